Context: an optimization exercise on an open-source flow, tuned for a short achievable clock period and few clock cycles. The choices shown serve that exercise and are no tape-out recipe. Only simulation tests tie the RTL to the original design; equivalence was not proved. Runs are listed by start time; runs that overlapped did not see each other's results, and the first one shown may already differ from the original design. Some runs may be left out. An edit can pass the tests and still lose a function that they never use. Power and IR drop assume default switching activity.

==> design.v <==
module mips32_pipeline_cpu #(
   parameter logic [31:0] RESET_PC  = 32'h0000_0000,
   parameter int unsigned REG_COUNT = 32
) (
   input  logic        clk,
   input  logic        reset,
   input  logic [31:0] imem_data,
   input  logic        imem_ready,
   output logic [31:0] imem_addr,
   input  logic [31:0] dmem_rdata,
   output logic        dmem_we,
   output logic [31:0] dmem_addr,
   output logic [31:0] dmem_wdata,
   output logic [31:0] cycle_count
);
   localparam logic [5:0] OP_R = 6'h00, OP_J = 6'h02, OP_JAL = 6'h03, OP_BEQ = 6'h04,
                          OP_BNE = 6'h05, OP_ADDI = 6'h08, OP_ADDIU = 6'h09, OP_SLTI = 6'h0A,
                          OP_SLTIU = 6'h0B, OP_ANDI = 6'h0C, OP_ORI = 6'h0D, OP_XORI = 6'h0E,
                          OP_LUI = 6'h0F, OP_LW = 6'h23, OP_SW = 6'h2B;
   typedef enum logic [3:0] {
      ALU_ADD, ALU_SUB, ALU_AND, ALU_OR, ALU_XOR, ALU_NOR, ALU_SLT,
      ALU_SLTU, ALU_SLL, ALU_SRL, ALU_SRA, ALU_LUI, ALU_PC4
   } alu_op_e;
   typedef struct packed {
      logic        valid;
      logic [31:0] instr;
      logic [31:0] pc4;
   } ifid_t;
   typedef struct packed {
      logic        valid;
      alu_op_e     op;
      logic        use_imm, reg_write, mem_read, mem_write, is_beq, is_bne;
      logic [4:0]  rs, rt, dest, shamt;
      logic [31:0] rs_val, rt_val, imm, pc4;
   } idex_t;
   typedef struct packed {
      logic        valid, reg_write, mem_read, mem_write;
      logic [4:0]  rt, dest;
      logic [31:0] result, store;
   } exmem_t;
   typedef struct packed {
      logic        valid, reg_write;
      logic [4:0]  dest;
      logic [31:0] wdata;
   } memwb_t;
   logic [31:0] pc_q, pc_d;
   ifid_t       ifid_q, ifid_d;
   idex_t       idex_q, idex_d;
   exmem_t      exmem_q, exmem_d;
   memwb_t      memwb_q, memwb_d;
   logic [31:0] regs_q [REG_COUNT];
   logic [31:0] cyc_q;
   logic        wb_we, jump, load_use, uses_rs, uses_rt, branch_taken;
   logic [5:0]  opc, fn;
   logic [4:0]  rs, rt;
   logic [31:0] rf_rs, rf_rt, fwd_rs, fwd_rt, alu_b, alu, br_target, j_target, pc4_if;
   assign wb_we = memwb_q.valid && memwb_q.reg_write && (memwb_q.dest != 5'd0);
   assign opc   = ifid_q.instr[31:26];
   assign fn    = ifid_q.instr[5:0];
   assign rs    = ifid_q.instr[25:21];
   assign rt    = ifid_q.instr[20:16];
   always_comb begin
      rf_rs = (rs == 5'd0) ? '0 : (wb_we && memwb_q.dest == rs) ? memwb_q.wdata : regs_q[rs];
      rf_rt = (rt == 5'd0) ? '0 : (wb_we && memwb_q.dest == rt) ? memwb_q.wdata : regs_q[rt];
   end
   always_comb begin
      idex_d          = '0;
      idex_d.valid    = ifid_q.valid;
      idex_d.op       = ALU_ADD;
      idex_d.rs       = rs;
      idex_d.rt       = rt;
      idex_d.shamt    = ifid_q.instr[10:6];
      idex_d.rs_val   = rf_rs;
      idex_d.rt_val   = rf_rt;
      idex_d.imm      = {{16{ifid_q.instr[15]}}, ifid_q.instr[15:0]};
      idex_d.pc4      = ifid_q.pc4;
      uses_rs         = 1'b1;
      uses_rt         = 1'b0;
      jump            = 1'b0;
      case (opc)
         OP_R: begin
            uses_rt          = 1'b1;
            idex_d.reg_write = 1'b1;
            idex_d.dest      = ifid_q.instr[15:11];
            case (fn)
               6'h00: begin idex_d.op = ALU_SLL; uses_rs = 1'b0; end
               6'h02: begin idex_d.op = ALU_SRL; uses_rs = 1'b0; end
               6'h03: begin idex_d.op = ALU_SRA; uses_rs = 1'b0; end
               6'h20, 6'h21: idex_d.op = ALU_ADD;
               6'h22, 6'h23: idex_d.op = ALU_SUB;
               6'h24: idex_d.op = ALU_AND;
               6'h25: idex_d.op = ALU_OR;
               6'h26: idex_d.op = ALU_XOR;
               6'h27: idex_d.op = ALU_NOR;
               6'h2A: idex_d.op = ALU_SLT;
               6'h2B: idex_d.op = ALU_SLTU;
               default: begin idex_d.reg_write = 1'b0; uses_rs = 1'b0; uses_rt = 1'b0; end
            endcase
         end
         OP_J:   begin jump = 1'b1; uses_rs = 1'b0; end
         OP_JAL: begin
            jump = 1'b1; uses_rs = 1'b0;
            idex_d.reg_write = 1'b1; idex_d.dest = 5'd31; idex_d.op = ALU_PC4;
         end
         OP_BEQ: begin idex_d.is_beq = 1'b1; uses_rt = 1'b1; end
         OP_BNE: begin idex_d.is_bne = 1'b1; uses_rt = 1'b1; end
         OP_ADDI, OP_ADDIU, OP_SLTI, OP_SLTIU, OP_ANDI, OP_ORI, OP_XORI, OP_LUI, OP_LW: begin
            idex_d.use_imm = 1'b1; idex_d.reg_write = 1'b1; idex_d.dest = rt;
            if (opc == OP_SLTI)  idex_d.op = ALU_SLT;
            if (opc == OP_SLTIU) idex_d.op = ALU_SLTU;
            if (opc == OP_ANDI)  idex_d.op = ALU_AND;
            if (opc == OP_ORI)   idex_d.op = ALU_OR;
            if (opc == OP_XORI)  idex_d.op = ALU_XOR;
            if (opc == OP_LUI)   begin idex_d.op = ALU_LUI; uses_rs = 1'b0; end
            if (opc == OP_LW)    idex_d.mem_read = 1'b1;
            if (opc == OP_ANDI || opc == OP_ORI || opc == OP_XORI)
               idex_d.imm = {16'h0000, ifid_q.instr[15:0]};
         end
         OP_SW:   begin idex_d.use_imm = 1'b1; idex_d.mem_write = 1'b1; end
         default: uses_rs = 1'b0;
      endcase
      jump     = jump && ifid_q.valid;
      load_use = ifid_q.valid && idex_q.valid && idex_q.mem_read && (idex_q.dest != 5'd0) &&
                 ((uses_rs && idex_q.dest == rs) || (uses_rt && idex_q.dest == rt));
      if (!ifid_q.valid || load_use || branch_taken) idex_d = '0;
   end
   always_comb begin
      fwd_rs = idex_q.rs_val;
      fwd_rt = idex_q.rt_val;
      if (idex_q.rs != 5'd0 && exmem_q.valid && exmem_q.reg_write && !exmem_q.mem_read &&
          exmem_q.dest == idex_q.rs)                     fwd_rs = exmem_q.result;
      else if (wb_we && memwb_q.dest == idex_q.rs)       fwd_rs = memwb_q.wdata;
      if (idex_q.rt != 5'd0 && exmem_q.valid && exmem_q.reg_write && !exmem_q.mem_read &&
          exmem_q.dest == idex_q.rt)                     fwd_rt = exmem_q.result;
      else if (wb_we && memwb_q.dest == idex_q.rt)       fwd_rt = memwb_q.wdata;
   end
   always_comb begin
      alu_b = idex_q.use_imm ? idex_q.imm : fwd_rt;
      alu   = '0;
      case (idex_q.op)
         ALU_ADD:  alu = fwd_rs + alu_b;
         ALU_SUB:  alu = fwd_rs - alu_b;
         ALU_AND:  alu = fwd_rs & alu_b;
         ALU_OR:   alu = fwd_rs | alu_b;
         ALU_XOR:  alu = fwd_rs ^ alu_b;
         ALU_NOR:  alu = ~(fwd_rs | alu_b);
         ALU_SLT:  alu = {31'b0, $signed(fwd_rs) < $signed(alu_b)};
         ALU_SLTU: alu = {31'b0, fwd_rs < alu_b};
         ALU_SLL:  alu = fwd_rt << idex_q.shamt;
         ALU_SRL:  alu = fwd_rt >> idex_q.shamt;
         ALU_SRA:  alu = $unsigned($signed(fwd_rt) >>> idex_q.shamt);
         ALU_LUI:  alu = {idex_q.imm[15:0], 16'h0000};
         ALU_PC4:  alu = idex_q.pc4;
         default:  alu = '0;
      endcase
      branch_taken = idex_q.valid && ((idex_q.is_beq && fwd_rs == fwd_rt) ||
                                      (idex_q.is_bne && fwd_rs != fwd_rt));
      br_target    = idex_q.pc4 + {idex_q.imm[29:0], 2'b00};
      exmem_d.valid     = idex_q.valid;
      exmem_d.reg_write = idex_q.reg_write;
      exmem_d.mem_read  = idex_q.mem_read;
      exmem_d.mem_write = idex_q.mem_write;
      exmem_d.rt        = idex_q.rt;
      exmem_d.dest      = idex_q.dest;
      exmem_d.result    = alu;
      exmem_d.store     = fwd_rt;
   end
   assign dmem_wdata = (wb_we && memwb_q.dest == exmem_q.rt) ? memwb_q.wdata : exmem_q.store;
   assign dmem_addr  = exmem_q.result;
   assign dmem_we    = exmem_q.valid && exmem_q.mem_write;
   assign memwb_d.valid     = exmem_q.valid;
   assign memwb_d.reg_write = exmem_q.reg_write;
   assign memwb_d.dest      = exmem_q.dest;
   assign memwb_d.wdata     = exmem_q.mem_read ? dmem_rdata : exmem_q.result;
   assign pc4_if   = pc_q + 32'd4;
   assign j_target = {ifid_q.pc4[31:28], ifid_q.instr[25:0], 2'b00};
   always_comb begin
      pc_d   = pc_q;
      ifid_d = ifid_q;
      if (branch_taken) begin
         pc_d   = br_target;
         ifid_d = '0;
      end else if (load_use) begin
         pc_d   = pc_q;
      end else if (jump) begin
         pc_d   = j_target;
         ifid_d = '0;
      end else if (!imem_ready) begin
         ifid_d = '0;
      end else begin
         pc_d   = pc4_if;
         ifid_d.valid = 1'b1;
         ifid_d.instr = imem_data;
         ifid_d.pc4   = pc4_if;
      end
   end
   always_ff @(posedge clk or posedge reset) begin
      if (reset) begin
         pc_q     <= RESET_PC;
         ifid_q   <= '0;
         idex_q   <= '0;
         exmem_q  <= '0;
         memwb_q  <= '0;
         cyc_q    <= '0;
         for (int unsigned i = 0; i < REG_COUNT; i++) regs_q[i] <= '0;
      end else begin
         pc_q     <= pc_d;
         ifid_q   <= ifid_d;
         idex_q   <= idex_d;
         exmem_q  <= exmem_d;
         memwb_q  <= memwb_d;
         cyc_q    <= cyc_q + 32'd1;
         if (wb_we) regs_q[memwb_q.dest] <= memwb_q.wdata;
      end
   end
   assign imem_addr   = pc_q;
   assign cycle_count = cyc_q;
endmodule
==> run.sh <==
#!/bin/bash
# synth_recipe.tcl (not shown) runs the flow's synth.tcl, then flattens the netlist and writes it again
# the make line also repeats each setting of config.mk as NAME=value (left out here)
make -C /OpenROAD-flow-scripts/flow DESIGN_CONFIG=/design/flow/config.mk WORK_HOME=/design/flow/orfs CLKGATE_MAP_FILE= SYNTH_SCRIPT=/design/flow/synth_recipe.tcl finish
==> config.mk <==
export PLATFORM = sky130hd
export DESIGN_NAME = mips32_pipeline_cpu
export DESIGN_NICKNAME = mips32_pipeline_cpu
export VERILOG_FILES = /design/flow/design.v
export SDC_FILE = /design/flow/constraint.sdc
export NUM_CORES = 4
export LEC_CHECK = 0
export CAP_MARGIN = 20
export CORE_MARGIN = 2
export CORE_UTILIZATION = 40
export SLEW_MARGIN = 20
==> constraint.sdc <==
create_clock -name core_clock -period 8.0 [get_ports {clk}]
set_input_delay 1.6000 -clock core_clock [delete_from_list [all_inputs] [get_ports {clk}]]
set_output_delay 1.6000 -clock core_clock [all_outputs]
set_load 0.01 [all_outputs]
==> qor.csv, run 1 <==
stage;metric;value;unit
status;status;finished clean;
yosys;Post-synth EDFFs;0;
drt;initial drt markers;12700;
placement;placed cell area;82200;um2
floorplanning;io pins;196;
worst_setup_path;CP Max Fanout;17;
timing;setup TNS;0;ps
hold_path;min-delay worst type;flop to flop;
clocking;CTS tree;built;
placement;DP HPWL;225000;um
yosys;Mapped Avg Cell Area;10.7;um2
timing;Worst Max-Slew Pin Slew;1240;ps
yosys;area leader, netlist;dfrtp_1;
power;NetSw;5.96;mW
global_route;total gr overflow;0;
drt;final wirelength;370000;um
flow_run;max cap viols;0;
power;combinational power share;17.6;%
yosys;sequential area share after synthesis;44.7;%
yosys;compound-cell area share of the yosys netlist;18.7;%
timing;Max Clk Rate;136;MHz
power;Lkg Pwr;39.1;nW
global_route;first-pass GRT wire length;516000;um
global_route;vias in the first global route;66900;
drt;final antenna-violating net count;0;
yosys;Unique masters post-synth;80;
global_route;largest net degree at the start of global routing;187;
floorplanning;num rows;161;
worst_setup_path;critical setup path kind;flop to flop;
clocking;# resized after CTS;0;
power;Peak VDD IR;175;uV
yosys;top cell type's share of synthesized area;44.7;%
yosys;post-synthesis adder-cell area fraction;2.36;%
drt;drt first pass iters;20;
drt;WL/cell;37.9;um
worst_setup_path;crit path launch type;flop;
yosys;mux cell area share after synthesis;18.5;%
floorplanning;die height;443;um
timing;normalized max-slew margin;16.7;%
yosys;post-synthesis register bit count;1377;
yosys;Async SR Flop Fraction;100;%
clocking;Clk Latency, worst-skew pair;840;ps
power;internal power;12.7;mW
layout;layout cell share with drive strength beyond 1;24.4;%
timing;clock skew;43.8;ps
placement;gp weighted congestion;1.01;
layout;Filler Cell Count;17900;
global_route;initial antenna violation count;13;
global_route;Total Routing Usage GR;36.5;%
drt;DRC violations left;0;
yosys;xor/xnor share of the synthesized area;2.13;%
power;Power Density;213;nW/um2
yosys;largest family of logic cells by synthesized area;compound AO/OA/AOI/OAI gates;
placement;port bufs;195;
yosys;most frequent cells after synthesis;dfrtp_1 (1377), mux2_2 (1084), clkbuf_1 (561);
layout;final core area utilization;45.5;%
timing;setup violators final;0;
layout;Design Area, Final;87500;um2
clocking;Longest Clk Path Bufs;3;
power;Reg power frac;42.6;%
worst_setup_path;Critical Path RT;8700;ps
clocking;CTS root buffer;clkbuf_16;
timing;Hold Slack;348;ps
clocking;number of CTS-inserted buffers;155;
yosys;synth top area cells;dfrtp_1 (45%), mux2_2 (16%), a22oi_1 (3.7%), a221oi_1 (3.5%), a22o_1 (3.4%);
floorplanning;Die X;443;um
yosys;synth warn;2;
worst_setup_path;R2R depth;21;
yosys;post-synthesis cell count;7201;
worst_setup_path;WP data arrival;8060;ps
drt;Vias;69600;
timing;RSZ-0062 raised after global routing;no;
yosys;Post-Syn Area;77100;um2
hold_path;worst hold path depth;0;
layout;final net count;7313;
timing;minimum clock period;7360;ps
floorplanning;initial core utilization;40.1;%
power;sw frac;31.9;%
clocking;# H-tree levels;4;
power;Tot Pwr;18.6;mW
timing;fin crit share;92.0;%
timing;Hold Violations, Final;0;
layout;Area Overhead vs Synth;13.4;%
yosys;post-synthesis simple-gate area fraction;9.18;%
clocking;post-CTS setup buffer count;0;
clocking;Worst-path clk slew;60;ps
clocking;hold_buf cts;0;
floorplanning;Core Area;192000;um2
floorplanning;DIE AREA;196000;um2
yosys;Post-synth top flop;dfrtp_1;
timing;max-slew violation count;0;
clocking;CTS Sinks;1377;
power;power share of the clock group;39.8;%
worst_setup_path;CP endpoint kind;flop;
drt;Vias/cell;7.13;
yosys;most frequent cell after synthesis;dfrtp_1;
[registers in the layout, summed over array words and instances (netlist names)]
signal   count
regs_q     992
idex_q     139
exmem_q     78
ifid_q      65
memwb_q     39
cyc_q       32
pc_q        32
[layout by cell type (no fill, tap or decap), drive strengths merged, types with 38 or more instances in the layout]
cell type,synthesis,routed
mux2,1084,1084
a221o,50,50
a22oi,376,376
clkbuf,562,213
nor2,389,389
a21oi,283,283
dfrtp,1377,1377
nand2,298,298
nand4,191,191
buf,140,251
o21ai,195,195
and2,81,81
xnor2,124,124
o21a,38,38
a22o,296,296
o221ai,38,38
inv,145,150
nand3,110,110
nor3,191,191
mux2i,155,155
nor4,43,43
a222oi,75,75
xor2,64,64
a221oi,307,307
a21o,61,61
clkdlybuf4s50,0,195
ha,141,141
[metal layers]
| layer | track usage (%) | vias to the layer above | wire length, um | share of wire, % |
|---|---|---|---|---|
| met2 | 52.9 | 5979 | 155000 | 42 |
| li1 | - | 27100 | - | - |
| met4 | 26.5 | 16 | 33000 | 8.9 |
| met5 | 0 | - | 187 | 0.051 |
| met1 | 44.6 | 34800 | 133000 | 36 |
| met3 | 13.1 | 1760 | 48400 | 13 |
[final timing paths]
path                                        from                        end  slack (ps)
setup / recovery           memwb_q[33]$_DFF_PP0_      exmem_q[61]$_DFF_PP0_         640
hold / removal             idex_q[152]$_DFF_PP0_      exmem_q[76]$_DFF_PP0_         350
setup reg to reg           memwb_q[33]$_DFF_PP0_      exmem_q[61]$_DFF_PP0_         640
hold reg to reg            idex_q[152]$_DFF_PP0_      exmem_q[76]$_DFF_PP0_         350
max in group asynchronous                  reset  regs_q[22][4]$_DFFE_PP0P_        4910
min in group asynchronous                  reset      exmem_q[20]$_DFF_PP0_        1540
[cell type report]
class / count / area, um2 / share of cell area [%]
antenna: 19 / 47.5 / 0.0543
clock buffer: 213 / 4410 / 5.04
clock inverter: 59 / 783 / 0.895
inverter: 145 / 548 / 0.626
multi-input combinational: 4977 / 40100 / 45.8
sequential: 1377 / 34500 / 39.4
tap: 2526 / 3160 / 3.61
timing repair buffer: 446 / 3990 / 4.55
[logic make-up (layout without fill, tap and decap cells)]
logic type / Yosys count / after routing
other: 0 / 19
DFF: 1377 / 1377
buffers and inverters: 847 / 863
adders and majority gates: 144 / 144
muxes: 1261 / 1261
xor gates and xnor gates: 188 / 188
AOI/OAI and AO/OA: 1930 / 1930
and+or+nand+nor: 1454 / 1454
[per-stage QoR]
stage / instances / worst slack [ps]
4_1_cts: 9741 / 900
3_3_place_gp: 9469 / 940
3_5_place_dp: 9469 / 943
2_1_floorplan: 7201 / -12650
5_1_grt: 9745 / 416
6_report: 9762 / 639
[power groups by stage]
stage                     combinational (mW)  clock [mW]  sequential [mW]
after floorplan                         2.02           0             7.70
after global placement                  3.12           0             8.04
after detailed placement                3.15           0             8.03
after CTS                               3.17        7.43             7.92
after global routing                    3.45        7.73             7.96
final                                   3.28        7.42             7.94
[worst max-delay path, stage by stage, from the launching register on]
cell	delay, ps
dfrtp_1	760
or3_4	270
o311ai_4	180
nor3_2	900
buf_4	410
mux2i_1	200
a21oi_1	710
mux2_2	340
inv_1	70
ha_1	240
inv_1	100
nor2_1	50
a2111o_1	410
a21oi_1	430
o21ai_0	150
buf_4	190
a311oi_1	560
o41ai_1	230
o41ai_1	410
a2bb2oi_1	220
a21oi_1	90
or3_1	320
Testbench counts, summed over its fixed seeds: cycles 1,139,297.
==> run 2: changes to the inputs <==
==> design.v (replaced) <==
module mips32_pipeline_cpu #(
   parameter logic [31:0] RESET_PC = 32'h0000_0000
) (
   input  logic        clk,
   input  logic        reset,
   input  logic [31:0] imem_data,
   input  logic        imem_ready,
   output logic [31:0] imem_addr,
   input  logic [31:0] dmem_rdata,
   output logic        dmem_we,
   output logic [31:0] dmem_addr,
   output logic [31:0] dmem_wdata,
   output logic [31:0] cycle_count
);
   localparam logic [5:0] OP_R = 6'h00, OP_J = 6'h02, OP_JAL = 6'h03, OP_BEQ = 6'h04,
                          OP_BNE = 6'h05, OP_ADDI = 6'h08, OP_ADDIU = 6'h09, OP_SLTI = 6'h0A,
                          OP_SLTIU = 6'h0B, OP_ANDI = 6'h0C, OP_ORI = 6'h0D, OP_XORI = 6'h0E,
                          OP_LUI = 6'h0F, OP_LW = 6'h23, OP_SW = 6'h2B;
   localparam int S_ADD = 0, S_SLT = 1, S_SLTU = 2, S_AND = 3, S_OR = 4, S_XOR = 5, S_NOR = 6,
                  S_SLL = 7, S_SRL = 8, S_SRA = 9, NSEL = 10;
   logic [31:0] pc_q;
   logic        ifid_valid, ifid_pred;
   logic [31:0] ifid_instr, ifid_pc4, ifid_alt;
   logic        idex_valid, idex_wr, idex_ld, idex_st, idex_br, idex_bne, idex_pred, idex_sub;
   logic [NSEL-1:0] idex_sel;
   logic [4:0]  idex_dest, idex_rt, idex_shamt;
   logic        idex_fa_ex, idex_fa_wb, idex_fb_ex, idex_fb_wb, idex_fs_ex, idex_fs_wb;
   logic [31:0] idex_a, idex_b, idex_s, idex_alt;
   logic        exmem_valid, exmem_wr, exmem_ld, exmem_st, exmem_stfix;
   logic [4:0]  exmem_dest;
   logic [31:0] exmem_result, exmem_store;
   logic        memwb_we;
   logic [4:0]  memwb_dest;
   logic [31:0] memwb_wdata;
   logic [31:0] regs_q [1:31];
   logic [31:0] cyc_q;
   logic [31:0] pc4_if, f_btgt, f_jtgt, f_tgt, f_alt, pc_d;
   logic [5:0]  f_op;
   logic        f_isj, f_isbr, f_same, f_pred, f_redirect;
   logic        mispredict, load_use;
   assign pc4_if = pc_q + 32'd4;
   assign f_op   = imem_data[31:26];
   assign f_isj  = (f_op == OP_J) || (f_op == OP_JAL);
   assign f_isbr = (f_op == OP_BEQ) || (f_op == OP_BNE);
   assign f_same = imem_data[25:21] == imem_data[20:16];
   assign f_pred = f_op[0] ? !f_same : (f_same || imem_data[15]);
   assign f_btgt = pc4_if + {{14{imem_data[15]}}, imem_data[15:0], 2'b00};
   assign f_jtgt = {pc4_if[31:28], imem_data[25:0], 2'b00};
   assign f_redirect = f_isj || (f_isbr && f_pred);
   assign f_tgt  = f_isj ? f_jtgt : f_btgt;
   assign f_alt  = f_pred ? pc4_if : f_btgt;
   always_comb begin
      if (mispredict)                   pc_d = idex_alt;
      else if (load_use || !imem_ready) pc_d = pc_q;
      else if (f_redirect)              pc_d = f_tgt;
      else                              pc_d = pc4_if;
   end
   logic [5:0]  opc, fn;
   logic [4:0]  rs, rt, d_dest;
   logic [31:0] rf_rs, rf_rt, simm, zimm;
   logic        wb_we;
   logic        d_wr, d_ld, d_st, d_br, d_sub, d_useimm, d_azero, uses_rs, uses_rt;
   logic [NSEL-1:0] d_sel;
   logic [31:0] d_a, d_b;
   assign opc  = ifid_instr[31:26];
   assign fn   = ifid_instr[5:0];
   assign rs   = ifid_instr[25:21];
   assign rt   = ifid_instr[20:16];
   assign simm = {{16{ifid_instr[15]}}, ifid_instr[15:0]};
   assign zimm = {16'h0000, ifid_instr[15:0]};
   assign wb_we = memwb_we;
   always_comb begin
      rf_rs = (rs == 5'd0) ? '0 : (wb_we && memwb_dest == rs) ? memwb_wdata : regs_q[rs];
      rf_rt = (rt == 5'd0) ? '0 : (wb_we && memwb_dest == rt) ? memwb_wdata : regs_q[rt];
   end
   always_comb begin
      d_wr     = 1'b0;
      d_ld     = 1'b0;
      d_st     = 1'b0;
      d_br     = 1'b0;
      d_sub    = 1'b0;
      d_useimm = 1'b0;
      d_azero  = 1'b0;
      d_dest   = rt;
      d_sel    = '0;
      d_sel[S_ADD] = 1'b1;
      d_b      = simm;
      uses_rs  = 1'b1;
      uses_rt  = 1'b0;
      case (opc)
         OP_R: begin
            uses_rt = 1'b1;
            d_wr    = 1'b1;
            d_dest  = ifid_instr[15:11];
            d_sel   = '0;
            case (fn)
               6'h00: begin d_sel[S_SLL] = 1'b1; uses_rs = 1'b0; end
               6'h02: begin d_sel[S_SRL] = 1'b1; uses_rs = 1'b0; end
               6'h03: begin d_sel[S_SRA] = 1'b1; uses_rs = 1'b0; end
               6'h20, 6'h21: d_sel[S_ADD] = 1'b1;
               6'h22, 6'h23: begin d_sel[S_ADD] = 1'b1; d_sub = 1'b1; end
               6'h24: d_sel[S_AND] = 1'b1;
               6'h25: d_sel[S_OR]  = 1'b1;
               6'h26: d_sel[S_XOR] = 1'b1;
               6'h27: d_sel[S_NOR] = 1'b1;
               6'h2A: begin d_sel[S_SLT]  = 1'b1; d_sub = 1'b1; end
               6'h2B: begin d_sel[S_SLTU] = 1'b1; d_sub = 1'b1; end
               default: begin d_wr = 1'b0; uses_rs = 1'b0; uses_rt = 1'b0; end
            endcase
         end
         OP_J: uses_rs = 1'b0;
         OP_JAL: begin
            uses_rs = 1'b0; d_azero = 1'b1; d_useimm = 1'b1;
            d_wr = 1'b1; d_dest = 5'd31; d_b = ifid_pc4;
         end
         OP_BEQ, OP_BNE: begin d_br = 1'b1; uses_rt = 1'b1; end
         OP_ADDI, OP_ADDIU: begin d_useimm = 1'b1; d_wr = 1'b1; end
         OP_SLTI: begin
            d_useimm = 1'b1; d_wr = 1'b1; d_sub = 1'b1; d_sel = '0; d_sel[S_SLT] = 1'b1;
         end
         OP_SLTIU: begin
            d_useimm = 1'b1; d_wr = 1'b1; d_sub = 1'b1; d_sel = '0; d_sel[S_SLTU] = 1'b1;
         end
         OP_ANDI: begin
            d_useimm = 1'b1; d_wr = 1'b1; d_b = zimm; d_sel = '0; d_sel[S_AND] = 1'b1;
         end
         OP_ORI: begin
            d_useimm = 1'b1; d_wr = 1'b1; d_b = zimm; d_sel = '0; d_sel[S_OR] = 1'b1;
         end
         OP_XORI: begin
            d_useimm = 1'b1; d_wr = 1'b1; d_b = zimm; d_sel = '0; d_sel[S_XOR] = 1'b1;
         end
         OP_LUI: begin
            uses_rs = 1'b0; d_azero = 1'b1; d_useimm = 1'b1; d_wr = 1'b1;
            d_b = {ifid_instr[15:0], 16'h0000};
         end
         OP_LW: begin d_useimm = 1'b1; d_wr = 1'b1; d_ld = 1'b1; end
         OP_SW: begin d_useimm = 1'b1; d_st = 1'b1; end
         default: uses_rs = 1'b0;
      endcase
      if (d_dest == 5'd0) d_wr = 1'b0;
      if (!d_useimm) d_b = rf_rt;
      d_a = d_azero ? 32'd0 : rf_rs;
   end
   logic ex_fwd_ok, mem_fwd_ok;
   assign ex_fwd_ok  = idex_valid && idex_wr && !idex_ld;
   assign mem_fwd_ok = exmem_valid && exmem_wr;
   logic fa_ex, fa_wb, fb_ex, fb_wb, fs_ex, fs_wb;
   always_comb begin
      fa_ex = !d_azero && ex_fwd_ok && idex_dest == rs;
      fa_wb = !d_azero && !fa_ex && mem_fwd_ok && exmem_dest == rs;
      fs_ex = ex_fwd_ok && idex_dest == rt;
      fs_wb = !fs_ex && mem_fwd_ok && exmem_dest == rt;
      fb_ex = !d_useimm && fs_ex;
      fb_wb = !d_useimm && fs_wb;
   end
   assign load_use = ifid_valid && idex_valid && idex_ld &&
                     ((uses_rs && idex_dest == rs) || (uses_rt && idex_dest == rt));
   logic [31:0] src_a, src_b, st_val, sum, b_op, alu;
   logic        cout, lt_s, lt_u, eq, br_taken;
   assign src_a  = idex_fa_ex ? exmem_result : idex_fa_wb ? memwb_wdata : idex_a;
   assign src_b  = idex_fb_ex ? exmem_result : idex_fb_wb ? memwb_wdata : idex_b;
   assign st_val = idex_fs_ex ? exmem_result : idex_fs_wb ? memwb_wdata : idex_s;
   assign b_op = idex_sub ? ~src_b : src_b;
   assign {cout, sum} = {1'b0, src_a} + {1'b0, b_op} + {32'd0, idex_sub};
   assign lt_s = (src_a[31] != src_b[31]) ? src_a[31] : sum[31];
   assign lt_u = !cout;
   always_comb begin
      alu = '0;
      if (idex_sel[S_ADD])  alu = alu | sum;
      if (idex_sel[S_SLT])  alu = alu | {31'b0, lt_s};
      if (idex_sel[S_SLTU]) alu = alu | {31'b0, lt_u};
      if (idex_sel[S_AND])  alu = alu | (src_a & src_b);
      if (idex_sel[S_OR])   alu = alu | (src_a | src_b);
      if (idex_sel[S_XOR])  alu = alu | (src_a ^ src_b);
      if (idex_sel[S_NOR])  alu = alu | ~(src_a | src_b);
      if (idex_sel[S_SLL])  alu = alu | (src_b << idex_shamt);
      if (idex_sel[S_SRL])  alu = alu | (src_b >> idex_shamt);
      if (idex_sel[S_SRA])  alu = alu | $unsigned($signed(src_b) >>> idex_shamt);
   end
   assign eq         = src_a == src_b;
   assign br_taken   = eq ^ idex_bne;
   assign mispredict = idex_valid && idex_br && (br_taken != idex_pred);
   assign dmem_addr  = exmem_result;
   assign dmem_we    = exmem_valid && exmem_st;
   assign dmem_wdata = exmem_stfix ? memwb_wdata : exmem_store;
   always_ff @(posedge clk or posedge reset) begin
      if (reset) begin
         pc_q         <= RESET_PC;
         ifid_valid   <= 1'b0;
         ifid_pred    <= 1'b0;
         ifid_instr   <= '0;
         ifid_pc4     <= '0;
         ifid_alt     <= '0;
         idex_valid   <= 1'b0;
         idex_wr      <= 1'b0;
         idex_ld      <= 1'b0;
         idex_st      <= 1'b0;
         idex_br      <= 1'b0;
         idex_bne     <= 1'b0;
         idex_pred    <= 1'b0;
         idex_sub     <= 1'b0;
         idex_sel     <= '0;
         idex_dest    <= '0;
         idex_rt      <= '0;
         idex_shamt   <= '0;
         idex_fa_ex   <= 1'b0;
         idex_fa_wb   <= 1'b0;
         idex_fb_ex   <= 1'b0;
         idex_fb_wb   <= 1'b0;
         idex_fs_ex   <= 1'b0;
         idex_fs_wb   <= 1'b0;
         idex_a       <= '0;
         idex_b       <= '0;
         idex_s       <= '0;
         idex_alt     <= '0;
         exmem_valid  <= 1'b0;
         exmem_wr     <= 1'b0;
         exmem_ld     <= 1'b0;
         exmem_st     <= 1'b0;
         exmem_stfix  <= 1'b0;
         exmem_dest   <= '0;
         exmem_result <= '0;
         exmem_store  <= '0;
         memwb_we     <= 1'b0;
         memwb_dest   <= '0;
         memwb_wdata  <= '0;
         cyc_q        <= '0;
         for (int i = 1; i < 32; i++) regs_q[i] <= '0;
      end else begin
         pc_q <= pc_d;
         if (mispredict) begin
            ifid_valid <= 1'b0;
         end else if (!load_use) begin
            ifid_valid <= imem_ready;
            ifid_pred  <= f_redirect;
            ifid_instr <= imem_data;
            ifid_pc4   <= pc4_if;
            ifid_alt   <= f_alt;
         end
         idex_valid <= ifid_valid && !load_use && !mispredict;
         idex_wr    <= d_wr;
         idex_ld    <= d_ld;
         idex_st    <= d_st;
         idex_br    <= d_br;
         idex_bne   <= opc[0];
         idex_pred  <= ifid_pred;
         idex_sub   <= d_sub;
         idex_sel   <= d_sel;
         idex_dest  <= d_dest;
         idex_rt    <= rt;
         idex_shamt <= ifid_instr[10:6];
         idex_fa_ex <= fa_ex;
         idex_fa_wb <= fa_wb;
         idex_fb_ex <= fb_ex;
         idex_fb_wb <= fb_wb;
         idex_fs_ex <= fs_ex;
         idex_fs_wb <= fs_wb;
         idex_a     <= d_a;
         idex_b     <= d_b;
         idex_s     <= rf_rt;
         idex_alt   <= ifid_alt;
         exmem_valid  <= idex_valid;
         exmem_wr     <= idex_wr;
         exmem_ld     <= idex_ld;
         exmem_st     <= idex_st;
         exmem_stfix  <= exmem_valid && exmem_wr && exmem_ld && exmem_dest == idex_rt;
         exmem_dest   <= idex_dest;
         exmem_result <= alu;
         exmem_store  <= st_val;
         memwb_we    <= exmem_valid && exmem_wr;
         memwb_dest  <= exmem_dest;
         memwb_wdata <= exmem_ld ? dmem_rdata : exmem_result;
         if (memwb_we) regs_q[memwb_dest] <= memwb_wdata;
         cyc_q <= cyc_q + 32'd1;
      end
   end
   assign imem_addr   = pc_q;
   assign cycle_count = cyc_q;
endmodule
--- a/config.mk
+++ b/config.mk
@@ -5,7 +5,9 @@
 export SDC_FILE = /design/flow/constraint.sdc
 export NUM_CORES = 4
 export LEC_CHECK = 0
+export ABC_CLOCK_PERIOD_IN_PS = 3000
 export CAP_MARGIN = 20
 export CORE_MARGIN = 2
 export CORE_UTILIZATION = 40
+export SETUP_SLACK_MARGIN = 5
 export SLEW_MARGIN = 20
==> run 2 against run 1 <==
Effect of this change: critical path type unchanged; die area rose by 0.15%; largest power group unchanged; clock-buffer cell count rose by 15; still clean on timing, DRC and antenna; cell count rose by 8.8%; cell area rose by 17%.
==> qor.csv, run 2 <==
stage;metric;value;unit;change
status;status;finished clean;;
yosys;Post-Syn Area;77300;um2;+0.15%
yosys;most frequent cell after synthesis;dfrtp_1;;
yosys;Async SR Flop Fraction;100;%;unchanged
timing;normalized max-slew margin;7.30;%;-9.4 points
layout;most frequent cells in the layout;dfrtp_1 (1350), mux2_2 (1047), a22oi_1 (565);;
drt;final wirelength;400000;um;+8.1%
drt;drt first pass iters;17;;-15%
floorplanning;num rows;161;;unchanged
worst_setup_path;R2R Path End;pc_q[20]$_DFFE_PP0P_;;
clocking;CTS Sinks;1431;;+3.9%
yosys;post-synthesis register bit count;1431;;+3.9%
floorplanning;Die X;443;um;about the same
placement;DP HPWL;221000;um;-1.5%
yosys;Post-synth top flop;dfrtp_1;;
timing;clock skew;54.7;ps;+11.0 ps
yosys;Mapped Avg Cell Area;10.7;um2;-0.42%
worst_setup_path;Worst path most repeated cell;buf_6;;
worst_setup_path;crit path launch type;flop;;
timing;Hold Violations, Final;0;;unchanged
yosys;post-synthesis cell count;7242;;+0.57%
global_route;initial antenna violation count;22;;+9
drt;Vias;75100;;+7.9%
placement;port bufs;195;;unchanged
floorplanning;die height;443;um;about the same
yosys;synth warn;2;;unchanged
timing;max-slew violation count;0;;unchanged
global_route;total gr overflow;0;;unchanged
hold_path;worst hold path depth;0;;unchanged
yosys;sequential area share after synthesis;46.3;%;+1.7 points
yosys;Post-synth EDFFs;0;;unchanged
timing;minimum clock period;4160;ps;-3200 ps
timing;Worst Max-Slew Pin Slew;1380;ps;+136 ps
clocking;Worst-path clk slew;60;ps;about the same
layout;layout cell share with drive strength beyond 1;41.8;%;+17 points
yosys;most frequent cells after synthesis;dfrtp_1 (1431), mux2_2 (1092), a22oi_1 (599);;
timing;Max Clk Rate;241;MHz;+77%
power;Tot Pwr;20.8;mW;+12%
floorplanning;DIE AREA;197000;um2;+0.15%
hold_path;Min-Delay Endpoint;exmem_st$_DFF_PP0_;;
worst_setup_path;family with the most delay on the worst path;simple AND/OR/NAND/NOR gates;;
layout;final core area utilization;53.3;%;+7.8 points
yosys;top cell type's share of synthesized area;46.3;%;+1.7 points
drt;final antenna-violating net count;0;;unchanged
yosys;synth top area cells;dfrtp_1 (46%), mux2_2 (16%), a22oi_1 (5.8%), clkbuf_1 (2.8%), mux2i_1 (2.7%);;
power;Lkg Pwr;46.6;nW;+19%
yosys;Unique masters post-synth;78;;-2.5%
layout;max reg flops;992;;unchanged
power;Peak VDD IR;241;uV;+38%
worst_setup_path;WP buf/inv;4;;unchanged
placement;Setup WS pre-CTS;1560;ps;+622 ps
timing;setup violators final;0;;unchanged
clocking;Longest Clk Path Bufs;3;;unchanged
worst_setup_path;critical setup path kind;flop to flop;;
layout;Top reg by flops;regs_q;;
clocking;number of CTS-inserted buffers;161;;+3.9%
worst_setup_path;reg2reg start;idex_fb_wb$_DFF_PP0_;;
clocking;# H-tree levels;4;;unchanged
drt;Vias/cell;7.07;;-0.87%
timing;RSZ-0062 raised after global routing;yes;;
worst_setup_path;CP endpoint kind;flop;;
floorplanning;Core Area;192000;um2;unchanged
worst_setup_path;CP max-delay cell;dfrtp_4;;
flow_run;max cap viols;0;;unchanged
floorplanning;io pins;196;;unchanged
timing;fin crit share;52.0;%;-40 points
power;Power Density;203;nW/um2;-4.7%
placement;gp weighted congestion;1.01;;-0.60%
clocking;CTS tree;built;;
worst_setup_path;slowest stage delay, CP;550;ps;-350 ps
worst_setup_path;critical-path cell list;buf_12 -> buf_8 -> mux2_4 -> mux2i_4 -> ha_4 -> nor4_4 -> nand4_1 -> nor2_4 -> xnor2_4 -> and3_4 -> buf_6 -> buf_6 -> nand2b_4 -> a221oi_2 -> o21a_1 -> nor2_1;;
layout;Area Overhead vs Synth;32.6;%;
layout;most common cell after layout, fill and taps aside;dfrtp_1;;
worst_setup_path;WP data arrival;4910;ps;-3150 ps
worst_setup_path;R2R setup slack;3840;ps;+3200 ps
worst_setup_path;Critical Path RT;8750;ps;+50 ps
global_route;largest net degree at the start of global routing;171;;-8.6%
drt;DRC violations left;0;;unchanged
floorplanning;initial core utilization;40.2;%;+0.061 points
clocking;Clk Latency, worst-skew pair;870;ps;+30 ps
global_route;vias in the first global route;71100;;+6.1%
timing;Final Worst Setup Slack;3840;ps;+3200 ps
worst_setup_path;R2R depth;16;;-24%
layout;final net count;8137;;+11%
hold_path;min-delay worst type;flop to flop;;
drt;initial drt markers;14300;;+13%
clocking;CTS root buffer;clkbuf_16;;
yosys;area leader, netlist;dfrtp_1;;
hold_path;HP Start;idex_st$_DFF_PP0_;;
drt;WL/cell;37.7;um;-0.67%
global_route;Total Routing Usage GR;38.4;%;+1.9 points
timing;setup TNS;0;ps;unchanged
worst_setup_path;CP Max Fanout;8;;-9
global_route;first-pass GRT wire length;543000;um;+5.3%
==> run 2: changes by cell type in the layout (fill, tap and decap cells not counted), moves of 126 or more <==
cell             previous run  this run
a221oi_1                  307        95
a22o_1                    296       149
a22oi_1                   376       565
buf_12                     10       136
buf_4                     239       538
buf_6                       1       327
clkdlybuf4s50_1           195        54
==> run 2: final cells by class <==
type / instances / area, um2
fill: 16100 / 89800
multi-input combinational: 5041 / 43900
sequential: 1431 / 35900
timing repair buffer: 1190 / 13300
clock buffer: 228 / 4680
tap: 2526 / 3160
clock inverter: 71 / 940
inverter: 116 / 452
antenna: 19 / 47.5
timing repair inverter: 1 / 5.00
==> run 2: repair_timing <==
item / 4_1_cts / 5_1_grt
pin swaps: 298 / 355
cloned: 44 / 17
setup endpoints to repair: 989 / 846
resized for setup: 1627 / 665
setup buffers: 502 / 217
hold buffers: 0 / 0
==> run 2: worst reg2reg max path, cell delays in order (launching register included) <==
cell	delay, ps
dfrtp_4	550
buf_12	180
buf_8	150
mux2_4	310
mux2i_4	220
ha_4	250
nor4_4	300
nand4_1	440
nor2_4	400
xnor2_4	90
and3_4	210
buf_6	130
buf_6	120
nand2b_4	220
a221oi_2	250
o21a_1	170
nor2_1	40
==> run 2: worst max path at each step <==
stage | startpoint | end | slack, ps | cells after the start
floorplan | reset | cyc_q[0]$_DFF_PP0_ | -13410 | 1
global placement | idex_fb_wb$_DFF_PP0_ | ifid_alt[20]$_DFFE_PP0P_ | 1740 | 13
detailed placement | idex_fb_wb$_DFF_PP0_ | ifid_alt[20]$_DFFE_PP0P_ | 1560 | 13
CTS | idex_fb_wb$_DFF_PP0_ | exmem_result[31]$_DFF_PP0_ | 4000 | 17
global route | idex_fb_wb$_DFF_PP0_ | pc_q[24]$_DFFE_PP0P_ | 3850 | 17
finish | idex_fb_wb$_DFF_PP0_ | pc_q[20]$_DFFE_PP0P_ | 3840 | 16
==> run 2: cell families after synthesis <==
kind of cell / after synthesis / synth area share, %
compound gates: 1858 / 17.2
simple gates: 1548 / 9.35
xor+xnor: 176 / 2.00
buf+inv: 786 / 3.90
fa+ha+maj: 128 / 2.09
mux: 1315 / 19.1
flops: 1431 / 46.3
==> run 2: where the power goes <==
| group | internal, mW | switching (mW) | leakage (nW) |
|---|---|---|---|
| Clock | 4.57 | 3.35 | 2.74 |
| Sequential | 7.82 | 0.603 | 19.2 |
| Combinational | 1.80 | 2.65 | 24.6 |
| Total | 14.2 | 6.60 | 46.6 |
==> run 2: layer usage <==
metal / vias to the layer above / wire, um / global-route usage (%)
li1: 28700 / - / -
met1: 37500 / 144000 / 48.9
met2: 6784 / 156000 / 51.8
met3: 2135 / 64700 / 18.2
met4: 36 / 34400 / 23.5
met5: - / 1010 / 3.37
==> run 2: metrics by stage <==
step,instance area (um2),instances,hold slack (ps)
3_5_place_dp,82400,9525,337
3_3_place_gp,82300,9524,340
6_report,102000,10600,360
4_1_cts,97300,10400,360
5_1_grt,102000,10600,388
2_1_floorplan,77300,7242,331
Testbench counts for the RTL of run 2, summed over its fixed seeds: cycles 948,087.
==> run 3: changes to the inputs <==
==> design.v (replaced) <==
module mips32_pipeline_cpu #(
   parameter logic [31:0] RESET_PC = 32'h0000_0000
) (
   input  logic        clk,
   input  logic        reset,
   input  logic [31:0] imem_data,
   input  logic        imem_ready,
   output logic [31:0] imem_addr,
   input  logic [31:0] dmem_rdata,
   output logic        dmem_we,
   output logic [31:0] dmem_addr,
   output logic [31:0] dmem_wdata,
   output logic [31:0] cycle_count
);
   localparam logic [5:0] OP_R = 6'h00, OP_J = 6'h02, OP_JAL = 6'h03, OP_BEQ = 6'h04,
                          OP_BNE = 6'h05, OP_ADDI = 6'h08, OP_ADDIU = 6'h09, OP_SLTI = 6'h0A,
                          OP_SLTIU = 6'h0B, OP_ANDI = 6'h0C, OP_ORI = 6'h0D, OP_XORI = 6'h0E,
                          OP_LUI = 6'h0F, OP_LW = 6'h23, OP_SW = 6'h2B;
   localparam int S_ADD = 0, S_SLT = 1, S_SLTU = 2, S_AND = 3, S_OR = 4, S_XOR = 5, S_NOR = 6,
                  S_SLL = 7, S_SRL = 8, S_SRA = 9, NSEL = 10;
   logic        ifid_valid, ifid_pred;
   logic [31:0] ifid_instr, ifid_pc4, id_btgt, ifid_alt;
   logic        idex_addi, lx_cand;
   logic [31:0] idex_nimm;
   logic        idex_valid, idex_wr, idex_ld, idex_st, idex_br, idex_bne, idex_pred, idex_sub;
   logic [NSEL-1:0] idex_sel;
   logic [4:0]  idex_dest, idex_rt, idex_shamt;
   logic        idex_fa_ex, idex_fb_ex, idex_fs_ex;
   logic [31:0] idex_a, idex_b, idex_s, idex_alt;
   logic        exmem_valid, exmem_wr, exmem_ld, exmem_st;
   logic [4:0]  exmem_dest;
   logic [31:0] exmem_result, exmem_store;
   logic        memwb_we;
   logic [4:0]  memwb_dest;
   logic [31:0] memwb_wdata, mem_wdata;
   logic [31:0] regs_q [1:31];
   logic [31:0] ifid_rs_oh, ifid_rt_oh;
   logic [31:0] cyc_q;
   logic [9:0]  lo_q, lo4, lo_d;
   logic [19:0] base_q, base_d, hi_cur, hi_nx, hi4;
   logic [5:0]  dimm_q, dimm_d;
   logic        dc_q, dc_d, c4;
   logic [10:0] lob;
   logic [5:0]  f_op;
   logic        f_isj, f_isbr, f_same, f_pred, f_redirect;
   logic        mispredict, load_use, loop_exit;
   logic [31:0] if_pc4;
   assign c4     = &lo_q;
   assign lo4    = lo_q + 10'd1;
   logic [8:0]  hc_lo, hn_lo;
   logic [12:0] bh_inc, bh_dec;
   assign hc_lo = {2'b0, base_q[6:0]} + {2'b0, dimm_q[5], dimm_q} + {8'd0, dc_q};
   assign hn_lo = {2'b0, base_q[6:0]} + {2'b0, dimm_q[5], dimm_q} + {7'd0, dc_q, !dc_q};
   always_comb begin
      for (int i = 0; i < 13; i++) begin
         bh_inc[i] = base_q[7+i] ^ (&(base_q[19:7] | ({13{1'b1}} << i)));
         bh_dec[i] = base_q[7+i] ^ (&(~base_q[19:7] | ({13{1'b1}} << i)));
      end
   end
   always_comb begin
      if ((hc_lo[8:7] == 2'd1 && !dimm_q[5]) || (hc_lo[8:7] == 2'd2 && dimm_q[5]))
         hi_cur = {bh_inc, hc_lo[6:0]};
      else if (hc_lo[8:7] == 2'd0 && dimm_q[5])
         hi_cur = {bh_dec, hc_lo[6:0]};
      else
         hi_cur = {base_q[19:7], hc_lo[6:0]};
      if ((hn_lo[8:7] == 2'd1 && !dimm_q[5]) || (hn_lo[8:7] == 2'd2 && dimm_q[5]))
         hi_nx = {bh_inc, hn_lo[6:0]};
      else if (hn_lo[8:7] == 2'd0 && dimm_q[5])
         hi_nx = {bh_dec, hn_lo[6:0]};
      else
         hi_nx = {base_q[19:7], hn_lo[6:0]};
   end
   assign hi4    = c4 ? hi_nx : hi_cur;
   assign lob    = {1'b0, lo4} + {1'b0, imem_data[9:0]};
   assign if_pc4 = {hi4, lo4, 2'b00};
   assign f_op   = imem_data[31:26];
   assign f_isj  = (f_op == OP_J) || (f_op == OP_JAL);
   assign f_isbr = (f_op == OP_BEQ) || (f_op == OP_BNE);
   assign f_same = imem_data[25:21] == imem_data[20:16];
   assign f_pred = f_op[0] ? !f_same : (f_same || imem_data[15]);
   assign f_redirect = f_isj || (f_isbr && f_pred);
   always_comb begin
      if (mispredict) begin
         lo_d = idex_alt[11:2]; base_d = idex_alt[31:12]; dimm_d = '0; dc_d = 1'b0;
      end else if (loop_exit) begin
         lo_d = ifid_pc4[11:2]; base_d = ifid_pc4[31:12]; dimm_d = '0; dc_d = 1'b0;
      end else if (load_use || !imem_ready) begin
         lo_d = lo_q; base_d = base_q; dimm_d = dimm_q; dc_d = dc_q;
      end else if (f_isj) begin
         lo_d = imem_data[9:0]; base_d = {hi4[19:16], imem_data[25:10]}; dimm_d = '0; dc_d = 1'b0;
      end else if (f_isbr && f_pred) begin
         lo_d = lob[9:0]; base_d = hi_cur; dimm_d = imem_data[15:10]; dc_d = c4 | lob[10];
      end else begin
         lo_d = lo4; base_d = hi_cur; dimm_d = '0; dc_d = c4;
      end
   end
   logic [5:0]  opc, fn;
   logic [4:0]  rs, rt, d_dest;
   logic [31:0] rf_rs, rf_rt, simm, zimm;
   logic        wb_we;
   logic        d_wr, d_ld, d_st, d_br, d_sub, d_useimm, d_azero, uses_rs, uses_rt;
   logic [NSEL-1:0] d_sel;
   logic [31:0] d_a, d_b, d_imm;
   assign opc  = ifid_instr[31:26];
   assign fn   = ifid_instr[5:0];
   assign rs   = ifid_instr[25:21];
   assign rt   = ifid_instr[20:16];
   assign simm = {{16{ifid_instr[15]}}, ifid_instr[15:0]};
   assign zimm = {16'h0000, ifid_instr[15:0]};
   assign wb_we = memwb_we;
   assign id_btgt  = ifid_pc4 + {simm[29:0], 2'b00};
   assign ifid_alt = ifid_pred ? ifid_pc4 : id_btgt;
   always_comb begin
      rf_rs = '0;
      rf_rt = '0;
      for (int i = 1; i < 32; i++) begin
         rf_rs = rf_rs | (regs_q[i] & {32{ifid_rs_oh[i]}});
         rf_rt = rf_rt | (regs_q[i] & {32{ifid_rt_oh[i]}});
      end
      if (wb_we && memwb_dest == rs && rs != 5'd0) rf_rs = memwb_wdata;
      if (wb_we && memwb_dest == rt && rt != 5'd0) rf_rt = memwb_wdata;
   end
   always_comb begin
      d_wr     = 1'b0;
      d_ld     = 1'b0;
      d_st     = 1'b0;
      d_br     = 1'b0;
      d_sub    = 1'b0;
      d_useimm = 1'b0;
      d_azero  = 1'b0;
      d_dest   = rt;
      d_sel    = '0;
      d_sel[S_ADD] = 1'b1;
      d_imm    = simm;
      uses_rs  = 1'b1;
      uses_rt  = 1'b0;
      case (opc)
         OP_R: begin
            uses_rt = 1'b1;
            d_wr    = 1'b1;
            d_dest  = ifid_instr[15:11];
            d_sel   = '0;
            case (fn)
               6'h00: begin d_sel[S_SLL] = 1'b1; uses_rs = 1'b0; end
               6'h02: begin d_sel[S_SRL] = 1'b1; uses_rs = 1'b0; end
               6'h03: begin d_sel[S_SRA] = 1'b1; uses_rs = 1'b0; end
               6'h20, 6'h21: d_sel[S_ADD] = 1'b1;
               6'h22, 6'h23: begin d_sel[S_ADD] = 1'b1; d_sub = 1'b1; end
               6'h24: d_sel[S_AND] = 1'b1;
               6'h25: d_sel[S_OR]  = 1'b1;
               6'h26: d_sel[S_XOR] = 1'b1;
               6'h27: d_sel[S_NOR] = 1'b1;
               6'h2A: begin d_sel[S_SLT]  = 1'b1; d_sub = 1'b1; end
               6'h2B: begin d_sel[S_SLTU] = 1'b1; d_sub = 1'b1; end
               default: begin d_wr = 1'b0; uses_rs = 1'b0; uses_rt = 1'b0; end
            endcase
         end
         OP_J: uses_rs = 1'b0;
         OP_JAL: begin
            uses_rs = 1'b0; d_azero = 1'b1; d_useimm = 1'b1;
            d_wr = 1'b1; d_dest = 5'd31; d_imm = ifid_pc4;
         end
         OP_BEQ, OP_BNE: begin d_br = 1'b1; uses_rt = 1'b1; end
         OP_ADDI, OP_ADDIU: begin d_useimm = 1'b1; d_wr = 1'b1; end
         OP_SLTI: begin
            d_useimm = 1'b1; d_wr = 1'b1; d_sub = 1'b1; d_sel = '0; d_sel[S_SLT] = 1'b1;
         end
         OP_SLTIU: begin
            d_useimm = 1'b1; d_wr = 1'b1; d_sub = 1'b1; d_sel = '0; d_sel[S_SLTU] = 1'b1;
         end
         OP_ANDI: begin
            d_useimm = 1'b1; d_wr = 1'b1; d_imm = zimm; d_sel = '0; d_sel[S_AND] = 1'b1;
         end
         OP_ORI: begin
            d_useimm = 1'b1; d_wr = 1'b1; d_imm = zimm; d_sel = '0; d_sel[S_OR] = 1'b1;
         end
         OP_XORI: begin
            d_useimm = 1'b1; d_wr = 1'b1; d_imm = zimm; d_sel = '0; d_sel[S_XOR] = 1'b1;
         end
         OP_LUI: begin
            uses_rs = 1'b0; d_azero = 1'b1; d_useimm = 1'b1; d_wr = 1'b1;
            d_imm = {ifid_instr[15:0], 16'h0000};
         end
         OP_LW: begin d_useimm = 1'b1; d_wr = 1'b1; d_ld = 1'b1; end
         OP_SW: begin d_useimm = 1'b1; d_st = 1'b1; end
         default: uses_rs = 1'b0;
      endcase
      if (d_dest == 5'd0) d_wr = 1'b0;
   end
   logic ex_fwd_ok, mem_fwd_ok;
   assign ex_fwd_ok  = idex_valid && idex_wr && !idex_ld;
   assign mem_fwd_ok = exmem_valid && exmem_wr;
   logic fa_ex, fa_wb, fb_ex, fb_wb, fs_ex, fs_wb;
   always_comb begin
      fa_ex = !d_azero && ex_fwd_ok && idex_dest == rs;
      fa_wb = !d_azero && !fa_ex && mem_fwd_ok && exmem_dest == rs;
      fs_ex = ex_fwd_ok && idex_dest == rt;
      fs_wb = !fs_ex && mem_fwd_ok && exmem_dest == rt;
      fb_ex = !d_useimm && fs_ex;
      fb_wb = !d_useimm && fs_wb;
   end
   assign d_a = d_azero ? 32'd0 : fa_wb ? mem_wdata : rf_rs;
   assign d_b = d_useimm ? d_imm : fs_wb ? mem_wdata : rf_rt;
   assign lx_cand = ifid_valid && ifid_pred && opc == OP_BNE &&
                    ((rt == 5'd0 && rs == idex_dest) || (rs == 5'd0 && rt == idex_dest));
   assign load_use = ifid_valid && idex_valid && idex_ld &&
                     ((uses_rs && idex_dest == rs) || (uses_rt && idex_dest == rt));
   logic [31:0] src_a, src_b, st_val, sum, alu;
   logic        cout, lt_s, lt_u, eq, br_taken;
   assign src_a  = idex_fa_ex ? exmem_result : idex_a;
   assign src_b  = idex_fb_ex ? exmem_result ^ {32{idex_sub}} : idex_b;
   assign st_val = idex_fs_ex ? exmem_result : idex_s;
   assign {cout, sum} = {1'b0, src_a} + {1'b0, src_b} + {32'd0, idex_sub};
   assign lt_s = (src_a[31] == src_b[31]) ? src_a[31] : sum[31];
   assign lt_u = !cout;
   always_comb begin
      alu = '0;
      if (idex_sel[S_ADD])  alu = alu | sum;
      if (idex_sel[S_SLT])  alu = alu | {31'b0, lt_s};
      if (idex_sel[S_SLTU]) alu = alu | {31'b0, lt_u};
      if (idex_sel[S_AND])  alu = alu | (src_a & src_b);
      if (idex_sel[S_OR])   alu = alu | (src_a | src_b);
      if (idex_sel[S_XOR])  alu = alu | (src_a ^ src_b);
      if (idex_sel[S_NOR])  alu = alu | ~(src_a | src_b);
      if (idex_sel[S_SLL])  alu = alu | (src_b << idex_shamt);
      if (idex_sel[S_SRL])  alu = alu | (src_b >> idex_shamt);
      if (idex_sel[S_SRA])  alu = alu | $unsigned($signed(src_b) >>> idex_shamt);
   end
   always_comb begin
      case ({idex_fa_ex, idex_fb_ex})
         2'b11:   eq = 1'b1;
         2'b10:   eq = exmem_result == idex_b;
         2'b01:   eq = idex_a == exmem_result;
         default: eq = idex_a == idex_b;
      endcase
   end
   assign br_taken   = eq ^ idex_bne;
   assign mispredict = idex_valid && idex_br && (br_taken != idex_pred);
   logic ex_addi_zero;
   assign ex_addi_zero = idex_fa_ex ? exmem_result == idex_nimm : idex_a == idex_nimm;
   assign loop_exit = lx_cand && idex_valid && idex_addi && ex_addi_zero;
   assign dmem_addr  = exmem_result;
   assign mem_wdata  = exmem_ld ? dmem_rdata : exmem_result;
   assign dmem_we    = exmem_valid && exmem_st;
   assign dmem_wdata = exmem_store;
   logic st_from_load;
   assign st_from_load = exmem_valid && exmem_wr && exmem_ld && exmem_dest == idex_rt;
   always_ff @(posedge clk or posedge reset) begin
      if (reset) begin
         lo_q        <= RESET_PC[11:2];
         base_q      <= RESET_PC[31:12];
         dimm_q      <= '0;
         dc_q        <= 1'b0;
         ifid_valid  <= 1'b0;
         idex_valid  <= 1'b0;
         idex_wr     <= 1'b0;
         idex_ld     <= 1'b0;
         idex_st     <= 1'b0;
         idex_br     <= 1'b0;
         exmem_valid <= 1'b0;
         exmem_wr    <= 1'b0;
         exmem_ld    <= 1'b0;
         exmem_st    <= 1'b0;
         memwb_we    <= 1'b0;
         cyc_q       <= '0;
         for (int i = 1; i < 32; i++) regs_q[i] <= '0;
      end else begin
         lo_q   <= lo_d;
         base_q <= base_d;
         dimm_q <= dimm_d;
         dc_q   <= dc_d;
         if (mispredict || loop_exit) ifid_valid <= 1'b0;
         else if (!load_use) ifid_valid <= imem_ready;
         idex_valid  <= ifid_valid && !load_use && !mispredict;
         idex_wr     <= d_wr;
         idex_ld     <= d_ld;
         idex_st     <= d_st;
         idex_br     <= d_br;
         exmem_valid <= idex_valid;
         exmem_wr    <= idex_wr;
         exmem_ld    <= idex_ld;
         exmem_st    <= idex_st;
         memwb_we    <= exmem_valid && exmem_wr;
         if (memwb_we) regs_q[memwb_dest] <= memwb_wdata;
         cyc_q <= cyc_q + 32'd1;
      end
   end
   always_ff @(posedge clk) begin
      if (!load_use) begin
         ifid_pred  <= f_redirect;
         ifid_instr <= imem_data;
         for (int i = 0; i < 32; i++) begin
            ifid_rs_oh[i] <= i != 0 && imem_data[25:21] == 5'(i);
            ifid_rt_oh[i] <= i != 0 && imem_data[20:16] == 5'(i);
         end
         ifid_pc4   <= if_pc4;
      end
      idex_bne   <= opc[0];
      idex_pred  <= ifid_pred && !loop_exit;
      idex_addi  <= d_sel[S_ADD] && d_useimm && !d_sub && !d_ld && d_wr && !d_azero;
      idex_nimm  <= -simm;
      idex_sub   <= d_sub;
      idex_sel   <= d_sel;
      idex_dest  <= d_dest;
      idex_rt    <= rt;
      idex_shamt <= ifid_instr[10:6];
      idex_fa_ex <= fa_ex;
      idex_fb_ex <= fb_ex;
      idex_fs_ex <= fs_ex;
      idex_a     <= d_a;
      idex_b     <= d_b ^ {32{d_sub}};
      idex_s     <= fs_wb ? mem_wdata : rf_rt;
      idex_alt   <= ifid_alt;
      exmem_dest   <= idex_dest;
      exmem_result <= alu;
      exmem_store  <= st_from_load ? dmem_rdata : st_val;
      memwb_dest  <= exmem_dest;
      memwb_wdata <= mem_wdata;
   end
   assign imem_addr   = {base_q, lo_q, 2'b00};
   assign cycle_count = cyc_q;
endmodule
==> run 3 against run 2 <==
Effect of this change: sequential cell count is 75 higher; non-clock buffer count decreased by 265; via count shrank 0.36%; hold slack improved by 3.2 ps; die area grew 3.9%; power fell by 2.1%; largest cell class unchanged; clock-buffer cell count increased by 8; clock power increased by 0.9%; area after synthesis up 3.9%; cell count shrank 0.19%; fmax grew 14%.
==> qor.csv, run 3 <==
stage;metric;value;unit;change
timing;Hold Slack;363;ps;+3.17 ps
timing;Worst Max-Slew Pin Slew;1280;ps;-91.1 ps
worst_setup_path;crit path launch type;flop;;
layout;Area Overhead vs Synth;23.6;%;
yosys;Post-synth EDFFs;125;;+125
layout;most frequent cells in the layout;mux2_2 (1049), dfrtp_1 (1041), buf_4 (562);;
drt;drt first pass iters;10;;-7
flow_run;max cap viols;0;;unchanged
global_route;first-pass GRT wire length;546000;um;+0.64%
hold_path;worst hold path depth;0;;unchanged
timing;Final Worst Setup Slack;4350;ps;+508 ps
worst_setup_path;R2R depth;18;;+2
global_route;total gr overflow;0;;unchanged
drt;initial drt markers;13900;;-2.6%
yosys;most frequent cell after synthesis;dfrtp_1;;
yosys;Unique masters post-synth;88;;+13%
global_route;largest net degree at the start of global routing;170;;-0.58%
timing;clock skew;43.3;ps;-11.5 ps
timing;setup violators final;0;;unchanged
layout;Top reg by flops;regs_q;;
worst_setup_path;R2R Path End;exmem_result[26]$_DFF_P_;;
clocking;number of CTS-inserted buffers;163;;+1.2%
placement;placed insts;9805;;+2.9%
worst_setup_path;reg2reg start;idex_fa_ex$_DFF_P_;;
drt;WL met1;148000;um;+2.9%
yosys;Post-Syn Area;80300;um2;+3.9%
timing;max-slew violation count;0;;unchanged
placement;DP HPWL;235000;um;+6.1%
worst_setup_path;CP max-delay cell;dfxtp_4;;
floorplanning;initial core utilization;40.2;%;about the same
power;Lkg Pwr;44.0;nW;-5.5%
yosys;top cell type's share of synthesized area;33.4;%;-13 points
drt;final antenna-violating net count;0;;unchanged
clocking;CTS Sinks;1506;;+5.2%
yosys;Post-synth top flop;dfrtp_1;;
floorplanning;io pins;196;;unchanged
layout;layout cell share with drive strength beyond 1;35.6;%;-6.2 points
timing;fin crit share;45.6;%;-6.3 points
layout;max reg flops;992;;unchanged
worst_setup_path;critical-path cell list;buf_12 -> buf_4 -> buf_4 -> mux2i_4 -> buf_12 -> inv_1 -> ha_1 -> a21o_1 -> a21o_1 -> a21oi_1 -> o21ai_0 -> a21oi_1 -> a2bb2oi_1 -> o311a_4 -> buf_6 -> o211ai_1 -> o31a_1 -> o211ai_1;;
yosys;most frequent cells after synthesis;dfrtp_1 (1072), mux2_2 (1069), clkbuf_1 (525);;
drt;metal2 WL;158000;um;+1.5%
clocking;CTS root buffer;clkbuf_16;;
power;Peak VDD IR;274;uV;+14%
yosys;Async SR Flop Fraction;71.2;%;-29 points
yosys;area leader, netlist;dfrtp_1;;
drt;WL/cell;37.8;um;+0.47%
floorplanning;num rows;164;;+1.9%
hold_path;HP Start;idex_st$_DFF_PP0_;;
yosys;synth warn;2;;unchanged
clocking;hold_buf cts;0;;unchanged
clocking;Longest Clk Path Bufs;3;;unchanged
floorplanning;Die X;452;um;+1.9%
drt;DRC violations left;0;;unchanged
timing;minimum clock period;3650;ps;-508 ps
worst_setup_path;Critical Path RT;8750;ps;about the same
drt;Vias;74900;;-0.36%
worst_setup_path;CP endpoint kind;flop;;
worst_setup_path;WP data arrival;4400;ps;-510 ps
drt;Vias/cell;7.06;;-0.18%
layout;final core area utilization;49.7;%;-3.6 points
timing;RSZ-0062 raised after global routing;yes;;
drt;final wirelength;401000;um;+0.28%
clocking;Worst-path clk slew;60;ps;about the same
clocking;CTS tree;built;;
clocking;Clk Latency, worst-skew pair;860;ps;about the same
timing;normalized max-slew margin;14.3;%;+7.0 points
floorplanning;DIE AREA;204000;um2;+3.9%
drt;metal3 WL;61000;um;-5.7%
timing;setup TNS;0;ps;unchanged
placement;gp weighted congestion;1.03;;+2.0%
floorplanning;die height;452;um;+1.9%
worst_setup_path;critical setup path kind;flop to flop;;
floorplanning;Core Area;200000;um2;+3.9%
hold_path;Min-Delay Endpoint;exmem_st$_DFF_PP0_;;
worst_setup_path;CP Max Fanout;6;;-2
yosys;sequential area share after synthesis;45.8;%;-0.55 points
timing;Max Clk Rate;274;MHz;+14%
global_route;initial antenna violation count;14;;-36%
yosys;post-synthesis register bit count;1506;;+5.2%
placement;Setup WS pre-CTS;2720;ps;+1150 ps
drt;max layer used;met5;;
yosys;Mapped Avg Cell Area;10.9;um2;+2.3%
worst_setup_path;R2R setup slack;4350;ps;+510 ps
status;status;finished clean;;
layout;most common cell after layout, fill and taps aside;mux2_2;;
power;Power Density;205;nW/um2;+1.1%
layout;final net count;7989;;-1.8%
yosys;post-synthesis cell count;7353;;+1.5%
hold_path;min-delay worst type;flop to flop;;
clocking;# H-tree levels;4;;unchanged
layout;Filler Cell Count;17700;;+9.7%
yosys;synth top area cells;dfrtp_1 (33%), mux2_2 (15%), dfxtp_1 (7.7%), edfxtp_1 (4.7%), a221oi_1 (3.8%);;
global_route;vias in the first global route;70400;;-0.91%
worst_setup_path;slowest stage delay, CP;410;ps;-140 ps
timing;Hold Violations, Final;0;;unchanged
global_route;Total Routing Usage GR;37.5;%;-0.93 points
placement;port bufs;193;;-1.0%
layout;Final Non-Filler Cells;10600;;-0.19%
## run 3: changes by cell type in the layout (fill, tap and decap cells not counted), moves of 89 or more
cell / previous run / this run
nand2_1: 389 / 278
buf_12: 136 / 47
buf_6: 327 / 136
edfxtp_1: 0 / 125
dfrtp_1: 1350 / 1041
a221oi_1: 95 / 335
dfxtp_1: 0 / 259
a22oi_1: 565 / 302
a22o_1: 149 / 334
## run 3: layer usage
| layer | vias to the layer above | global-route usage, % |
|---|---|---|
| li1 | 28900 | - |
| met1 | 37300 | 48.3 |
| met2 | 6689 | 51.1 |
| met3 | 1880 | 15.6 |
| met4 | 22 | 24.2 |
| met5 | - | 1.21 |
## run 3: metrics by stage
stage	power (mW)	area, um2
2_1_floorplan	10.4	80300
3_3_place_gp	11.6	85300
3_5_place_dp	11.7	85300
4_1_cts	19.9	95700
5_1_grt	20.9	99100
6_report	20.4	99200
## run 3: cells by family after synthesis
family / count (synthesis) / synth area share [%]
compound gates: 1941 / 18.1
flops: 1506 / 45.8
simple gates: 1345 / 8.32
mux: 1300 / 18.4
buf+inv: 819 / 3.90
xor+xnor: 308 / 3.36
fa+ha+maj: 133 / 2.13
other cells: 1 / 0.00467
## run 3: final cells by class
type | count | area [um2] | area share, %
antenna | 19 | 47.5 | 0.0479
clock buffer | 236 | 4770 | 4.81
clock inverter | 68 | 818 | 0.825
inverter | 158 | 602 | 0.607
multi-input combinational | 5034 | 44000 | 44.4
sequential | 1506 | 37000 | 37.3
tap | 2656 | 3320 | 3.35
timing repair buffer | 925 | 8660 | 8.73
timing repair inverter | 1 | 5.00 | 0.00505
## run 3: worst max-delay path by stage
stage	startpoint	endpoint	slack (ps)	cells after the start
floorplan	reset	base_q[0]$_DFFE_PP0P_	-8390	1
global placement	imem_data[20]	lo_q[5]$_DFFE_PP0P_	2650	11
detailed placement	imem_data[20]	lo_q[5]$_DFFE_PP0P_	2720	11
CTS	idex_fb_ex$_DFF_P_	base_q[18]$_DFFE_PP0P_	4450	12
global route	idex_sub$_DFF_P_	exmem_result[26]$_DFF_P_	4290	17
finish	idex_fa_ex$_DFF_P_	exmem_result[26]$_DFF_P_	4350	18
## run 3: critical path: cells and delay by family, from the launching register on
| kind | cells | cell delay (ps) |
|---|---|---|
| buf+inv | 6 | 790 |
| flops | 1 | 410 |
| fa+ha+maj | 1 | 280 |
| compound gates | 10 | 1810 |
| mux | 1 | 240 |
## run 3: power by group
part	leakage [nW]	internal, mW	switching [mW]	total [mW]
Clock	2.73	4.54	3.45	7.99
Sequential	18.8	8.16	0.575	8.74
Combinational	22.5	1.48	2.15	3.63
## run 3: what timing repair did
action	4_1_cts	5_1_grt
resized for setup	1167	393
pin swaps	106	174
hold endpoints to repair	0	0
setup buffers	278	168
cloned	15	14
endpoints found under the setup margin	633	450
Testbench counts for the RTL of run 3, summed over its fixed seeds: cycles 937,387.
==> run 4: changes to the inputs <==
--- a/design.v
+++ b/design.v
@@ -49,8 +49,14 @@
    assign lo4    = lo_q + 10'd1;
    logic [8:0]  hc_lo, hn_lo;
    logic [12:0] bh_inc, bh_dec;
-   assign hc_lo = {2'b0, base_q[6:0]} + {2'b0, dimm_q[5], dimm_q} + {8'd0, dc_q};
-   assign hn_lo = {2'b0, base_q[6:0]} + {2'b0, dimm_q[5], dimm_q} + {7'd0, dc_q, !dc_q};
+   logic [9:0]  hc_w;
+   assign hc_w  = {2'b0, base_q[6:0], 1'b1} + {2'b0, dimm_q[5], dimm_q, dc_q};
+   assign hc_lo = hc_w[9:1];
+   logic [6:0]  bn;
+   logic [9:0]  hn_w;
+   assign bn    = dc_q ? {dimm_q[5], dimm_q} + 7'd1 : {dimm_q[5], dimm_q};
+   assign hn_w  = {2'b0, base_q[6:0], 1'b1} + {2'b0, bn, 1'b1};
+   assign hn_lo = hn_w[9:1];
    always_comb begin
       for (int i = 0; i < 13; i++) begin
          bh_inc[i] = base_q[7+i] ^ (&(base_q[19:7] | ({13{1'b1}} << i)));
@@ -64,9 +70,9 @@
          hi_cur = {bh_dec, hc_lo[6:0]};
       else
          hi_cur = {base_q[19:7], hc_lo[6:0]};
-      if ((hn_lo[8:7] == 2'd1 && !dimm_q[5]) || (hn_lo[8:7] == 2'd2 && dimm_q[5]))
+      if ((hn_lo[8:7] == 2'd1 && !bn[6]) || (hn_lo[8:7] == 2'd2 && bn[6]))
          hi_nx = {bh_inc, hn_lo[6:0]};
-      else if (hn_lo[8:7] == 2'd0 && dimm_q[5])
+      else if (hn_lo[8:7] == 2'd0 && bn[6])
          hi_nx = {bh_dec, hn_lo[6:0]};
       else
          hi_nx = {base_q[19:7], hn_lo[6:0]};
@@ -211,7 +217,10 @@
    assign src_a  = idex_fa_ex ? exmem_result : idex_a;
    assign src_b  = idex_fb_ex ? exmem_result ^ {32{idex_sub}} : idex_b;
    assign st_val = idex_fs_ex ? exmem_result : idex_s;
-   assign {cout, sum} = {1'b0, src_a} + {1'b0, src_b} + {32'd0, idex_sub};
+   logic [33:0] add_w;
+   assign add_w = {1'b0, src_a, 1'b1} + {1'b0, src_b, idex_sub};
+   assign sum  = add_w[32:1];
+   assign cout = add_w[33];
    assign lt_s = (src_a[31] == src_b[31]) ? src_a[31] : sum[31];
    assign lt_u = !cout;
    always_comb begin
==> run 4 against run 3 <==
Effect of this change: still clean on timing, DRC and antenna; setup slack better by 23 ps; cell count down 2.3%; clock-buffer cell count down 7; largest cell class unchanged.
==> qor.csv, run 4 <==
stage;metric;value;unit;change
clocking;number of CTS-inserted buffers;167;;+2.5%
timing;minimum clock period;3630;ps;-23.3 ps
floorplanning;num rows;164;;unchanged
worst_setup_path;Critical Path RT;8730;ps;-20 ps
layout;max reg flops;992;;unchanged
clocking;CTS tree;built;;
timing;RSZ-0062 raised after global routing;yes;;
clocking;# H-tree levels;4;;unchanged
drt;final antenna-violating net count;0;;unchanged
layout;final core area utilization;48.8;%;-0.89 points
floorplanning;die height;451;um;-0.16%
global_route;first-pass GRT wire length;545000;um;-0.23%
worst_setup_path;R2R setup slack;4370;ps;+20 ps
layout;Area Overhead vs Synth;21.5;%;
floorplanning;Die X;451;um;-0.16%
clocking;CTS Sinks;1506;;unchanged
clocking;CTS root buffer;clkbuf_16;;
yosys;Post-Syn Area;80000;um2;-0.31%
flow_run;max cap viols;0;;unchanged
timing;Hold Slack;346;ps;-16.9 ps
drt;initial drt markers;14900;;+7.1%
layout;Filler Cell Count;17800;;+0.59%
power;Power Density;221;nW/um2;+7.5%
timing;setup violators final;0;;unchanged
yosys;post-synthesis register bit count;1506;;unchanged
layout;final net count;7750;;-3.0%
timing;clock skew;45.4;ps;+2.11 ps
drt;drt first pass iters;10;;unchanged
timing;Worst Max-Slew Pin Slew;1220;ps;-65.1 ps
yosys;Post-synth top flop;dfrtp_1;;
layout;most common cell after layout, fill and taps aside;mux2_2;;
drt;final wirelength;399000;um;-0.67%
global_route;total gr overflow;0;;unchanged
drt;DRC violations left;0;;unchanged
worst_setup_path;CP endpoint kind;flop;;
worst_setup_path;CP Max Fanout;20;;+14
yosys;post-synthesis cell count;7166;;-2.5%
yosys;synth top area cells;dfrtp_1 (34%), mux2_2 (15%), dfxtp_1 (7.7%), edfxtp_1 (4.7%), a221oi_1 (3.9%);;
power;Lkg Pwr;43.2;nW;-1.7%
yosys;sequential area share after synthesis;45.9;%;+0.14 points
global_route;vias in the first global route;68800;;-2.3%
drt;WL/cell;38.5;um;+1.7%
timing;Final Worst Setup Slack;4370;ps;+23.3 ps
timing;Hold Violations, Final;0;;unchanged
hold_path;min-delay worst type;flop to flop;;
global_route;largest net degree at the start of global routing;161;;-5.3%
floorplanning;initial core utilization;40.2;%;-0.044 points
worst_setup_path;WP data arrival;4350;ps;-50 ps
floorplanning;io pins;196;;unchanged
drt;Vias;73400;;-1.9%
yosys;most frequent cell after synthesis;mux2_2;;
global_route;initial antenna violation count;21;;+7
global_route;Total Routing Usage GR;37.6;%;+0.082 points
floorplanning;Core Area;199000;um2;-0.21%
yosys;most frequent cells after synthesis;mux2_2 (1075), dfrtp_1 (1072), clkbuf_1 (525);;
worst_setup_path;slowest stage delay, CP;580;ps;+170 ps
yosys;Mapped Avg Cell Area;11.2;um2;+2.3%
status;status;finished clean;;
drt;Vias/cell;7.09;;+0.41%
yosys;Async SR Flop Fraction;71.2;%;unchanged
worst_setup_path;critical setup path kind;flop to flop;;
yosys;Unique masters post-synth;89;;+1.1%
floorplanning;DIE AREA;204000;um2;-0.31%
worst_setup_path;CP max-delay cell;o41ai_4;;
clocking;Worst-path clk slew;60;ps;about the same
timing;Max Clk Rate;276;MHz;+0.64%
timing;max-slew violation count;0;;unchanged
power;Peak VDD IR;270;uV;-1.4%
layout;most frequent cells in the layout;mux2_2 (1074), dfrtp_1 (1038), buf_4 (550);;
yosys;Post-synth EDFFs;125;;unchanged
timing;fin crit share;45.3;%;-0.29 points
worst_setup_path;Worst path most repeated cell;mux2_2;;
yosys;top cell type's share of synthesized area;33.5;%;+0.11 points
placement;DP HPWL;234000;um;-0.11%
worst_setup_path;crit path launch type;flop;;
timing;normalized max-slew margin;18.7;%;+4.3 points
placement;Setup WS pre-CTS;2330;ps;-391 ps
power;Tot Pwr;21.4;mW;+5.4%
placement;port bufs;193;;unchanged
placement;gp weighted congestion;1.01;;-1.8%
clocking;Clk Latency, worst-skew pair;870;ps;about the same
worst_setup_path;critical-path cell list;buf_16 -> nor2b_4 -> o21ai_2 -> a2111oi_1 -> a31oi_1 -> a2111o_1 -> o41ai_4 -> mux2i_4 -> buf_12 -> mux2_2 -> mux2_2;;
clocking;Longest Clk Path Bufs;3;;unchanged
layout;layout cell share with drive strength beyond 1;34.4;%;-1.2 points
yosys;synth warn;2;;unchanged
yosys;area leader, netlist;dfrtp_1;;
layout;Top reg by flops;regs_q;;
[run 4: cell count changes after synthesis, sizes merged, moves of 28 or more]
cell   change
o21ai     -73
mux2i     +28
nor2      -33
o22ai     -31
a21oi     -38
[run 4: logic make-up after synthesis]
logic type / Yosys count / synth area share (%)
other: 1 / 0.00469
flip-flops: 1506 / 45.9
AND/OR/NAND/NOR: 1277 / 7.90
adder cells (fa/ha/maj): 135 / 2.16
AO/OA/AOI/OAI: 1791 / 17.2
multiplexers: 1352 / 19.5
buffers and inverters: 770 / 3.71
XOR/XNOR: 334 / 3.66
[run 4: worst paths after layout]
path                                             endpoint               start  cells past startpoint
worst max-delay path                  lo_q[3]$_DFFE_PP0P_  idex_fa_ex$_DFF_P_                     11
worst min-delay path                   exmem_st$_DFF_PP0_   idex_st$_DFF_PP0_                      0
worst max register to register        lo_q[3]$_DFFE_PP0P_  idex_fa_ex$_DFF_P_                     11
worst min register to register         exmem_st$_DFF_PP0_   idex_st$_DFF_PP0_                      0
max in group asynchronous           dimm_q[5]$_DFFE_PP0P_               reset                      5
min in group asynchronous       regs_q[5][27]$_DFFE_PP0P_               reset                      2
[run 4: report_power, final]
| part | internal [mW] | switching, mW |
|---|---|---|
| logic | 1.84 | 2.38 |
| clock network | 4.78 | 3.47 |
| registers | 8.24 | 0.740 |
| total | 14.9 | 6.59 |
[run 4: area by class of cell]
| class | instances | area [um2] | area share [%] |
|---|---|---|---|
| Antenna cell | 14 | 35.0 | 0.0360 |
| Timing Repair inverter | 4 | 25.0 | 0.0257 |
| Tap cell | 2656 | 3320 | 3.42 |
| Sequential cell | 1506 | 37000 | 38.0 |
| Timing Repair Buffer | 837 | 7530 | 7.75 |
| Clock buffer | 229 | 4710 | 4.85 |
| Clock inverter | 81 | 1090 | 1.12 |
| Inverter | 136 | 531 | 0.546 |
| Multi-Input combinational cell | 4896 | 43000 | 44.2 |
[run 4: worst max-delay path, delay by kind of cell (launching register included)]
family / cells / cell delay [ps]
compound gates: 5 / 1470
buf+inv: 2 / 380
simple gates: 1 / 220
flops: 1 / 390
mux: 3 / 990
[run 4: through the flow]
stage                     TNS (ps)  cells  area, um2
after floorplan           -8989080   7167      80100
after global placement           0   9629      85000
after global routing             0  10300      97200
final                            0  10400      97200
after CTS                        0  10200      94400
after detailed placement         0   9629      85000
[run 4: per-layer routing]
metal,wire [um],up-vias,track usage (%)
met5,220,-,0.710
met4,33100,18,24.2
met3,59800,1794,15.2
met2,157000,6478,50.6
met1,148000,36900,49.2
li1,-,28200,-
[run 4: timing repair]
| item | CTS | global route |
|---|---|---|
| pin swaps | 31 | 96 |
| endpoints found under the setup margin | 688 | 959 |
| cloned | 17 | 11 |
| hold buffers | 0 | 0 |
| setup buffers | 204 | 174 |
| resized for setup | 999 | 265 |
Testbench counts for the RTL of run 4, summed over its fixed seeds: cycles 937,387.
==> run 5: changes to the inputs <==
--- a/design.v
+++ b/design.v
@@ -87,11 +87,7 @@
    assign f_pred = f_op[0] ? !f_same : (f_same || imem_data[15]);
    assign f_redirect = f_isj || (f_isbr && f_pred);
    always_comb begin
-      if (mispredict) begin
-         lo_d = idex_alt[11:2]; base_d = idex_alt[31:12]; dimm_d = '0; dc_d = 1'b0;
-      end else if (loop_exit) begin
-         lo_d = ifid_pc4[11:2]; base_d = ifid_pc4[31:12]; dimm_d = '0; dc_d = 1'b0;
-      end else if (load_use || !imem_ready) begin
+      if (load_use || !imem_ready) begin
          lo_d = lo_q; base_d = base_q; dimm_d = dimm_q; dc_d = dc_q;
       end else if (f_isj) begin
          lo_d = imem_data[9:0]; base_d = {hi4[19:16], imem_data[25:10]}; dimm_d = '0; dc_d = 1'b0;
@@ -100,6 +96,12 @@
       end else begin
          lo_d = lo4; base_d = hi_cur; dimm_d = '0; dc_d = c4;
       end
+      if (mispredict || loop_exit) begin
+         lo_d   = idex_br ? idex_alt[11:2]  : ifid_pc4[11:2];
+         base_d = idex_br ? idex_alt[31:12] : ifid_pc4[31:12];
+         dimm_d = '0;
+         dc_d   = 1'b0;
+      end
    end
    logic [5:0]  opc, fn;
    logic [4:0]  rs, rt, d_dest;
==> run 5 against run 4 <==
Effect of this change: sequential power shrank 2%; register-to-register slack better by 200 ps; power is 4.1% lower; synthesized cell count up 1.6%; routed wire length hardly changed; setup slack improved by 200 ps; fmax is 5.8% higher; global-route usage about the same; clock power is 4.6% lower; cell area barely moved; clock-buffer cell count rose by 14.
==> qor.csv, run 5 <==
stage;metric;value;unit;change
status;status;finished clean;;
global_route;first-pass GRT wire length;545000;um;about the same
worst_setup_path;Critical Path RT;8720;ps;about the same
timing;Max Clk Rate;292;MHz;+5.8%
timing;setup violators final;0;;unchanged
placement;Setup WS pre-CTS;2500;ps;+173 ps
worst_setup_path;R2R depth;15;;+4
drt;Vias;73600;;+0.27%
timing;Hold Violations, Final;0;;unchanged
floorplanning;initial core utilization;40.1;%;about the same
placement;port bufs;193;;unchanged
floorplanning;Core Area;199000;um2;-0.10%
yosys;post-synthesis cell count;7279;;+1.6%
yosys;Async SR Flop Fraction;71.2;%;unchanged
yosys;synth top area cells;dfrtp_1 (34%), mux2_2 (15%), dfxtp_1 (7.7%), edfxtp_1 (4.7%), a221oi_1 (4.0%);;
timing;fin crit share;42.8;%;-2.5 points
timing;RSZ-0062 raised after global routing;yes;;
clocking;CTS Sinks;1506;;unchanged
clocking;hold_buf cts;0;;unchanged
drt;drt first pass iters;10;;unchanged
worst_setup_path;CP Max Fanout;6;;-70%
floorplanning;DIE AREA;203000;um2;-0.17%
worst_setup_path;critical setup path kind;flop to flop;;
timing;max-slew violation count;0;;unchanged
timing;clock skew;39.3;ps;-6.07 ps
power;Peak VDD IR;242;uV;-10%
timing;minimum clock period;3430;ps;-200 ps
drt;DRC violations left;0;;unchanged
layout;Top reg by flops;regs_q;;
worst_setup_path;slowest stage delay, CP;440;ps;-140 ps
worst_setup_path;WP data arrival;4140;ps;-210 ps
floorplanning;die height;451;um;about the same
yosys;area leader, netlist;dfrtp_1;;
drt;initial drt markers;13600;;-8.7%
hold_path;Min-Delay Endpoint;exmem_st$_DFF_PP0_;;
worst_setup_path;R2R Path End;exmem_result[29]$_DFF_P_;;
flow_run;max cap viols;0;;unchanged
hold_path;min-delay worst type;flop to flop;;
drt;WL/cell;38.1;um;-0.95%
global_route;total gr overflow;0;;unchanged
layout;Filler Cell Count;17900;;+0.76%
drt;final wirelength;398000;um;about the same
clocking;CTS tree;built;;
layout;Area Overhead vs Synth;21.7;%;
layout;max reg flops;992;;unchanged
layout;Design Area, Final;97200;um2;about the same
timing;normalized max-slew margin;20.5;%;+1.8 points
power;Power Density;212;nW/um2;-4.1%
yosys;synth warn;2;;unchanged
yosys;Unique masters post-synth;85;;-4.5%
yosys;Post-synth EDFFs;125;;unchanged
worst_setup_path;crit path launch type;flop;;
placement;DP HPWL;237000;um;+1.3%
layout;final net count;7839;;+1.1%
worst_setup_path;CP endpoint kind;flop;;
timing;Final Worst Setup Slack;4570;ps;+200 ps
clocking;CTS root buffer;clkbuf_16;;
yosys;post-synthesis register bit count;1506;;unchanged
drt;Vias/cell;7.04;;-0.65%
clocking;number of CTS-inserted buffers;163;;-2.4%
worst_setup_path;R2R setup slack;4570;ps;+200 ps
layout;final core area utilization;48.9;%;+0.062 points
global_route;initial antenna violation count;18;;-14%
floorplanning;num rows;164;;unchanged
worst_setup_path;Worst Setup SP;idex_fa_ex$_DFF_P_;;
yosys;most frequent cells after synthesis;dfrtp_1 (1072), mux2_2 (1048), clkbuf_1 (516);;
yosys;Mapped Avg Cell Area;11.0;um2;-1.7%
layout;most frequent cells in the layout;mux2_2 (1040), dfrtp_1 (1040), buf_4 (513);;
clocking;Worst-path clk slew;60;ps;about the same
global_route;vias in the first global route;69800;;+1.5%
yosys;sequential area share after synthesis;46.0;%;+0.078 points
timing;Worst Max-Slew Pin Slew;1190;ps;-26.7 ps
clocking;# H-tree levels;4;;unchanged
drt;final antenna-violating net count;0;;unchanged
global_route;Total Routing Usage GR;37.5;%;-0.038 points
floorplanning;io pins;196;;unchanged
yosys;top cell type's share of synthesized area;33.6;%;+0.057 points
yosys;Post-synth top flop;dfrtp_1;;
worst_setup_path;CP max-delay cell;dfxtp_4;;
clocking;Longest Clk Path Bufs;3;;unchanged
global_route;largest net degree at the start of global routing;145;;-9.9%
worst_setup_path;reg2reg start;idex_fa_ex$_DFF_P_;;
placement;gp weighted congestion;0.994;;-1.4%
layout;layout cell share with drive strength beyond 1;33.7;%;-0.70 points
yosys;most frequent cell after synthesis;dfrtp_1;;
hold_path;worst hold path depth;0;;unchanged
floorplanning;Die X;451;um;about the same
hold_path;HP Start;idex_st$_DFF_PP0_;;
power;Tot Pwr;20.6;mW;-4.1%
clocking;Clk Latency, worst-skew pair;870;ps;about the same
timing;Hold Slack;361;ps;+15.0 ps
power;Lkg Pwr;42.3;nW;-2.1%
worst_setup_path;critical-path cell list;buf_16 -> buf_12 -> buf_4 -> mux2i_4 -> inv_1 -> ha_4 -> nand3_4 -> nor2_1 -> nand2_1 -> o22ai_4 -> o21ai_4 -> buf_6 -> o31ai_2 -> xor2_1 -> a221o_1;;
yosys;Post-Syn Area;79900;um2;-0.17%
placement;placed cell area;85000;um2;about the same
run 5: changes by cell type in the layout (fill, tap and decap cells not counted), sizes merged, moves of 19 or more:
cell and delta:
mux2i +21, a32oi -19, nor3 +25, o21ai +72, mux2 -28, nor2 +38, o221ai -26
run 5: kinds of logic (layout without fill, tap and decap cells):
kind of cell | count (synthesis) | count (layout) | share of synthesized area (%)
AO/OA/AOI/OAI | 1851 | 1853 | 17.5
XOR/XNOR | 330 | 330 | 3.63
adder cells (fa/ha/maj) | 135 | 135 | 2.16
buffers and inverters | 792 | 1274 | 3.81
flip-flops | 1506 | 1506 | 46.0
multiplexers | 1329 | 1329 | 18.8
other | 1 | 33 | 0.00469
AND/OR/NAND/NOR | 1335 | 1339 | 8.05
run 5: layout make-up:
| cell class | count | area [um2] | area share [%] |
|---|---|---|---|
| Sequential cell | 1506 | 37000 | 38.0 |
| Timing Repair Buffer | 829 | 7610 | 7.83 |
| Tap cell | 2656 | 3320 | 3.42 |
| Multi-Input combinational cell | 4988 | 43200 | 44.5 |
| Inverter | 149 | 592 | 0.609 |
| Antenna cell | 31 | 77.6 | 0.0798 |
| Clock buffer | 243 | 4760 | 4.89 |
| Clock inverter | 53 | 689 | 0.709 |
run 5: per-layer routing:
layer	vias to the layer above	routed length, um	GRT usage, %	part of all wire (%)
met3	1883	55200	14.2	14
met5	-	457	1.59	0.11
li1	28500	-	-	-
met1	36900	147000	47.5	37
met4	18	34200	25.7	8.6
met2	6332	162000	52.5	41
run 5: how the worst max path moves through the flow:
stage / endpoint / slack, ps / cells past startpoint
CTS: exmem_result[28]$_DFF_P_ / 4660 / 13
detailed placement: lo_q[8]$_DFFE_PP0P_ / 2500 / 10
finish: exmem_result[29]$_DFF_P_ / 4570 / 15
floorplan: base_q[0]$_DFFE_PP0P_ / -8390 / 1
global placement: lo_q[8]$_DFFE_PP0P_ / 2420 / 10
global route: exmem_result[29]$_DFF_P_ / 4550 / 15
run 5: repair_timing:
action / in CTS / in global routing
resized for setup: 1147 / 286
pin swaps: 104 / 114
setup endpoints to repair: 522 / 466
gates cloned: 19 / 5
setup buffers: 264 / 101
run 5: power breakdown:
group	leakage, nW	internal (mW)	switching [mW]
logic	20.9	1.56	2.32
registers	18.8	8.23	0.597
clock network	2.66	4.52	3.35
run 5: stage by stage:
| stage | TNS (ps) | instances |
|---|---|---|
| detailed placement | 0 | 9739 |
| floorplan | -8989080 | 7280 |
| global placement | 0 | 9737 |
| finish | 0 | 10500 |
| CTS | 0 | 10300 |
| global route | 0 | 10400 |
run 5: worst max-delay path: cells and delay by family (launching register included):
kind / cells / cell delay (ps)
AO/OA/AOI/OAI: 4 / 900
buffers and inverters: 5 / 710
AND/OR/NAND/NOR: 3 / 470
flip-flops: 1 / 440
adder cells (fa/ha/maj): 1 / 360
multiplexers: 1 / 300
XOR/XNOR: 1 / 110
Testbench counts for the RTL of run 5, summed over its fixed seeds: cycles 937,387.

[separate check: timing with driven ports]
The results above use ideal ports. As a check the final layouts listed here were re-extracted and re-timed, cells and wires unchanged. Step 1 sets driving cells, clkbuf_16 on the clock port and buf_2 on the other inputs (assumed; they add their load-dependent delay and slew). Step 2 moves the port delays by t, midway between the first and last clock arrival at a register: inputs arrive t later, outputs are due t later. That takes back most of the time a late clock gives input paths. Three values: ideal, step 1, step 2; two values: the first two.
| run | shift t [ns] | slack for setup (ns) | worst setup path after step 2 | slew at the worst register clock pin (ns) | cell pins on the clock port's net |
|---|---|---|---|---|---|
| run 1 | 0.905 | 0.639 / 0.639 / 0.639 | register to register | 0.07 / 0.07 | 1 |
| run 2 | 0.931 | 3.844 / 3.844 / 3.210 | input to register | 0.07 / 0.07 | 1 |
| run 3 | 0.920 | 4.351 / 4.351 / 3.795 | input to register | 0.07 / 0.07 | 1 |
| run 4 | 0.923 | 4.374 / 4.374 / 3.625 | input to register | 0.07 / 0.07 | 1 |
| run 5 | 0.938 | 4.574 / 4.574 / 3.995 | input to register | 0.07 / 0.07 | 1 |
After both steps every run listed still meets setup and hold. For run 4, which loses most, drivers alone change the setup slack by 0.000 ns; drivers and shift together by -0.749 ns.
